This is an optimization exercise on Yosys and OpenROAD, whose aim is small area, a short achievable clock period and few clock cycles, not a production implementation. Only simulation tests tie the RTL to the original design; equivalence was not proved. The runs stand in the order in which they began. Some may have run side by side, so a run need not build on the results above it, and the first need not be the original design. The series may have gaps, and a smaller design here may also do less where the tests do not look. No activity file was given, so power comes from the tool's default toggle rates.

## flow/design.v

```verilog
`default_nettype none
package isa_pkg;
    typedef logic [15:0] word_t;
    typedef enum logic [3:0] {
        op_nop  = 4'd0,
        op_jmp  = 4'd1,    
        op_call = 4'd2,    
        op_ret  = 4'd3,    
        op_halt = 4'd15
    } opcode_t;
    typedef struct packed {
        opcode_t     opcode;
        logic [11:0] operand;
    } instr_t;
endpackage
`default_nettype wire
`default_nettype none
package flow_pkg;
    typedef logic [15:0] addr_t;
    typedef struct packed {
        logic load_start;   
        logic load_instr;   
        logic load_stack;   
        logic incr;
    } pc_ctrl_t;
    typedef struct packed {
        logic push;
        logic pop;
    } sp_ctrl_t;
endpackage
`default_nettype wire
`timescale 1ns/1ps
`default_nettype none
module sync_ram #(
    parameter int  width     = 16,
    parameter int  depth     = 256,
    localparam int addr_w    = $clog2(depth)
) (
    input  logic              clk,
    input  logic              en,
    input  logic              we,
    input  logic [addr_w-1:0] addr,
    input  logic [width-1:0]  wdata,
    output logic [width-1:0]  rdata
);
    logic [width-1:0] mem [depth];
    always_ff @(posedge clk) begin
        if (en) begin
            if (we) begin
                mem[addr] <= wdata;
            end
            rdata <= mem[addr];   
        end
    end
endmodule
`default_nettype wire
`timescale 1ns/1ps
`default_nettype none
module program_counter
(
    input  logic     clk,
    input  logic     reset,
    input  flow_pkg::pc_ctrl_t ctrl,
    input  flow_pkg::addr_t    start_addr,
    input  isa_pkg::word_t    instr_target,    
    input  flow_pkg::addr_t    stack_target,    
    output flow_pkg::addr_t    pc
);
    always_ff @(posedge clk or negedge reset) begin
        if (!reset) begin
            pc <= '0;
        end else begin
            if (ctrl.load_start) begin
                pc <= start_addr;
            end else if (ctrl.load_instr) begin
                pc <= instr_target;   
            end else if (ctrl.load_stack) begin
                pc <= stack_target;   
            end else if (ctrl.incr) begin
                pc <= pc + 16'd1;
            end
        end
    end
endmodule
`default_nettype wire
`timescale 1ns/1ps
`default_nettype none
module stack_pointer
#(
    parameter int    stack_depth = 8,
    parameter flow_pkg::addr_t stack_top   = 16'h018F,
    localparam int   depth_w     = $clog2(stack_depth + 1),
    localparam int   slot_w      = $clog2(stack_depth)
) (
    input  logic              clk,
    input  logic              reset,
    input  flow_pkg::sp_ctrl_t          ctrl,
    output flow_pkg::addr_t             sp,
    output logic [slot_w-1:0] slot,
    output logic              full,
    output logic              empty
);
    logic [depth_w-1:0] depth;   
    always_ff @(posedge clk or negedge reset) begin
        if (!reset) begin
            depth <= '0;
        end else if (ctrl.push && !full) begin
            depth <= depth + 1'b1;
        end else if (ctrl.pop && !empty) begin
            depth <= depth - 1'b1;
        end
    end
    assign slot  = ctrl.pop ? slot_w'(depth - 1'b1) : slot_w'(depth);
    assign sp    = stack_top - flow_pkg::addr_t'(depth);   
    assign full  = (depth == depth_w'(stack_depth));
    assign empty = (depth == '0);
endmodule
`default_nettype wire
`timescale 1ns/1ps
`default_nettype none
module fetch_sequencer
(
    input  logic     clk,
    input  logic     reset,
    input  logic     start,
    input  isa_pkg::word_t    imem_rdata,
    input  logic     full,
    input  logic     empty,
    input  flow_pkg::addr_t    pc,
    output flow_pkg::addr_t    imem_addr,
    output logic     imem_en,
    output logic     stack_we,
    output flow_pkg::addr_t    stack_wdata,
    output flow_pkg::pc_ctrl_t pc_ctrl,
    output flow_pkg::sp_ctrl_t sp_ctrl,
    output logic     halted,
    output logic     fault,
    output logic     retire
);
    typedef enum logic [2:0] {
        idle,
        fetch,
        decode,
        target,
        pop,
        ret_load
    } state_t;
    state_t state;
    state_t state_next;
    isa_pkg::instr_t instr;
    logic   target_issued;   
    logic   call_pending;    
    logic   fault_set;
    assign instr       = isa_pkg::instr_t'(imem_rdata);
    assign stack_wdata = pc + 16'd2;   
    assign halted      = (state == idle);
    assign fault_set = (state == decode) &&
                       ((instr.opcode == isa_pkg::op_call && full) ||
                        (instr.opcode == isa_pkg::op_ret && empty));
    always_comb begin
        state_next = state;
        imem_addr  = pc;
        imem_en    = 1'b0;
        stack_we   = 1'b0;
        pc_ctrl    = '0;
        sp_ctrl    = '0;
        retire     = 1'b0;
        case (state)
            idle: begin
                if (start) begin
                    pc_ctrl.load_start = 1'b1;
                    state_next         = fetch;
                end
            end
            fetch: begin
                imem_en    = 1'b1;   
                state_next = decode;
            end
            decode: begin
                if (fault_set) begin
                    state_next = idle;
                end else begin
                    case (instr.opcode)
                        isa_pkg::op_jmp, isa_pkg::op_call: state_next = target;
                        isa_pkg::op_ret:          state_next = pop;
                        isa_pkg::op_halt:         state_next = idle;   
                        default: begin
                            pc_ctrl.incr = 1'b1;   
                            retire       = 1'b1;
                            state_next   = fetch;
                        end
                    endcase
                end
            end
            target: begin
                if (!target_issued) begin
                    imem_addr = pc + 16'd1;
                    imem_en   = 1'b1;
                end else begin
                    pc_ctrl.load_instr = 1'b1;
                    stack_we           = call_pending;   
                    sp_ctrl.push       = call_pending;
                    retire             = 1'b1;
                    state_next         = fetch;
                end
            end
            pop: begin
                sp_ctrl.pop = 1'b1;   
                state_next  = ret_load;
            end
            ret_load: begin
                pc_ctrl.load_stack = 1'b1;
                retire             = 1'b1;
                state_next         = fetch;
            end
            default: state_next = idle;
        endcase
    end
    always_ff @(posedge clk or negedge reset) begin
        if (!reset) begin
            state         <= idle;
            fault         <= 1'b0;
            target_issued <= 1'b0;
            call_pending  <= 1'b0;
        end else begin
            state         <= state_next;
            target_issued <= (state == target) && !target_issued;
            if (state == idle && start) begin
                fault <= 1'b0;
            end else if (fault_set) begin
                fault <= 1'b1;   
            end
            if (state == decode) begin
                call_pending <= (instr.opcode == isa_pkg::op_call);
            end
        end
    end
endmodule
`default_nettype wire
`timescale 1ns/1ps
`default_nettype none
module program_flow_unit
#(
    parameter int    imem_depth  = 256,
    parameter int    stack_depth = 8,
    parameter flow_pkg::addr_t stack_top   = 16'h018F
) (
    input  logic  clk,
    input  logic  reset,
    input  logic  start,
    input  flow_pkg::addr_t start_addr,
    input  logic  prog_we,
    input  flow_pkg::addr_t prog_addr,
    input  isa_pkg::word_t prog_data,
    output flow_pkg::addr_t pc,
    output flow_pkg::addr_t sp,
    output logic  halted,
    output logic  fault,
    output logic  retire
);
    localparam int imem_aw = $clog2(imem_depth);
    localparam int slot_w  = $clog2(stack_depth);
    isa_pkg::word_t              imem_rdata;
    flow_pkg::addr_t              seq_imem_addr;
    logic               seq_imem_en;
    logic [imem_aw-1:0] imem_addr;
    logic               imem_en;
    logic               imem_we;
    logic               stack_we;
    flow_pkg::addr_t              stack_wdata;
    flow_pkg::addr_t              stack_rdata;
    logic [slot_w-1:0]  slot;
    logic               full;
    logic               empty;
    flow_pkg::pc_ctrl_t           pc_ctrl;
    flow_pkg::sp_ctrl_t           sp_ctrl;
    assign imem_addr = halted ? prog_addr[imem_aw-1:0] : seq_imem_addr[imem_aw-1:0];
    assign imem_en   = halted ? prog_we : seq_imem_en;
    assign imem_we   = halted & prog_we;
    fetch_sequencer u_fetch_sequencer (
        .clk         (clk),
        .reset       (reset),
        .start       (start),
        .imem_rdata  (imem_rdata),
        .full        (full),
        .empty       (empty),
        .pc          (pc),
        .imem_addr   (seq_imem_addr),
        .imem_en     (seq_imem_en),
        .stack_we    (stack_we),
        .stack_wdata (stack_wdata),
        .pc_ctrl     (pc_ctrl),
        .sp_ctrl     (sp_ctrl),
        .halted      (halted),
        .fault       (fault),
        .retire      (retire)
    );
    program_counter u_program_counter (
        .clk          (clk),
        .reset        (reset),
        .ctrl         (pc_ctrl),
        .start_addr   (start_addr),
        .instr_target (imem_rdata),
        .stack_target (stack_rdata),
        .pc           (pc)
    );
    stack_pointer #(
        .stack_depth (stack_depth),
        .stack_top   (stack_top)
    ) u_stack_pointer (
        .clk   (clk),
        .reset (reset),
        .ctrl  (sp_ctrl),
        .sp    (sp),
        .slot  (slot),
        .full  (full),
        .empty (empty)
    );
    sync_ram #(
        .width     (16),
        .depth     (imem_depth)
    ) u_imem (
        .clk   (clk),
        .en    (imem_en),
        .we    (imem_we),
        .addr  (imem_addr),
        .wdata (prog_data),
        .rdata (imem_rdata)
    );
    sync_ram #(
        .width     (16),
        .depth     (stack_depth)
    ) u_stack_ram (
        .clk   (clk),
        .en    (stack_we | sp_ctrl.pop),   
        .we    (stack_we),
        .addr  (slot),
        .wdata (stack_wdata),
        .rdata (stack_rdata)
    );
endmodule
`default_nettype wire
```

## flow/run.sh

```bash
#!/bin/bash
# synth_recipe.tcl (not shown) runs the flow's synth.tcl, then flattens the netlist and writes it again
# the make line also repeats each setting of config.mk as NAME=value (left out here)
make -C /OpenROAD-flow-scripts/flow DESIGN_CONFIG=/design/flow/config.mk WORK_HOME=/design/flow/orfs CLKGATE_MAP_FILE= SYNTH_SCRIPT=/design/flow/synth_recipe.tcl finish
```

## flow/config.mk

```make
export PLATFORM = sky130hd
export DESIGN_NAME = program_flow_unit
export DESIGN_NICKNAME = program_flow_unit
export VERILOG_FILES = /design/flow/design.v
export SDC_FILE = /design/flow/constraint.sdc
export NUM_CORES = 4
export LEC_CHECK = 0
export CAP_MARGIN = 20
export CORE_MARGIN = 2
export CORE_UTILIZATION = 50
export PLACE_DENSITY = 0.6
export SLEW_MARGIN = 20
```

## flow/constraint.sdc

```tcl
create_clock -name core_clock -period 6.0 [get_ports {clk}]
set_input_delay 1.2000 -clock core_clock [delete_from_list [all_inputs] [get_ports {clk}]]
set_output_delay 1.2000 -clock core_clock [all_outputs]
set_load 0.01 [all_outputs]
```

==> results.py, run 1 <==
metrics = {
    "status": {
        "status": "finished clean",
    },
    "power_and_ir_drop": {
        "power_switching_mw": 46.1,
        "leakage_nw": 63.7,
        "ir_drop_uv": 794,
        "p_comb_frac": 0.441,
        "power_frac_clock": 0.246,
        "p_total_mw": 109,
        "intPower_mw": 62.5,
        "p_per_area_nw_per_um2": 568,
        "p_sw_frac": 0.425,
        "seq_power_share": 0.312,
    },
    "global_routing": {
        "grt_usage": 0.283,
        "grt_start_max_net_pins": 186,
        "grt.overflow.total": 0,
        "grt_pass1_wl_um": 704000,
        "antenna_found_initial": 31,
        "grt_pass1_vias": 99900,
    },
    "sta": {
        "worst_slew_pin_slew_ps": 1270,
        "setup_viol": 0,
        "hold_viol": 0,
        "finalSetupTns_ps": 0,
        "min_period_ps": 5620,
        "fin_skew_ps": 63.9,
        "drv_slew": 0,
        "rsz0062_at_grt": "false",
        "relSlewSlack": 0.154,
        "fmax_ghz": 0.178,
        "whs_ps": 541,
        "timing.final.crit_share": 0.936,
    },
    "synth": {
        "muxShareOfSynthArea": 0.0166,
        "ys_types": 73,
        "synth-edff-count": 4256,
        "yosysSeqAreaShare": 0.766,
        "synth_comb_area_leader": "simple AND/OR/NAND/NOR gates",
        "synthAdderAreaFrac": 0.000373,
        "syn_area_sq_um": 168000,
        "synth_simple_gate_area_frac": 0.143,
        "syn_avg_cell_area_sq_um": 13.6,
        "synth_compound_area_frac": 0.0488,
        "synthArstFlopShare": 0.00607,
        "synth-warning-count": 5,
        "synth-main-ff-cell": "edfxtp_1",
        "synthCells": 12300,
        "ys_seq_elements": 4282,
        "synth_xor_area_frac": 0.00188,
    },
    "placed_design": {
        "dp_hpwl_um": 286000,
        "place_congestion": 0.873,
        "port_buffers": 66,
    },
    "critical_path": {
        "crit_start": "u_fetch_sequencer.state[2]",
        "cp-start-kind": "flip-flop",
        "critPathMaxFanout": 65,
        "rrSetupSlack_ps": 380,
        "cp.arrival_ps": 6450,
        "rr_endpoint": "u_imem.rdata[7]",
        "worst_ep_required_time_ps": 6840,
        "r2r-start": "u_fetch_sequencer.state[2]",
        "path_class": "flip-flop to flip-flop",
        "end_kind": "flip-flop",
        "worstRegToRegCells": 12,
    },
    "clock_network": {
        "cts_hold_buf": 0,
        "htreeDepth": 5,
        "clock-sinks": 4282,
        "cts_buffer_depth": 4,
        "ctsResizeCount": 0,
        "clkTransAtPathRegs_ps": 60,
        "cts-root-buf": "clkbuf_16",
        "cts_setup_buffers": 0,
        "cts_buffers": 433,
        "cts_tree": "done",
        "clk_latency_ps": 980,
    },
    "floorplan": {
        "dieArea_sq_um": 340000,
        "die_w_um": 583,
        "core-area_sq_um": 334000,
        "io_pins": 87,
        "die_h_um": 583,
        "placementRows": 212,
        "start_util": 0.503,
    },
    "detailed_routing": {
        "avgRoutedWirePerCell_um": 28.4,
        "drc_errors": 0,
        "wirelength_um": 494000,
        "antenna_left": 0,
        "avgViaCountPerCell": 6.14,
        "drt_iter0_markers": 14900,
        "vias": 107000,
        "firstDrtPassIters": 8,
    },
    "finish": {
        "layout.nets": 12700,
        "fillers": 26100,
        "final_layout_size_suffix_gt1_frac": 0.104,
        "multiInputGateArea_sq_um": 35700,
        "seqCellArea_sq_um": 128000,
        "area_growth_pct": 13.8,
    },
    "run": {
        "max_cap_violations": 0,
    },
    "worst_hold_path": {
        "holdPathEnd": "u_stack_pointer.depth[2]",
        "hp-class": "flip-flop to flip-flop",
        "min_from": "u_stack_pointer.depth[2]",
        "whs_path_depth": 1,
    },
}
## Yosys cell counts, types with 7 or more instances
cell | number | area share
clkbuf_1 | 457 | 0.010
a31oi_1 | 491 | 0.018
and3_1 | 34 | 0.0013
o22ai_1 | 30 | 0.0011
nor3_1 | 22 | 0.00066
a311oi_1 | 34 | 0.0018
a32oi_1 | 258 | 0.013
or4_1 | 16 | 0.00072
xor2_1 | 14 | 0.00073
and2_1 | 8 | 0.00030
buf_2 | 257 | 0.0077
o2111ai_1 | 52 | 0.0027
buf_4 | 43 | 0.0019
a22o_1 | 43 | 0.0022
inv_1 | 67 | 0.0015
a211oi_1 | 25 | 0.0011
o211ai_1 | 7 | 0.00031
nor2_1 | 318 | 0.0071
nand3_1 | 1242 | 0.037
a22oi_1 | 7 | 0.00031
dfrtp_1 | 26 | 0.0039
o21ai_0 | 45 | 0.0013
buf_1 | 72 | 0.0016
edfxtp_1 | 4256 | 0.76
mux2i_1 | 270 | 0.016
nand2_1 | 3625 | 0.081
a21oi_1 | 83 | 0.0025
nand4_1 | 373 | 0.014
a311o_1 | 29 | 0.0017
xnor2_1 | 22 | 0.0011
## worst max path at each step
stage                    endpoint  slack, ps  cells after the start
3_5_place_dp      u_imem.rdata[7]        170                     12
6_report          u_imem.rdata[7]        380                     12
5_1_grt           u_imem.rdata[7]        320                     12
4_1_cts           u_imem.rdata[7]        520                     12
3_3_place_gp      u_imem.rdata[0]        140                     12
2_1_floorplan  u_imem.mem[107][0]       1710                     12
## power groups by stage
stage               registers, mW  clock network, mW  logic [mW]
floorplan                    34.2                  0        27.1
global placement             34.5                  0        46.7
detailed placement           34.5                  0        47.2
CTS                          33.9               27.0        47.4
global route                 33.9               28.2        50.8
finish                       33.9               26.7        47.9
## critical path, cell delays in order, from the launching register on
cell and delay (ps):
dfrtp_1 670, nand4bb_1 490, inv_1 140, nand2_2 480
and3_4 990, buf_4 310, buf_12 270, nand2_1 90
a32oi_1 280, a31oi_1 240, a311oi_1 800, a22o_1 420
or4_1 170
## metal layers
| layer | global-route usage | vias to the layer above | share of wire |
|---|---|---|---|
| met3 | 0.0437 | 870 | 0.094 |
| met2 | 0.440 | 5652 | 0.46 |
| met1 | 0.405 | 53800 | 0.40 |
| met5 | 0 | - | 0.00015 |
| li1 | - | 46500 | - |
| met4 | 0.110 | 12 | 0.041 |
## metrics by stage
step                      utilization  setup WS [ps]  std cells  instance area (sq um)
after floorplan                     -           1710      12300                 168000
after global placement          0.530            139      16600                 177000
after detailed placement        0.530            171      16600                 177000
after CTS                       0.572            517      17400                 191000
after global routing            0.572            324      17400                 191000
final                           0.572            385      17400                 191000
## state kept, by name, summed over array words and instances, names as in the netlist
name                             cells
u_imem.rdata                        16
u_stack_ram.mem                    128
u_program_counter.pc                16
u_fetch_sequencer.target_issued      1
u_stack_pointer.depth                4
u_fetch_sequencer.state              3
u_fetch_sequencer.fault              1
u_stack_ram.rdata                   16
u_imem.mem                        4096
u_fetch_sequencer.call_pending       1
## cell type report
cell class                      count  area share
Timing Repair Buffer              711      0.0367
Clock buffer                      511      0.0587
Clock inverter                    300      0.0146
Multi-Input combinational cell   7129       0.187
Inverter                           68     0.00134
Antenna cell                        9    0.000118
Tap cell                         4387      0.0287
Sequential cell                  4282       0.673
## logic make-up after synthesis
group / count (synthesis)
AOI/OAI and AO/OA: 1138
xor gates and xnor gates: 36
adders and majority gates: 5
buffers and inverters: 899
DFF: 4282
muxes: 275
other: 2
and+or+nand+nor: 5663
## cells in the final DEF (no fill, tap or decap), types with 8 or more instances in the layout
| cell | netlist | routed |
|---|---|---|
| clkinvlp_4 | 0 | 16 |
| and3_1 | 34 | 33 |
| a31oi_1 | 491 | 490 |
| bufinv_16 | 0 | 45 |
| a311o_1 | 29 | 29 |
| nand2_2 | 0 | 19 |
| clkbuf_1 | 457 | 74 |
| mux2i_1 | 270 | 270 |
| xnor2_1 | 22 | 19 |
| clkinv_8 | 0 | 9 |
| a32oi_1 | 258 | 258 |
| a21oi_1 | 83 | 82 |
| diode_2 | 0 | 9 |
| inv_1 | 67 | 67 |
| clkinv_2 | 0 | 100 |
| or4_1 | 16 | 16 |
| a211oi_1 | 25 | 24 |
| o2111ai_1 | 52 | 52 |
| nand4_1 | 373 | 373 |
| edfxtp_1 | 4256 | 4256 |
| nor2_1 | 318 | 307 |
| xor2_1 | 14 | 14 |
| nand2_1 | 3625 | 3606 |
| inv_6 | 0 | 8 |
| clkbuf_16 | 0 | 437 |
| dfrtp_1 | 26 | 26 |
| buf_8 | 0 | 17 |
| a311oi_1 | 34 | 34 |
| nor3_1 | 22 | 15 |
| buf_12 | 0 | 113 |
| clkinv_1 | 0 | 113 |
| o21ai_0 | 45 | 45 |
| a22o_1 | 43 | 43 |
| nor2_2 | 1 | 10 |
| nand3_1 | 1242 | 1238 |
| buf_4 | 43 | 531 |
| conb_1 | 2 | 12 |
| clkdlybuf4s50_1 | 0 | 50 |
| o22ai_1 | 30 | 30 |
Testbench counts, summed over its fixed seeds: cycles 76,990.
==> run 2: changes to the inputs <==
==> flow/design.v (replaced) <==
`default_nettype none
package isa_pkg;
    typedef logic [15:0] word_t;
    typedef enum logic [3:0] {
        op_nop  = 4'd0,
        op_jmp  = 4'd1,    
        op_call = 4'd2,    
        op_ret  = 4'd3,    
        op_halt = 4'd15
    } opcode_t;
    typedef struct packed {
        opcode_t     opcode;
        logic [11:0] operand;
    } instr_t;
endpackage
`default_nettype wire
`default_nettype none
package flow_pkg;
    typedef logic [15:0] addr_t;
    typedef struct packed {
        logic load_start;   
        logic load_instr;   
        logic load_stack;   
        logic incr;
    } pc_ctrl_t;
    typedef struct packed {
        logic push;
        logic pop;
    } sp_ctrl_t;
endpackage
`default_nettype wire
`timescale 1ns/1ps
`default_nettype none
module program_flow_unit
(
    input  logic  clk,
    input  logic  reset,
    input  logic  start,
    input  flow_pkg::addr_t start_addr,
    input  logic  prog_we,
    input  flow_pkg::addr_t prog_addr,
    input  isa_pkg::word_t prog_data,
    output flow_pkg::addr_t pc,
    output flow_pkg::addr_t sp,
    output logic  halted,
    output logic  fault,
    output logic  retire
);
    localparam int nw = 128;   
    logic              running;
    logic [3:0]        depth;    
    logic [15:0]       stk [8];
    logic [16*nw-1:0]  bank_e;
    logic [16*nw-1:0]  bank_o;
    logic [7:0]        lo_o, lo_e;
    logic [15:0]       hi_o, hi_e;
    logic wr;
    assign wr = prog_we & ~running;
    genvar gi;
    generate
        for (gi = 0; gi < nw; gi++) begin : g_row
            always_ff @(posedge clk) begin
                if (wr && prog_addr[7:1] == 7'(gi) && !prog_addr[0])
                    bank_e[16*gi +: 16] <= prog_data;
                if (wr && prog_addr[7:1] == 7'(gi) && prog_addr[0])
                    bank_o[16*gi +: 16] <= prog_data;
            end
        end
    endgenerate
    logic [nw-1:0] sel_e, sel_o;
    logic [15:0]   rd_e, rd_o;
    pfu_rowsel u_rowsel_e (.lo(lo_e), .hi(hi_e), .sel(sel_e));
    pfu_rowsel u_rowsel_o (.lo(lo_o), .hi(hi_o), .sel(sel_o));
    pfu_bankrd u_bankrd_e (.sel(sel_e), .words(bank_e), .rd(rd_e));
    pfu_bankrd u_bankrd_o (.sel(sel_o), .words(bank_o), .rd(rd_o));
    isa_pkg::word_t instr;
    isa_pkg::word_t target;
    assign instr  = pc[0] ? rd_o : rd_e;
    assign target = pc[0] ? rd_e : rd_o;
    logic [3:0] op;
    logic       is_jmp, is_call, is_ret, is_halt;
    logic       full, empty;
    logic       ovf, unf;
    assign op      = instr[15:12];
    assign is_jmp  = (op == 4'h1);
    assign is_call = (op == 4'h2);
    assign is_ret  = (op == 4'h3);
    assign is_halt = (op == 4'hF);
    assign full    = depth[3];
    assign empty   = (depth == 4'd0);
    assign ovf     = is_call & full;
    assign unf     = is_ret & empty;
    logic [15:0] pc_inc1, pc_inc2, top;
    assign pc_inc1 = pc + 16'd1;
    assign pc_inc2 = pc + 16'd2;
    assign top     = stk[3'(depth - 4'd1)];
    logic stop;
    assign stop = is_halt | ovf | unf;
    function automatic logic [7:0] dec3(input logic [2:0] a);
        dec3 = 8'd1 << a;
    endfunction
    function automatic logic [15:0] dec4(input logic [3:0] a);
        dec4 = 16'd1 << a;
    endfunction
    function automatic logic [7:0] rot8(input logic [7:0] a);
        rot8 = {a[6:0], a[7]};
    endfunction
    function automatic logic [15:0] rot16(input logic [15:0] a);
        rot16 = {a[14:0], a[15]};
    endfunction
    logic [7:0]  t_lo_o, t_lo_e, r_lo_o, r_lo_e, s_lo_o, s_lo_e;
    logic [15:0] t_hi_o, t_hi_e, r_hi_o, r_hi_e, s_hi_o, s_hi_e;
    always_comb begin
        t_lo_o = dec3(target[3:1]);
        t_hi_o = dec4(target[7:4]);
        t_lo_e = target[0] ? rot8(t_lo_o) : t_lo_o;
        t_hi_e = (target[0] && target[3:1] == 3'd7) ? rot16(t_hi_o) : t_hi_o;
        r_lo_o = dec3(top[3:1]);
        r_hi_o = dec4(top[7:4]);
        r_lo_e = top[0] ? rot8(r_lo_o) : r_lo_o;
        r_hi_e = (top[0] && top[3:1] == 3'd7) ? rot16(r_hi_o) : r_hi_o;
        s_lo_o = dec3(start_addr[3:1]);
        s_hi_o = dec4(start_addr[7:4]);
        s_lo_e = start_addr[0] ? rot8(s_lo_o) : s_lo_o;
        s_hi_e = (start_addr[0] && start_addr[3:1] == 3'd7) ? rot16(s_hi_o) : s_hi_o;
    end
    always_ff @(posedge clk or negedge reset) begin
        if (!reset) begin
            running <= 1'b0;
            pc      <= '0;
            fault   <= 1'b0;
            retire  <= 1'b0;
            depth   <= 4'd0;
        end else if (!running) begin
            retire <= 1'b0;
            if (start) begin
                running <= 1'b1;
                fault   <= 1'b0;
                pc      <= start_addr;
            end
        end else begin
            retire <= ~stop;
            if (stop) begin
                running <= 1'b0;
                fault   <= ovf | unf;
            end else if (is_jmp | is_call) begin
                pc <= target;
                if (is_call) depth <= depth + 4'd1;
            end else if (is_ret) begin
                pc    <= top;
                depth <= depth - 4'd1;
            end else begin
                pc <= pc_inc1;
            end
        end
    end
    always_ff @(posedge clk) begin
        if (!running) begin
            lo_o <= s_lo_o; hi_o <= s_hi_o;
            lo_e <= s_lo_e; hi_e <= s_hi_e;
        end else if (is_jmp | is_call) begin
            lo_o <= t_lo_o; hi_o <= t_hi_o;
            lo_e <= t_lo_e; hi_e <= t_hi_e;
        end else if (is_ret) begin
            lo_o <= r_lo_o; hi_o <= r_hi_o;
            lo_e <= r_lo_e; hi_e <= r_hi_e;
        end else begin
            lo_o <= lo_e;       hi_o <= hi_e;
            lo_e <= rot8(lo_o); hi_e <= lo_o[7] ? rot16(hi_o) : hi_o;
        end
    end
    always_ff @(posedge clk) begin
        if (running && !full)
            stk[depth[2:0]] <= pc_inc2;
    end
    assign halted = ~running;
    assign sp     = 16'h018F - {12'd0, depth};
endmodule
module pfu_rowsel
(
    input  logic [7:0]   lo,
    input  logic [15:0]  hi,
    output logic [127:0] sel
);
    always_comb begin
        for (int i = 0; i < 128; i++) sel[i] = lo[i % 8] & hi[i / 8];
    end
endmodule
module pfu_bankrd
(
    input  logic [127:0]  sel,
    input  logic [2047:0] words,
    output logic [15:0]   rd
);
    always_comb begin
        rd = '0;
        for (int i = 0; i < 128; i++) rd = rd | ({16{sel[i]}} & words[16*i +: 16]);
    end
endmodule
`default_nettype wire
--- a/flow/config.mk
+++ b/flow/config.mk
@@ -7,6 +7,9 @@
 export LEC_CHECK = 0
 export CAP_MARGIN = 20
 export CORE_MARGIN = 2
-export CORE_UTILIZATION = 50
+export CORE_UTILIZATION = 40
 export PLACE_DENSITY = 0.6
+export SETUP_SLACK_MARGIN = 2
 export SLEW_MARGIN = 20
+export SYNTH_HIERARCHICAL = 1
+export SYNTH_MINIMUM_KEEP_SIZE = 0
==> run 2 against run 1 <==
Clock power down 3%. Worst hold slack improved by 75 ps. First-iteration DRC count shrank 22%. Still clean on timing, DRC and antenna. Power down 28%. Global-route usage decreased by 6.2 points. Clock skew decreased by 13 ps. Register-to-register slack gained 1300 ps. Synthesized cell count shrank 29%. Utilization is 10 points lower. Largest power group is now sequential cells. Critical path depth is 6 higher. Die area up 19%.
==> results.py, run 2 <==
metrics = {
    "status": {
        "status": "finished clean",
    },
    "power_and_ir_drop": {
        "p_total_mw": 77.7,
        "ir_drop_uv": 297,
        "p_per_area_nw_per_um2": 417,
        "leakage_nw": 58.3,
    },
    "synth": {
        "synthArstFlopShare": 0.00536,
        "synth-warning-count": 9,
        "synth_top_cell_by_area": "edfxtp_1",
        "yosys-top-cells-count": "4224 x edfxtp_1, 702 x a22o_1, 688 x a221oi_1, 645 x a22oi_1, 411 x clkbuf_1",
        "yosysSeqAreaShare": 0.803,
        "synth-edff-count": 4224,
        "ys_types": 76,
        "ys_seq_elements": 4295,
        "synth-main-ff-cell": "edfxtp_1",
        "synthCells": 8760,
        "syn_avg_cell_area_sq_um": 18.2,
        "syn_area_sq_um": 160000,
        "synth_most_common_cell": "edfxtp_1",
        "synth.top_cell.area_share": 0.794,
        "netlist_top_cells_area": "edfxtp_1 79%, a22o_1 3.8%, a221oi_1 3.8%",
    },
    "placed_design": {
        "place_congestion": 0.915,
        "dp_hpwl_um": 287000,
        "post_dp_cell_area_sq_um": 168000,
        "post-place-ws_ps": 434,
        "port_buffers": 66,
    },
    "clock_network": {
        "cts_tree": "done",
        "cts_hold_buf": 0,
        "cts_buffers": 418,
        "clock-sinks": 4295,
        "htreeDepth": 5,
        "cts-root-buf": "clkbuf_16",
        "clk_latency_ps": 980,
        "cts_buffer_depth": 4,
        "clkTransAtPathRegs_ps": 70,
    },
    "global_routing": {
        "grt_start_max_net_pins": 160,
        "grt.overflow.total": 0,
        "grt_usage": 0.221,
        "grt_pass1_vias": 88600,
        "antenna_found_initial": 44,
        "grt_pass1_wl_um": 649000,
    },
    "detailed_routing": {
        "vias": 90600,
        "avgViaCountPerCell": 6.07,
        "wirelength_um": 464000,
        "avgRoutedWirePerCell_um": 31.1,
        "drc_errors": 0,
        "firstDrtPassIters": 7,
        "drt_iter0_markers": 11600,
        "antenna_left": 0,
    },
    "sta": {
        "min_period_ps": 4360,
        "drv_slew": 0,
        "setup_ws_ps": 1640,
        "setup_viol": 0,
        "fmax_ghz": 0.230,
        "whs_ps": 616,
        "relSlewSlack": 0.277,
        "fin_skew_ps": 51.2,
        "timing.final.crit_share": 0.726,
        "worst_slew_pin_slew_ps": 1070,
        "hold_viol": 0,
        "finalSetupTns_ps": 0,
        "rsz0062_at_grt": "true",
    },
    "floorplan": {
        "core-area_sq_um": 399000,
        "die_h_um": 636,
        "placementRows": 232,
        "dieArea_sq_um": 405000,
        "die_w_um": 636,
        "start_util": 0.401,
        "io_pins": 87,
    },
    "worst_hold_path": {
        "hp-class": "primary input to asynchronous set/reset pin",
    },
    "critical_path": {
        "rrSetupSlack_ps": 1640,
        "path_class": "flip-flop to flip-flop",
        "end_kind": "flip-flop",
        "crit_end": "depth[3]",
        "cp.arrival_ps": 5230,
        "critPathMaxFanout": 15,
        "r2r-start": "hi_o[13]",
        "crit_start": "hi_o[13]",
        "worstRegToRegCells": 18,
        "worst_ep_required_time_ps": 6870,
        "cp-start-kind": "flip-flop",
        "rr_endpoint": "depth[3]",
    },
    "finish": {
        "final_cell_mix": "4224 x edfxtp_1, 700 x a22o_1, 643 x a22oi_1",
        "final_layout_size_suffix_gt1_frac": 0.200,
        "design_area_sq_um": 186000,
        "mostFrequentLayoutCell": "edfxtp_1",
        "layout.nets": 9359,
        "area_growth_pct": 16.6,
    },
    "run": {
        "max_cap_violations": 0,
    },
}
## run 2: cell count changes after synthesis, sizes merged, moves of 48 or more
cell,previous run,this run
nand4,373,306
a221oi,3,712
o2111ai,52,0
a31oi,493,21
nand2,3625,136
nor4,3,76
a22oi,8,645
mux2i,270,42
dfxtp,0,48
nand3,1243,161
buf,374,229
and2,8,258
a22o,43,712
a32oi,259,7
## run 2: per-layer routing
layer,share of wire,GRT usage
met5,0.00013,0
met4,0.044,0.0873
met3,0.089,0.0400
met1,0.39,0.296
met2,0.48,0.359
## run 2: logic make-up (layout without fill, tap and decap cells)
kind of cell | count (synthesis) | in the layout | synth area share
other cells | 2 | 31 | 0.0000470
buf+inv | 672 | 1538 | 0.0218
flops | 4295 | 4295 | 0.803
mux | 90 | 90 | 0.00909
compound gates | 2278 | 2278 | 0.118
fa+ha+maj | 5 | 5 | 0.000391
xor+xnor | 40 | 41 | 0.00224
simple gates | 1378 | 1380 | 0.0452
## run 2: Yosys stat by module (local to each module, per instance)
module | area (sq um) | cells inside
pfu_rowsel | 891 | 136
pfu_bankrd | 11400 | 1520
program_flow_unit | 135000 | 5448
## run 2: worst max-delay path, stage by stage, from the launching register on
cell and delay [ps]:
dfxtp_1 300, buf_6 180, and2_1 220, buf_4 210, a22o_1 210, a221oi_1 260, nand4_1 410, nor4_1 370
buf_4 210, nand3_4 190, nor3b_4 290, buf_6 170, o221ai_4 150, nor3_4 260, buf_6 140, buf_12 130
nand4_1 130, a21oi_2 220, xnor2_1 130
## run 2: final cells by class
type                            count  area [sq um]
Fill cell                       33000        212000
Antenna cell                       19          47.5
Inverter                           26           114
Clock inverter                    248          2470
Tap cell                         5265          6590
Multi-Input combinational cell   3806         31000
Timing Repair Buffer              755          6700
Clock buffer                      509         10900
Sequential cell                  4295        129000
## run 2: report_power, final
part / switching (mW) / internal [mW]
clock: 11.1 / 14.7
sequential: 1.10 / 33.5
combinational: 11.7 / 5.64
total: 23.9 / 53.8
## run 2: repair_timing
action | CTS | global route
pin swaps | 105 | 89
gates cloned | 5 | 6
gates resized for setup | 656 | 182
setup buffers | 68 | 60
setup endpoints to repair | 72 | 70
## run 2: how the worst min path moves through the flow
stage | start | endpoint | slack (ps) | cells after the start
final | reset | pc[4] | 620 | 2
after detailed placement | lo_o[3] | lo_e[4] | 660 | 4
after CTS | prog_data[15] | bank_e[783] | 550 | 1
after global routing | prog_data[15] | bank_e[783] | 580 | 1
after floorplan | fault | fault | 530 | 2
after global placement | lo_o[3] | lo_e[4] | 640 | 4
## run 2: per-stage QoR
step | utilization | instances
CTS | 0.464 | 14800
finish | 0.468 | 14900
detailed placement | 0.422 | 14000
floorplan | - | 8770
global route | 0.468 | 14900
global placement | 0.422 | 14000
Testbench counts for the RTL of run 2, summed over its fixed seeds: cycles 30,964.
==> run 3: changes to the inputs <==
==> flow/design.v (replaced) <==
`default_nettype none
package isa_pkg;
    typedef logic [15:0] word_t;
    typedef enum logic [3:0] {
        op_nop  = 4'd0,
        op_jmp  = 4'd1,    
        op_call = 4'd2,    
        op_ret  = 4'd3,    
        op_halt = 4'd15
    } opcode_t;
    typedef struct packed {
        opcode_t     opcode;
        logic [11:0] operand;
    } instr_t;
endpackage
`default_nettype wire
`default_nettype none
package flow_pkg;
    typedef logic [15:0] addr_t;
    typedef struct packed {
        logic load_start;   
        logic load_instr;   
        logic load_stack;   
        logic incr;
    } pc_ctrl_t;
    typedef struct packed {
        logic push;
        logic pop;
    } sp_ctrl_t;
endpackage
`default_nettype wire
`timescale 1ns/1ps
`default_nettype none
module program_flow_unit
(
    input  logic  clk,
    input  logic  reset,
    input  logic  start,
    input  flow_pkg::addr_t start_addr,
    input  logic  prog_we,
    input  flow_pkg::addr_t prog_addr,
    input  isa_pkg::word_t prog_data,
    output flow_pkg::addr_t pc,
    output flow_pkg::addr_t sp,
    output logic  halted,
    output logic  fault,
    output logic  retire
);
    localparam int nw = 128;   
    logic              running;
    logic [3:0]        depth;    
    logic [15:0]       stk [8];
    logic [16*nw-1:0]  bank_e;
    logic [16*nw-1:0]  bank_o;
    logic [7:0]        lo_o, lo_e;
    logic [15:0]       hi_o, hi_e;
    logic wr;
    assign wr = prog_we & ~running;
    genvar gi;
    generate
        for (gi = 0; gi < nw; gi++) begin : g_row
            always_ff @(posedge clk) begin
                if (wr && prog_addr[7:1] == 7'(gi) && !prog_addr[0])
                    bank_e[16*gi +: 16] <= prog_data;
                if (wr && prog_addr[7:1] == 7'(gi) && prog_addr[0])
                    bank_o[16*gi +: 16] <= prog_data;
            end
        end
    endgenerate
    logic [nw-1:0] sel_e, sel_o;
    logic [15:0]   rd_e, rd_o;
    pfu_rowsel u_rowsel_e (.lo(lo_e), .hi(hi_e), .sel(sel_e));
    pfu_rowsel u_rowsel_o (.lo(lo_o), .hi(hi_o), .sel(sel_o));
    pfu_bankrd u_bankrd_e (.sel(sel_e), .words(bank_e), .rd(rd_e));
    pfu_bankrd u_bankrd_o (.sel(sel_o), .words(bank_o), .rd(rd_o));
    logic        full, empty;
    logic [15:0] pc_inc1, pc_inc2, top;
    assign full    = depth[3];
    assign empty   = (depth == 4'd0);
    assign pc_inc1 = pc + 16'd1;
    assign pc_inc2 = pc + 16'd2;
    assign top     = stk[3'(depth - 4'd1)];
    logic ae, ao, ld;
    assign ae = running & ~pc[0];    
    assign ao = running & pc[0];     
    assign ld = ~running & start;
    logic c0_tgt_e, c0_tgt_o, c0_ret, c0_inc, c0_stop, c0_fault, c0_call;
    logic c1_tgt_e, c1_tgt_o, c1_ret, c1_inc;
    logic c2_tgt_e, c2_tgt_o, c2_ret, c2_inc;
    pfu_ctl u_ctl_pc (
        .op_e(rd_e[15:12]), .op_o(rd_o[15:12]), .ae(ae), .ao(ao), .full(full), .empty(empty),
        .tgt_e(c0_tgt_e), .tgt_o(c0_tgt_o), .ret(c0_ret), .inc(c0_inc),
        .stop(c0_stop), .flt(c0_fault), .call(c0_call)
    );
    pfu_ctl u_ctl_ro (
        .op_e(rd_e[15:12]), .op_o(rd_o[15:12]), .ae(ae), .ao(ao), .full(full), .empty(empty),
        .tgt_e(c1_tgt_e), .tgt_o(c1_tgt_o), .ret(c1_ret), .inc(c1_inc),
        .stop(), .flt(), .call()
    );
    pfu_ctl u_ctl_re (
        .op_e(rd_e[15:12]), .op_o(rd_o[15:12]), .ae(ae), .ao(ao), .full(full), .empty(empty),
        .tgt_e(c2_tgt_e), .tgt_o(c2_tgt_o), .ret(c2_ret), .inc(c2_inc),
        .stop(), .flt(), .call()
    );
    logic [7:0]  eo_lo_o, eo_lo_e, oo_lo_o, oo_lo_e, r_lo_o, r_lo_e, s_lo_o, s_lo_e;
    logic [15:0] eo_hi_o, eo_hi_e, oo_hi_o, oo_hi_e, r_hi_o, r_hi_e, s_hi_o, s_hi_e;
    pfu_rowdec u_dec_te (.x(rd_e[7:0]),       .lo_o(eo_lo_o), .hi_o(eo_hi_o), .lo_e(eo_lo_e), .hi_e(eo_hi_e));
    pfu_rowdec u_dec_to (.x(rd_o[7:0]),       .lo_o(oo_lo_o), .hi_o(oo_hi_o), .lo_e(oo_lo_e), .hi_e(oo_hi_e));
    pfu_rowdec u_dec_r  (.x(top[7:0]),        .lo_o(r_lo_o),  .hi_o(r_hi_o),  .lo_e(r_lo_e),  .hi_e(r_hi_e));
    pfu_rowdec u_dec_s  (.x(start_addr[7:0]), .lo_o(s_lo_o),  .hi_o(s_hi_o),  .lo_e(s_lo_e),  .hi_e(s_hi_e));
    logic [7:0]  i_lo_o, i_lo_e;
    logic [15:0] i_hi_o, i_hi_e;
    assign i_lo_o = lo_e;
    assign i_hi_o = hi_e;
    assign i_lo_e = {lo_o[6:0], lo_o[7]};
    assign i_hi_e = lo_o[7] ? {hi_o[14:0], hi_o[15]} : hi_o;
    logic        keep;
    logic [15:0] base;
    assign keep = c0_stop | ~running;
    assign base = ld ? start_addr : pc;
    always_ff @(posedge clk or negedge reset) begin
        if (!reset) begin
            running <= 1'b0;
            pc      <= '0;
            fault   <= 1'b0;
            retire  <= 1'b0;
            depth   <= 4'd0;
        end else begin
            running <= (running & ~c0_stop) | ld;
            retire  <= running & ~c0_stop;
            if (ld)
                fault <= 1'b0;
            else if (c0_stop)
                fault <= c0_fault;
            if (c0_call)
                depth <= depth + 4'd1;
            else if (c0_ret)
                depth <= depth - 4'd1;
            pc <= ({16{c0_tgt_e}} & rd_e)
                | ({16{c0_tgt_o}} & rd_o)
                | ({16{c0_ret}}   & top)
                | ({16{c0_inc}}   & pc_inc1)
                | ({16{keep}}     & base);
        end
    end
    always_ff @(posedge clk) begin
        lo_o <= ({8{c1_tgt_e}} & eo_lo_o) | ({8{c1_tgt_o}} & oo_lo_o) | ({8{c1_ret}} & r_lo_o)
              | ({8{c1_inc}} & i_lo_o) | ({8{ld}} & s_lo_o);
        hi_o <= ({16{c1_tgt_e}} & eo_hi_o) | ({16{c1_tgt_o}} & oo_hi_o) | ({16{c1_ret}} & r_hi_o)
              | ({16{c1_inc}} & i_hi_o) | ({16{ld}} & s_hi_o);
        lo_e <= ({8{c2_tgt_e}} & eo_lo_e) | ({8{c2_tgt_o}} & oo_lo_e) | ({8{c2_ret}} & r_lo_e)
              | ({8{c2_inc}} & i_lo_e) | ({8{ld}} & s_lo_e);
        hi_e <= ({16{c2_tgt_e}} & eo_hi_e) | ({16{c2_tgt_o}} & oo_hi_e) | ({16{c2_ret}} & r_hi_e)
              | ({16{c2_inc}} & i_hi_e) | ({16{ld}} & s_hi_e);
    end
    always_ff @(posedge clk) begin
        if (running && !full)
            stk[depth[2:0]] <= pc_inc2;
    end
    assign halted = ~running;
    assign sp     = 16'h018F - {12'd0, depth};
endmodule
module pfu_ctl
(
    input  logic [3:0] op_e,
    input  logic [3:0] op_o,
    input  logic       ae,
    input  logic       ao,
    input  logic       full,
    input  logic       empty,
    output logic       tgt_e,
    output logic       tgt_o,
    output logic       ret,
    output logic       inc,
    output logic       stop,
    output logic       flt,
    output logic       call
);
    logic j_e, c_e, r_e, h_e, j_o, c_o, r_o, h_o;
    assign j_e = (op_e == 4'h1);
    assign c_e = (op_e == 4'h2);
    assign r_e = (op_e == 4'h3);
    assign h_e = (op_e == 4'hF);
    assign j_o = (op_o == 4'h1);
    assign c_o = (op_o == 4'h2);
    assign r_o = (op_o == 4'h3);
    assign h_o = (op_o == 4'hF);
    assign tgt_o = ae & (j_e | (c_e & ~full));
    assign tgt_e = ao & (j_o | (c_o & ~full));
    assign ret   = ~empty & ((ae & r_e) | (ao & r_o));
    assign inc   = (ae & ~(j_e | c_e | r_e | h_e)) | (ao & ~(j_o | c_o | r_o | h_o));
    assign stop  = (ae & (h_e | (c_e & full) | (r_e & empty)))
                 | (ao & (h_o | (c_o & full) | (r_o & empty)));
    assign flt   = (full & ((ae & c_e) | (ao & c_o))) | (empty & ((ae & r_e) | (ao & r_o)));
    assign call  = ~full & ((ae & c_e) | (ao & c_o));
endmodule
module pfu_rowdec
(
    input  logic [7:0]  x,
    output logic [7:0]  lo_o,
    output logic [15:0] hi_o,
    output logic [7:0]  lo_e,
    output logic [15:0] hi_e
);
    logic [7:0] xe;
    assign xe   = x + 8'd1;
    assign lo_o = 8'd1 << x[3:1];
    assign hi_o = 16'd1 << x[7:4];
    assign lo_e = 8'd1 << xe[3:1];
    assign hi_e = 16'd1 << xe[7:4];
endmodule
module pfu_rowsel
(
    input  logic [7:0]   lo,
    input  logic [15:0]  hi,
    output logic [127:0] sel
);
    always_comb begin
        for (int i = 0; i < 128; i++) sel[i] = lo[i % 8] & hi[i / 8];
    end
endmodule
module pfu_bankrd
(
    input  logic [127:0]  sel,
    input  logic [2047:0] words,
    output logic [15:0]   rd
);
    always_comb begin
        rd = '0;
        for (int i = 0; i < 128; i++) rd = rd | ({16{sel[i]}} & words[16*i +: 16]);
    end
endmodule
`default_nettype wire
--- a/flow/config.mk
+++ b/flow/config.mk
@@ -8,8 +8,10 @@
 export CAP_MARGIN = 20
 export CORE_MARGIN = 2
 export CORE_UTILIZATION = 40
+export CTS_CLUSTER_DIAMETER = 100
+export CTS_CLUSTER_SIZE = 20
 export PLACE_DENSITY = 0.6
-export SETUP_SLACK_MARGIN = 2
+export SETUP_SLACK_MARGIN = 2.5
 export SLEW_MARGIN = 20
 export SYNTH_HIERARCHICAL = 1
 export SYNTH_MINIMUM_KEEP_SIZE = 0
==> run 3 against run 2 <==
Combinational power shrank 25%. Highest routed layer unchanged. Area after synthesis grew 0.65%. Sequential share of layout area grew 1.6 points. Worst hold slack lost 390 ps. Clock skew grew 33 ps. Maximum frequency grew 7.5%. Utilization shrank 1.2 points. Sequential power shrank 1%. Worst setup slack gained 300 ps.
==> results.py, run 3 <==
metrics = {
    "status": {
        "status": "finished clean",
    },
    "sta": {
        "finalSetupTns_ps": 0,
        "hold_viol": 0,
        "fin_skew_ps": 84.2,
        "worst_slew_pin_slew_ps": 1240,
        "min_period_ps": 4050,
        "rsz0062_at_grt": "true",
        "relSlewSlack": 0.174,
        "drv_slew": 0,
        "setup_viol": 0,
        "setup_ws_ps": 1950,
        "timing.final.crit_share": 0.676,
        "fmax_ghz": 0.247,
    },
    "synth": {
        "synthCells": 8934,
        "syn_area_sq_um": 161000,
        "synth-warning-count": 9,
        "syn_avg_cell_area_sq_um": 18.0,
    },
    "critical_path": {
        "critPathMaxFanout": 8,
        "crit_slowest_cell": "dfxtp_4",
        "rrSetupSlack_ps": 1950,
        "crit_start": "lo_o[3]",
        "path_class": "flip-flop to flip-flop",
        "rr_endpoint": "hi_e[11]",
        "cp_num_cells": 16,
        "cp-start-kind": "flip-flop",
        "path_cells": "buf_6 -> and2_4 -> buf_12 -> a22o_1 -> a221oi_4 -> nand4_1 -> nor4_2 -> buf_4 -> nand3_4 -> buf_4 -> nand2_1 -> nor2_2 -> xor2_4 -> and3_1 -> a222oi_1 -> nand3_1",
        "cp_num_buf_inv": 4,
        "crit_top_cell": "buf_4",
        "end_kind": "flip-flop",
        "critPathMaxStageDelay_ps": 440,
        "worstRegToRegCells": 16,
        "cp.arrival_ps": 4910,
        "r2r-start": "lo_o[3]",
        "worst_ep_required_time_ps": 6860,
        "crit_end": "hi_e[11]",
        "cp_top_family": "simple AND/OR/NAND/NOR gates",
    },
    "placed_design": {
        "place_congestion": 0.920,
        "port_buffers": 66,
        "dp_hpwl_um": 284000,
        "post-place-ws_ps": 718,
    },
    "detailed_routing": {
        "avgRoutedWirePerCell_um": 31.3,
        "drc_errors": 0,
        "avgViaCountPerCell": 6.16,
        "drt_iter0_markers": 12400,
        "antenna_left": 0,
        "wirelength_um": 460000,
        "firstDrtPassIters": 10,
        "vias": 90400,
    },
    "power_and_ir_drop": {
        "intPower_mw": 45.5,
        "p_sw_frac": 0.283,
        "leakage_nw": 56.6,
        "power_switching_mw": 18.0,
        "seq_power_share": 0.537,
        "p_comb_frac": 0.204,
        "ir_drop_uv": 347,
        "power_frac_clock": 0.259,
        "p_total_mw": 63.5,
        "p_per_area_nw_per_um2": 349,
    },
    "global_routing": {
        "antenna_found_initial": 29,
        "grt_pass1_vias": 86500,
        "grt.overflow.total": 0,
        "grt_pass1_wl_um": 642000,
        "grt_usage": 0.218,
        "grt_start_max_net_pins": 169,
    },
    "clock_network": {
        "cts_buffers": 238,
        "clkTransAtPathRegs_ps": 100,
        "clk_latency_ps": 1000,
        "htreeDepth": 4,
        "cts-root-buf": "clkbuf_16",
        "cts_tree": "done",
        "cts_hold_buf": 0,
        "clock-sinks": 4295,
        "cts_buffer_depth": 4,
    },
    "floorplan": {
        "die_h_um": 638,
        "io_pins": 87,
        "placementRows": 232,
        "start_util": 0.402,
        "core-area_sq_um": 400000,
        "die_w_um": 638,
        "dieArea_sq_um": 407000,
    },
    "worst_hold_path": {
        "hp-class": "primary input to asynchronous set/reset pin",
    },
    "finish": {
        "mostFrequentLayoutCell": "edfxtp_1",
        "layout.nets": 9388,
        "final_cell_mix": "4224 x edfxtp_1, 694 x a22o_1, 668 x a22oi_1",
        "area_growth_pct": 13.2,
        "final_layout_size_suffix_gt1_frac": 0.203,
        "utilization": 0.455,
    },
    "run": {
        "max_cap_violations": 0,
    },
}
-- run 3: power by group through the flow --
| stage | combinational (mW) | clock, mW | sequential [mW] |
|---|---|---|---|
| floorplan | 5.26 | 0 | 34.3 |
| global placement | 9.73 | 0 | 34.7 |
| detailed placement | 9.80 | 0 | 34.7 |
| CTS | 11.9 | 16.7 | 34.1 |
| global route | 13.4 | 17.7 | 34.1 |
| finish | 13.0 | 16.5 | 34.1 |
-- run 3: stage by stage --
| stage | cells | hold slack (ps) | instance area (sq um) |
|---|---|---|---|
| after global routing | 14700 | 225 | 182000 |
| final | 14700 | 224 | 182000 |
| after detailed placement | 14200 | 586 | 169000 |
| after global placement | 14200 | 585 | 169000 |
| after floorplan | 8944 | 536 | 161000 |
| after CTS | 14600 | 175 | 181000 |
-- run 3: what timing repair did --
action / CTS / global route
setup buffers: 101 / 48
pin swaps: 192 / 147
gates resized for setup: 984 / 141
setup endpoints to repair: 343 / 318
cloned: 22 / 6
-- run 3: per-layer routing --
metal,GRT usage,vias to the layer above,part of all wire
met5,0,-,0.000050
met4,0.0727,4,0.038
met3,0.0342,701,0.091
met2,0.352,4628,0.47
met1,0.301,47100,0.40
li1,-,37900,-
-- run 3: final cells by class --
class                      count  area, sq um
fill                       33600       218000
sequential                  4295       129000
multi-input combinational   3999        33400
timing repair buffer         782         7090
tap                         5265         6590
clock buffer                 294         6200
clock inverter                14          236
antenna                       18         45.0
inverter                      11         41.3
-- run 3: worst min-delay path by stage --
stage | to | cells after the start | slack, ps | from
after global routing | fault | 1 | 220 | reset
final | pc[0] | 1 | 220 | reset
after global placement | pc[0] | 1 | 590 | pc[0]
after floorplan | hi_o[11] | 2 | 540 | hi_e[11]
after CTS | fault | 1 | 180 | reset
after detailed placement | pc[0] | 1 | 590 | pc[0]
Testbench counts for the RTL of run 3, summed over its fixed seeds: cycles 30,964.
==> run 4: changes to the inputs <==
--- a/flow/design.v
+++ b/flow/design.v
@@ -202,12 +202,10 @@
     output logic [7:0]  lo_e,
     output logic [15:0] hi_e
 );
-    logic [7:0] xe;
-    assign xe   = x + 8'd1;
     assign lo_o = 8'd1 << x[3:1];
     assign hi_o = 16'd1 << x[7:4];
-    assign lo_e = 8'd1 << xe[3:1];
-    assign hi_e = 16'd1 << xe[7:4];
+    assign lo_e = x[0] ? {lo_o[6:0], lo_o[7]} : lo_o;
+    assign hi_e = (x[0] & (x[3:1] == 3'd7)) ? {hi_o[14:0], hi_o[15]} : hi_o;
 endmodule
 module pfu_rowsel
 (
==> run 4 against run 3 <==
Via count down 0.27%. Non-clock buffer count shrank 30. Clock skew grew 26 ps. Cell area down 0.63%. Maximum frequency shrank 4.0%. Routed wire length down 0.36%. Largest cell class unchanged. Final cell count decreased by 0.39%. Global-route usage down 0.22 points. Critical endpoint is now pc[6]. Largest power group unchanged. Sequential power hardly changed. Still clean. Register-to-register slack lost 170 ps. Count of clock-buffer cells in the layout is 21 higher.
==> results.py, run 4 <==
metrics = {
    "detailed_routing": {
        "wirelength_um": 458000,
        "vias": 90100,
        "avgViaCountPerCell": 6.16,
        "drc_errors": 0,
        "firstDrtPassIters": 10,
        "avgRoutedWirePerCell_um": 31.3,
        "drt_iter0_markers": 12400,
        "antenna_left": 0,
    },
    "sta": {
        "timing.final.crit_share": 0.704,
        "finalSetupTns_ps": 0,
        "worst_slew_pin_slew_ps": 1310,
        "drv_slew": 0,
        "min_period_ps": 4220,
        "fmax_ghz": 0.237,
        "fin_skew_ps": 110,
        "hold_viol": 0,
        "setup_viol": 0,
        "relSlewSlack": 0.130,
        "rsz0062_at_grt": "true",
        "setup_ws_ps": 1780,
    },
    "critical_path": {
        "rrSetupSlack_ps": 1780,
        "cp-start-kind": "flip-flop",
        "critPathMaxFanout": 7,
        "path_cells": "buf_12 -> and2_4 -> a22o_1 -> a221oi_2 -> nand4_1 -> nor4_1 -> buf_4 -> nand3_1 -> buf_6 -> mux2i_1 -> and3_4 -> a222oi_1 -> o2111ai_2",
        "end_kind": "flip-flop",
        "critPathMaxStageDelay_ps": 850,
        "path_class": "flip-flop to flip-flop",
        "worst_ep_required_time_ps": 6800,
        "cp.arrival_ps": 5020,
        "crit_slowest_cell": "a222oi_1",
    },
    "floorplan": {
        "dieArea_sq_um": 407000,
        "core-area_sq_um": 400000,
        "die_h_um": 638,
        "start_util": 0.402,
        "die_w_um": 638,
        "placementRows": 232,
        "io_pins": 87,
    },
    "clock_network": {
        "clkTransAtPathRegs_ps": 100,
        "clk_latency_ps": 1000,
        "cts_buffers": 237,
        "cts_buffer_depth": 4,
        "cts-root-buf": "clkbuf_16",
        "cts_hold_buf": 0,
        "cts_tree": "done",
        "htreeDepth": 4,
        "clock-sinks": 4295,
    },
    "power_and_ir_drop": {
        "p_per_area_nw_per_um2": 351,
        "p_total_mw": 63.6,
        "ir_drop_uv": 315,
        "leakage_nw": 56.7,
    },
    "synth": {
        "synth-warning-count": 9,
        "syn_avg_cell_area_sq_um": 18.1,
        "synthCells": 8890,
        "syn_area_sq_um": 161000,
    },
    "global_routing": {
        "grt_pass1_wl_um": 637000,
        "grt_start_max_net_pins": 169,
        "grt_usage": 0.216,
        "grt.overflow.total": 0,
        "antenna_found_initial": 50,
        "grt_pass1_vias": 86400,
    },
    "finish": {
        "final_layout_size_suffix_gt1_frac": 0.185,
        "area_growth_pct": 12.4,
        "layout.nets": 9300,
        "mostFrequentLayoutCell": "edfxtp_1",
        "final_cell_mix": "4224 x edfxtp_1, 691 x a22o_1, 666 x a22oi_1",
    },
    "status": {
        "status": "finished clean",
    },
    "placed_design": {
        "dp_hpwl_um": 281000,
        "port_buffers": 66,
        "place_congestion": 0.922,
        "post-place-ws_ps": 810,
    },
    "worst_hold_path": {
        "hp-class": "primary input to flip-flop",
    },
    "run": {
        "max_cap_violations": 0,
    },
}
run 4: worst paths after layout:
check | start | end | cells after the start
setup / recovery | hi_e[5] | pc[6] | 13
hold reg to reg | lo_e[3] | lo_o[3] | 2
min in group asynchronous | reset | pc[6] | 2
max in group asynchronous | reset | depth[3] | 2
hold / removal | prog_data[8] | bank_o[680] | 1
setup reg to reg | hi_e[5] | pc[6] | 13
run 4: power by group:
group	total (mW)	switching, mW	internal, mW
Clock	16.5	9.16	7.32
Sequential	34.1	0.696	33.4
Combinational	13.0	7.98	5.01
Total	63.6	17.8	45.8
run 4: final cells by class:
cell class	instances	area, sq um
Fill cell	33700	219000
Sequential cell	4295	129000
Multi-Input combinational cell	3854	32000
Timing Repair Buffer	752	6940
Tap cell	5265	6590
Clock buffer	315	6270
Inverter	103	390
Clock inverter	12	155
Antenna cell	25	62.6
run 4: critical path: cells and delay by family, from the launching register on:
family,cells,cell delay [ps]
compound gates,4,1580
buf+inv,3,570
flops,1,370
mux,1,130
simple gates,5,1320
run 4: metal layers:
layer  track usage  wire length, um  vias up
li1              -                -    37700
met1         0.296           182000    47200
met2         0.348           217000     4450
met3        0.0352            41300      743
met4        0.0793            18300       20
met5             0              116        -
run 4: per-stage QoR:
step                      utilization  area [sq um]  instances  hold slack, ps
after floorplan                     -        161000       8900             531
after global placement          0.423        169000      14100             591
after detailed placement        0.423        169000      14100             584
after CTS                       0.448        179000      14500             517
after global routing            0.452        181000      14600             552
final                           0.452        181000      14600             566
run 4: repair_timing:
item                       4_1_cts  5_1_grt
cloned                           7       17
pin swaps                      168      139
hold endpoints to repair         0        0
resized for setup              727      218
setup buffers                   92       48
setup endpoints to repair      261      237
Testbench counts for the RTL of run 4, summed over its fixed seeds: cycles 30,964.
==> run 5: changes to the inputs <==
--- a/flow/design.v
+++ b/flow/design.v
@@ -52,7 +52,7 @@
     logic [15:0]       stk [8];
     logic [16*nw-1:0]  bank_e;
     logic [16*nw-1:0]  bank_o;
-    logic [7:0]        lo_o, lo_e;
+    logic [7:0]        lo_o, lo_e, lo_o2, lo_e2;
     logic [15:0]       hi_o, hi_e;
     logic wr;
     assign wr = prog_we & ~running;
@@ -69,8 +69,8 @@
     endgenerate
     logic [nw-1:0] sel_e, sel_o;
     logic [15:0]   rd_e, rd_o;
-    pfu_rowsel u_rowsel_e (.lo(lo_e), .hi(hi_e), .sel(sel_e));
-    pfu_rowsel u_rowsel_o (.lo(lo_o), .hi(hi_o), .sel(sel_o));
+    pfu_rowsel u_rowsel_e (.lo_a(lo_e), .lo_b(lo_e2), .hi(hi_e), .sel(sel_e));
+    pfu_rowsel u_rowsel_o (.lo_a(lo_o), .lo_b(lo_o2), .hi(hi_o), .sel(sel_o));
     pfu_bankrd u_bankrd_e (.sel(sel_e), .words(bank_e), .rd(rd_e));
     pfu_bankrd u_bankrd_o (.sel(sel_o), .words(bank_o), .rd(rd_o));
     logic        full, empty;
@@ -143,15 +143,27 @@
                 | ({16{keep}}     & base);
         end
     end
+    logic [7:0]  nlo_o, nlo_o2, nlo_e, nlo_e2;
+    logic [15:0] nhi_o, nhi_e;
+    pfu_sel5 #(8)  u_nlo_o  (.t_e(c1_tgt_e), .t_o(c1_tgt_o), .r(c1_ret), .i(c1_inc), .l(ld),
+                             .a_te(eo_lo_o), .a_to(oo_lo_o), .a_r(r_lo_o), .a_i(i_lo_o), .a_l(s_lo_o), .y(nlo_o));
+    pfu_sel5 #(8)  u_nlo_o2 (.t_e(c1_tgt_e), .t_o(c1_tgt_o), .r(c1_ret), .i(c1_inc), .l(ld),
+                             .a_te(eo_lo_o), .a_to(oo_lo_o), .a_r(r_lo_o), .a_i(i_lo_o), .a_l(s_lo_o), .y(nlo_o2));
+    pfu_sel5 #(16) u_nhi_o  (.t_e(c1_tgt_e), .t_o(c1_tgt_o), .r(c1_ret), .i(c1_inc), .l(ld),
+                             .a_te(eo_hi_o), .a_to(oo_hi_o), .a_r(r_hi_o), .a_i(i_hi_o), .a_l(s_hi_o), .y(nhi_o));
+    pfu_sel5 #(8)  u_nlo_e  (.t_e(c2_tgt_e), .t_o(c2_tgt_o), .r(c2_ret), .i(c2_inc), .l(ld),
+                             .a_te(eo_lo_e), .a_to(oo_lo_e), .a_r(r_lo_e), .a_i(i_lo_e), .a_l(s_lo_e), .y(nlo_e));
+    pfu_sel5 #(8)  u_nlo_e2 (.t_e(c2_tgt_e), .t_o(c2_tgt_o), .r(c2_ret), .i(c2_inc), .l(ld),
+                             .a_te(eo_lo_e), .a_to(oo_lo_e), .a_r(r_lo_e), .a_i(i_lo_e), .a_l(s_lo_e), .y(nlo_e2));
+    pfu_sel5 #(16) u_nhi_e  (.t_e(c2_tgt_e), .t_o(c2_tgt_o), .r(c2_ret), .i(c2_inc), .l(ld),
+                             .a_te(eo_hi_e), .a_to(oo_hi_e), .a_r(r_hi_e), .a_i(i_hi_e), .a_l(s_hi_e), .y(nhi_e));
     always_ff @(posedge clk) begin
-        lo_o <= ({8{c1_tgt_e}} & eo_lo_o) | ({8{c1_tgt_o}} & oo_lo_o) | ({8{c1_ret}} & r_lo_o)
-              | ({8{c1_inc}} & i_lo_o) | ({8{ld}} & s_lo_o);
-        hi_o <= ({16{c1_tgt_e}} & eo_hi_o) | ({16{c1_tgt_o}} & oo_hi_o) | ({16{c1_ret}} & r_hi_o)
-              | ({16{c1_inc}} & i_hi_o) | ({16{ld}} & s_hi_o);
-        lo_e <= ({8{c2_tgt_e}} & eo_lo_e) | ({8{c2_tgt_o}} & oo_lo_e) | ({8{c2_ret}} & r_lo_e)
-              | ({8{c2_inc}} & i_lo_e) | ({8{ld}} & s_lo_e);
-        hi_e <= ({16{c2_tgt_e}} & eo_hi_e) | ({16{c2_tgt_o}} & oo_hi_e) | ({16{c2_ret}} & r_hi_e)
-              | ({16{c2_inc}} & i_hi_e) | ({16{ld}} & s_hi_e);
+        lo_o  <= nlo_o;
+        lo_o2 <= nlo_o2;
+        hi_o  <= nhi_o;
+        lo_e  <= nlo_e;
+        lo_e2 <= nlo_e2;
+        hi_e  <= nhi_e;
     end
     always_ff @(posedge clk) begin
         if (running && !full)
@@ -209,13 +221,32 @@
 endmodule
 module pfu_rowsel
 (
-    input  logic [7:0]   lo,
+    input  logic [7:0]   lo_a,
+    input  logic [7:0]   lo_b,
     input  logic [15:0]  hi,
     output logic [127:0] sel
 );
     always_comb begin
-        for (int i = 0; i < 128; i++) sel[i] = lo[i % 8] & hi[i / 8];
-    end
+        for (int i = 0; i < 64; i++)   sel[i] = lo_a[i % 8] & hi[i / 8];
+        for (int i = 64; i < 128; i++) sel[i] = lo_b[i % 8] & hi[i / 8];
+    end
+endmodule
+module pfu_sel5 #(
+    parameter int w = 8
+) (
+    input  logic         t_e,
+    input  logic         t_o,
+    input  logic         r,
+    input  logic         i,
+    input  logic         l,
+    input  logic [w-1:0] a_te,
+    input  logic [w-1:0] a_to,
+    input  logic [w-1:0] a_r,
+    input  logic [w-1:0] a_i,
+    input  logic [w-1:0] a_l,
+    output logic [w-1:0] y
+);
+    assign y = ({w{t_e}} & a_te) | ({w{t_o}} & a_to) | ({w{r}} & a_r) | ({w{i}} & a_i) | ({w{l}} & a_l);
 endmodule
 module pfu_bankrd
 (
==> run 5 against run 4 <==
Via count is 0.70% higher. Die area is 0.27% higher. Combinational power is 18% lower. Maximum frequency is 7.7% higher. Utilization is 0.12 points lower. Worst hold slack better by 11 ps. Highest routed layer unchanged.
==> results.py, run 5 <==
metrics = {
    "status": {
        "status": "finished clean",
    },
    "global_routing": {
        "grt_usage": 0.219,
        "antenna_found_initial": 39,
        "grt_start_max_net_pins": 190,
        "grt_pass1_wl_um": 649000,
        "grt_pass1_vias": 87000,
        "grt.overflow.total": 0,
    },
    "synth": {
        "syn_area_sq_um": 161000,
        "syn_avg_cell_area_sq_um": 18.2,
        "synth-warning-count": 9,
        "synthCells": 8886,
    },
    "clock_network": {
        "cts_buffers": 240,
        "clkTransAtPathRegs_ps": 90,
        "cts_hold_buf": 0,
        "clk_latency_ps": 990,
        "cts_buffer_depth": 4,
        "clock-sinks": 4311,
        "cts-root-buf": "clkbuf_16",
        "htreeDepth": 4,
        "cts_tree": "done",
    },
    "finish": {
        "fillers": 33900,
        "final_cell_mix": "4224 x edfxtp_1, 700 x a22oi_1, 694 x a22o_1",
        "design_area_sq_um": 182000,
        "area_growth_pct": 12.5,
        "final_layout_size_suffix_gt1_frac": 0.182,
        "utilization": 0.451,
        "layout.nets": 9293,
        "mostFrequentLayoutCell": "edfxtp_1",
    },
    "sta": {
        "timing.final.crit_share": 0.654,
        "rsz0062_at_grt": "true",
        "worst_slew_pin_slew_ps": 1200,
        "hold_viol": 0,
        "relSlewSlack": 0.200,
        "finalSetupTns_ps": 0,
        "min_period_ps": 3920,
        "fin_skew_ps": 101,
        "fmax_ghz": 0.255,
        "drv_slew": 0,
        "setup_viol": 0,
    },
    "detailed_routing": {
        "firstDrtPassIters": 13,
        "vias": 90700,
        "avgRoutedWirePerCell_um": 31.7,
        "wirelength_um": 464000,
        "avgViaCountPerCell": 6.20,
        "drc_errors": 0,
        "drt_iter0_markers": 13400,
        "antenna_left": 0,
    },
    "power_and_ir_drop": {
        "intPower_mw": 44.8,
        "p_per_area_nw_per_um2": 340,
        "leakage_nw": 57.0,
        "seq_power_share": 0.556,
        "p_sw_frac": 0.274,
        "p_comb_frac": 0.172,
        "ir_drop_uv": 370,
        "power_frac_clock": 0.272,
        "power_switching_mw": 16.9,
    },
    "critical_path": {
        "critPathMaxFanout": 6,
        "critPathMaxStageDelay_ps": 470,
        "cp_num_buf_inv": 4,
        "cp.arrival_ps": 4800,
        "cp_top_family": "simple AND/OR/NAND/NOR gates",
        "crit_slowest_cell": "nand4_1",
        "r2r-start": "hi_o[11]",
        "end_kind": "flip-flop",
        "path_class": "flip-flop to flip-flop",
        "crit_top_cell": "buf_4",
        "worst_ep_required_time_ps": 6880,
        "crit_start": "hi_o[11]",
        "path_cells": "buf_6 -> and2_4 -> buf_12 -> buf_4 -> a22o_1 -> a221oi_1 -> nand4_1 -> nor4_1 -> buf_4 -> nand3_1 -> a222oi_1 -> nand2_1 -> a311o_1",
        "cp-start-kind": "flip-flop",
    },
    "floorplan": {
        "start_util": 0.401,
        "die_w_um": 639,
        "core-area_sq_um": 402000,
        "dieArea_sq_um": 409000,
        "placementRows": 233,
        "die_h_um": 639,
        "io_pins": 87,
    },
    "placed_design": {
        "port_buffers": 66,
        "post_dp_cell_area_sq_um": 170000,
        "place_congestion": 0.919,
        "dp_hpwl_um": 288000,
    },
    "worst_hold_path": {
        "min_from": "lo_o[5]",
        "hp-class": "flip-flop to flip-flop",
    },
    "run": {
        "max_cap_violations": 0,
    },
}
run 5: path summary, 6_finish.rpt:
| path | end | slack, ps | depth (start not counted) |
|---|---|---|---|
| hold / removal | lo_e2[6] | 580 | 2 |
| min in group asynchronous | fault | 600 | 2 |
| max in group asynchronous | pc[7] | 5090 | 2 |
| setup / recovery | pc[9] | 2080 | 13 |
| hold reg to reg | lo_e2[6] | 580 | 2 |
| setup reg to reg | pc[9] | 2080 | 13 |
run 5: layer usage:
| layer | wire length, um | vias up | GRT usage |
|---|---|---|---|
| li1 | - | 37900 | - |
| met1 | 183000 | 47500 | 0.302 |
| met2 | 221000 | 4739 | 0.356 |
| met3 | 42400 | 674 | 0.0347 |
| met4 | 17600 | 6 | 0.0743 |
| met5 | 34 | - | 0 |
run 5: worst reg2reg max path, cell delays in order (launching register included):
cell,delay [ps]
dfxtp_4,420
buf_6,170
and2_4,210
buf_12,140
buf_4,130
a22o_1,200
a221oi_1,450
nand4_1,470
nor4_1,420
buf_4,240
nand3_1,260
a222oi_1,370
nand2_1,100
a311o_1,280
run 5: final cells by class:
cell class	instances	area, sq um	area share
flip-flops and latches	4311	129000	0.710
multi-input cells	3838	32300	0.178
repair buffers	741	6680	0.0368
well taps	5287	6620	0.0364
clock buffers	317	6360	0.0350
inverters	105	400	0.00221
clock inverters	13	239	0.00132
diodes	18	45.0	0.000248
run 5: through the flow:
step	worst slack (ps)	hold WS, ps	std cells	power (mW)
after floorplan	2610	543	8896	39.1
after global placement	716	560	14100	43.5
after detailed placement	760	548	14100	43.6
after CTS	2190	542	14500	61.0
after global routing	2050	595	14600	63.2
final	2080	577	14600	61.7
run 5: power by group through the flow:
stage | sequential [mW] | clock (mW) | combinational, mW
after global placement | 35.0 | 0 | 8.54
after detailed placement | 35.0 | 0 | 8.63
final | 34.3 | 16.7 | 10.6
after floorplan | 34.4 | 0 | 4.67
after global routing | 34.3 | 17.9 | 10.9
after CTS | 34.3 | 17.0 | 9.74
run 5: timing repair:
action / CTS / global route
cloned: 9 / 3
pin swaps: 150 / 142
gates resized for setup: 768 / 211
setup buffers: 82 / 83
endpoints found under the setup margin: 358 / 113
Testbench counts for the RTL of run 5, summed over its fixed seeds: cycles 30,964.
==> run 6: changes to the inputs <==
--- a/flow/design.v
+++ b/flow/design.v
@@ -118,6 +118,9 @@
     logic [15:0] base;
     assign keep = c0_stop | ~running;
     assign base = ld ? start_addr : pc;
+    logic [15:0] pc_n;
+    pfu_sel5 #(16) u_pc_n (.t_e(c0_tgt_e), .t_o(c0_tgt_o), .r(c0_ret), .i(c0_inc), .l(keep),
+                           .a_te(rd_e), .a_to(rd_o), .a_r(top), .a_i(pc_inc1), .a_l(base), .y(pc_n));
     always_ff @(posedge clk or negedge reset) begin
         if (!reset) begin
             running <= 1'b0;
@@ -136,11 +139,7 @@
                 depth <= depth + 4'd1;
             else if (c0_ret)
                 depth <= depth - 4'd1;
-            pc <= ({16{c0_tgt_e}} & rd_e)
-                | ({16{c0_tgt_o}} & rd_o)
-                | ({16{c0_ret}}   & top)
-                | ({16{c0_inc}}   & pc_inc1)
-                | ({16{keep}}     & base);
+            pc <= pc_n;
         end
     end
     logic [7:0]  nlo_o, nlo_o2, nlo_e, nlo_e2;
@@ -246,7 +245,41 @@
     input  logic [w-1:0] a_l,
     output logic [w-1:0] y
 );
-    assign y = ({w{t_e}} & a_te) | ({w{t_o}} & a_to) | ({w{r}} & a_r) | ({w{i}} & a_i) | ({w{l}} & a_l);
+    logic [w-1:0] n_t, n_ri, n_l;
+    pfu_aoi22 #(w) u_t  (.s0(t_e), .a(a_te), .s1(t_o), .b(a_to), .y(n_t));
+    pfu_aoi22 #(w) u_ri (.s0(r),   .a(a_r),  .s1(i),   .b(a_i),  .y(n_ri));
+    pfu_nand2 #(w) u_l  (.s(l), .a(a_l), .y(n_l));
+    pfu_nand3 #(w) u_y  (.a(n_t), .b(n_ri), .c(n_l), .y(y));
+endmodule
+module pfu_aoi22 #(
+    parameter int w = 8
+) (
+    input  logic         s0,
+    input  logic [w-1:0] a,
+    input  logic         s1,
+    input  logic [w-1:0] b,
+    output logic [w-1:0] y
+);
+    assign y = ~(({w{s0}} & a) | ({w{s1}} & b));
+endmodule
+module pfu_nand2 #(
+    parameter int w = 8
+) (
+    input  logic         s,
+    input  logic [w-1:0] a,
+    output logic [w-1:0] y
+);
+    assign y = ~({w{s}} & a);
+endmodule
+module pfu_nand3 #(
+    parameter int w = 8
+) (
+    input  logic [w-1:0] a,
+    input  logic [w-1:0] b,
+    input  logic [w-1:0] c,
+    output logic [w-1:0] y
+);
+    assign y = ~(a & b & c);
 endmodule
 module pfu_bankrd
 (
==> run 6 against run 5 <==
Still clean. First-iteration DRC count is 12% lower. Non-clock buffer count decreased by 1. Clock skew shrank 16 ps. Register-to-register slack hardly changed. Power increased by 7.2%. Routed wire length is essentially flat. Cell area rose by 0.75%. Critical path depth grew 2. Synthesized cell count is 1.7% higher. Sequential cell count is the same. Final cell count grew 1.8%. Worst setup slack got worse by 12 ps. Critical endpoint is now pc[11].
==> results.py, run 6 <==
metrics = {
    "floorplan": {
        "die_w_um": 642,
        "dieArea_sq_um": 413000,
        "die_h_um": 642,
        "io_pins": 87,
        "core-area_sq_um": 406000,
        "placementRows": 234,
        "start_util": 0.401,
    },
    "placed_design": {
        "post-place-ws_ps": 593,
        "place_inst": 14400,
        "place_congestion": 0.895,
        "port_buffers": 66,
        "dp_hpwl_um": 283000,
    },
    "worst_hold_path": {
        "hp-class": "primary input to asynchronous set/reset pin",
    },
    "critical_path": {
        "critPathMaxFanout": 16,
        "rr_endpoint": "pc[11]",
        "worstRegToRegCells": 15,
        "end_kind": "flip-flop",
        "cp.arrival_ps": 4770,
        "cp-start-kind": "flip-flop",
        "rrSetupSlack_ps": 2070,
        "r2r-start": "hi_e[2]",
        "worst_ep_required_time_ps": 6840,
        "path_class": "flip-flop to flip-flop",
    },
    "global_routing": {
        "grt_pass1_wl_um": 648000,
        "grt.overflow.total": 0,
        "grt_usage": 0.215,
        "grt_pass1_vias": 88300,
        "grt_start_max_net_pins": 161,
        "antenna_found_initial": 30,
    },
    "finish": {
        "seqCellArea_sq_um": 129000,
        "layout.nets": 9428,
        "final_cell_mix": "4224 x edfxtp_1, 693 x a22o_1, 654 x a22oi_1",
        "fin_cells": 14900,
        "area_growth_pct": 12.2,
        "final_layout_size_suffix_gt1_frac": 0.188,
        "multiInputGateArea_sq_um": 33300,
        "mostFrequentLayoutCell": "edfxtp_1",
        "fillers": 34400,
    },
    "sta": {
        "hold_viol": 0,
        "timing.final.crit_share": 0.656,
        "rsz0062_at_grt": "true",
        "fmax_ghz": 0.254,
        "finalSetupTns_ps": 0,
        "setup_ws_ps": 2070,
        "whs_ps": 627,
        "relSlewSlack": 0.225,
        "setup_viol": 0,
        "min_period_ps": 3930,
        "drv_slew": 0,
        "fin_skew_ps": 84.6,
        "worst_slew_pin_slew_ps": 1160,
    },
    "power_and_ir_drop": {
        "intPower_mw": 46.5,
        "power_frac_clock": 0.252,
        "p_per_area_nw_per_um2": 362,
        "seq_power_share": 0.520,
        "p_total_mw": 66.2,
        "leakage_nw": 57.7,
        "p_sw_frac": 0.297,
        "power_switching_mw": 19.7,
        "p_comb_frac": 0.228,
        "ir_drop_uv": 469,
    },
    "detailed_routing": {
        "antenna_left": 0,
        "avgRoutedWirePerCell_um": 31.1,
        "drc_errors": 0,
        "wirelength_um": 464000,
        "vias": 91100,
        "avgViaCountPerCell": 6.12,
        "firstDrtPassIters": 6,
        "drt_iter0_markers": 11800,
    },
    "synth": {
        "syn_avg_cell_area_sq_um": 18.0,
        "synth-warning-count": 9,
        "synthCells": 9041,
        "syn_area_sq_um": 163000,
    },
    "clock_network": {
        "htreeDepth": 4,
        "cts_buffer_depth": 4,
        "clkTransAtPathRegs_ps": 90,
        "clock-sinks": 4311,
        "clk_latency_ps": 980,
        "cts-root-buf": "clkbuf_16",
        "cts_tree": "done",
        "cts_buffers": 240,
    },
    "run": {
        "max_cap_violations": 0,
    },
    "status": {
        "status": "finished clean",
    },
}
-- run 6: cell count changes in the layout (fill, tap and decap cells not counted), moves of 20 or more --
| cell | previous run | this run |
|---|---|---|
| a222oi_1 | 79 | 0 |
| a22oi_2 | 7 | 138 |
| mux4_2 | 20 | 0 |
| nand3_2 | 14 | 34 |
| and2_4 | 136 | 106 |
| nand3_1 | 102 | 222 |
| nand2_1 | 140 | 94 |
| mux2i_1 | 112 | 156 |
| a221oi_2 | 208 | 172 |
| a22oi_1 | 700 | 654 |
| a221oi_1 | 460 | 510 |
-- run 6: final cells by class --
type	count	share of cell area
sequential	4311	0.705
tap	5428	0.0371
timing repair buffer	740	0.0378
clock inverter	17	0.00164
inverter	106	0.00226
multi-input combinational	3972	0.182
clock buffer	303	0.0345
antenna	12	0.000164
-- run 6: critical path, stage by stage, from the launching register on --
cell and delay (ps):
dfxtp_4 450, and2_4 280, a22o_1 250, a221oi_4 260, nand4_1 420, nor4_2 430
buf_4 210, nand3_1 90, buf_6 170, mux2i_4 210, o22ai_4 110, a221o_1 290
nand2b_4 230, buf_16 210, nand2_4 80, nand3_2 70
-- run 6: timing repair --
| action | CTS | global route |
|---|---|---|
| gates resized for setup | 731 | 165 |
| setup endpoints to repair | 144 | 88 |
| pin swaps | 184 | 119 |
| hold buffers | 0 | 0 |
| setup buffers | 91 | 57 |
| cloned | 17 | 9 |
-- run 6: how the worst max path moves through the flow --
| stage | start | end | slack (ps) | cells after the start |
|---|---|---|---|---|
| after floorplan | depth[0] | lo_e2[0] | 2740 | 16 |
| after global placement | hi_e[13] | lo_e[0] | 670 | 11 |
| after detailed placement | hi_e[13] | lo_e2[0] | 590 | 11 |
| after CTS | hi_o[5] | hi_e[4] | 2190 | 18 |
| after global routing | hi_o[15] | hi_e[9] | 2090 | 13 |
| final | hi_e[2] | pc[11] | 2070 | 15 |
-- run 6: routing by layer --
metal  vias to the layer above  track usage  share of wire
met2                      4491        0.347           0.47
met3                       770       0.0343          0.089
li1                      38200            -              -
met5                         -            0        0.00021
met4                        16       0.0856          0.047
met1                     47600        0.293           0.39
-- run 6: per-stage QoR --
stage	util	cell area [sq um]
floorplan	-	163000
global route	0.450	183000
global placement	0.421	171000
detailed placement	0.421	171000
finish	0.450	183000
CTS	0.447	181000
-- run 6: power groups by stage --
stage          logic, mW  registers [mW]  clock network, mW
2_1_floorplan       6.75            34.5                  0
3_5_place_dp        11.1            35.0                  0
5_1_grt             15.4            34.4               17.9
4_1_cts             13.7            34.4               17.0
6_report            15.1            34.4               16.7
3_3_place_gp        11.0            35.0                  0
Testbench counts for the RTL of run 6, summed over its fixed seeds: cycles 30,964.

==> re-timing with driven ports <==
Ports are ideal in the flow. The routed layouts listed here were re-timed in OpenROAD.
Step 1 assumes that a clkbuf_16 drives the clock port and a buf_2 every other input.
Step 2 moves the port delays by t, midway between the first and last clock arrival at a register: inputs arrive t later, outputs are due t later. That takes back most of the time a late clock gives input paths.
a / b / c = ideal / step 1 / step 2; a / b = the first two.
| run | t, ns | slack for setup (ns) | worst setup path at the end | worst register clock-pin slew, ns | pins driven straight from the clock port |
|---|---|---|---|---|---|
| run 1 | 1.059 | 0.385 / 0.385 / 0.069 | input to register | 0.07 / 0.07 | 1 |
| run 2 | 1.054 | 1.644 / 1.644 / 0.966 | input to register | 0.07 / 0.07 | 1 |
| run 3 | 1.063 | 1.946 / 1.946 / 1.429 | input to register | 0.10 / 0.10 | 1 |
| run 4 | 1.058 | 1.778 / 1.778 / 1.343 | input to register | 0.10 / 0.10 | 1 |
| run 5 | 1.052 | 2.078 / 2.078 / 1.337 | input to register | 0.09 / 0.09 | 1 |
| run 6 | 1.055 | 2.067 / 2.067 / 1.474 | input to register | 0.10 / 0.10 | 1 |
After both steps every run listed still meets setup and hold. For run 5, which loses most, drivers alone change the setup slack by 0.000 ns; drivers and shift together by -0.741 ns.
